What follows belongs to an exercise in optimizing a design on an open flow for small area; a production flow would make more cautious choices.
RTL that was checked went through simulation tests only; none was proved equivalent to the original.
Runs are listed by start time; runs that overlapped did not see each other's results, and the first one shown may already differ from the original design.
Not every run is shown, and edits may drop behaviour that the tests do not exercise.
Only the layout flow was run in run 10; the RTL was not checked for function there.

$ cat run.sh
#!/bin/bash
# synth_recipe.tcl (not shown) runs the flow's synth.tcl, then flattens the netlist and writes it again
# the make line also repeats each setting of config.mk as NAME=value (left out here)
make -C /OpenROAD-flow-scripts/flow DESIGN_CONFIG=/design/flow/config.mk WORK_HOME=/design/flow/orfs CLKGATE_MAP_FILE= SYNTH_SCRIPT=/design/flow/synth_recipe.tcl finish
$ cat config.mk
export PLATFORM = sky130hd
export DESIGN_NAME = pool_frame_buffer
export DESIGN_NICKNAME = pool_frame_buffer
export VERILOG_FILES = /design/flow/design.v
export SDC_FILE = /design/flow/constraint.sdc
export NUM_CORES = 4
export LEC_CHECK = 0
export CAP_MARGIN = 20
export CORE_MARGIN = 2
export CORE_UTILIZATION = 40
export SLEW_MARGIN = 20
export SYNTH_MEMORY_MAX_BITS = 8192
$ cat constraint.sdc
create_clock -name core_clock -period 10.0 [get_ports {clk}]
set_input_delay 2.0000 -clock core_clock [delete_from_list [all_inputs] [get_ports {clk}]]
set_output_delay 2.0000 -clock core_clock [all_outputs]
set_load 0.01 [all_outputs]
$ cat design.v
package pool_frame_buffer_pkg;
  localparam int PP = 8;
  localparam int DIM = 28;
  localparam int POOL = 2;
  localparam int OUT_DIM = DIM / POOL;
  localparam int N = OUT_DIM * OUT_DIM;
  localparam int AW = $clog2(N);
  typedef enum logic [1:0] {RD_IDLE, RD_LOAD, RD_STREAM} rd_state_t;
endpackage
import pool_frame_buffer_pkg::*;
module pfb_bank_ram
#(
  parameter int W = PP + 1,
  parameter int D = N
) (
  input  logic          clk,
  input  logic          sh,
  input  logic [W-1:0]  din,
  output logic [W-1:0]  head
);
  logic [W*D-1:0] sr;
  always_ff @(posedge clk) begin
    if (sh) sr <= {sr[W*(D-1)-1:0], din};
  end
  assign head = sr[W*D-1 -: W];
endmodule
import pool_frame_buffer_pkg::*;
module pool_frame_buffer
(
  input  logic          clk,
  input  logic          reset,
  input  logic [PP:0]   in_data,
  input  logic          in_valid,
  output logic [PP:0]   out_data,
  output logic [AW-1:0] out_idx,
  output logic          out_valid,
  input  logic          out_ready,
  output logic          out_last,
  output logic          frame_done,
  output logic          overflow
);
  localparam logic [AW-1:0] LAST = AW'(N - 1);
  logic wbank, rbank, wr_en, wr_last, hs, rel, ld, wfull;
  logic [1:0] bank_full, sh;
  logic [AW-1:0] wr_idx;
  logic [PP:0] head0, head1;
  assign wfull = wbank ? bank_full[1] : bank_full[0];
  assign wr_en = in_valid && !wfull;
  assign wr_last = wr_en && wr_idx == LAST;
  assign hs = out_valid && out_ready;
  assign out_last = out_idx[7] && out_idx[6] && out_idx[1] && out_idx[0];
  assign rel = hs && out_last;
  assign sh[0] = (wr_en && !wbank) || (hs && !rbank);
  assign sh[1] = (wr_en && wbank) || (hs && rbank);
  pfb_bank_ram #(.W(PP + 1), .D(N)) bank0 (.clk(clk), .sh(sh[0]), .din(in_data), .head(head0));
  pfb_bank_ram #(.W(PP + 1), .D(N)) bank1 (.clk(clk), .sh(sh[1]), .din(in_data), .head(head1));
  assign out_data = rbank ? head1 : head0;
  always_ff @(posedge clk) begin
    if (!reset) begin
      wbank <= 1'b0;
      rbank <= 1'b0;
      wr_idx <= '0;
      bank_full <= 2'b00;
      frame_done <= 1'b0;
      overflow <= 1'b0;
      ld <= 1'b0;
      out_valid <= 1'b0;
      out_idx <= '0;
    end else begin
      frame_done <= wr_last;
      if (in_valid && wfull) overflow <= 1'b1;
      if (wr_en) wr_idx <= wr_last ? '0 : wr_idx + AW'(1);
      if (wr_last) wbank <= !wbank;
      if (rel) rbank <= !rbank;
      bank_full <= (bank_full & ~(rel ? 2'b01 << rbank : 2'b00)) | (wr_last ? 2'b01 << wbank : 2'b00);
      ld <= !ld && !out_valid && (rbank ? bank_full[1] : bank_full[0]);
      if (ld) out_valid <= 1'b1;
      else if (rel) out_valid <= 1'b0;
      if (hs) out_idx <= out_last ? '0 : out_idx + AW'(1);
    end
  end
endmodule
==> impl_metrics.env, run 1 <==
export IMPL_post_route_util=0.462
export IMPL_rsz0062_at_grt="false"
export IMPL_syn_area_per_cell_um2=29.3
export IMPL_grt_pass1_vias=33700
export IMPL_synth_ff_type="edfxtp_1"
export IMPL_crit_top_cell="buf_4"
export IMPL_fin_area_um2=123000
export IMPL_clk_latency_ps=850
export IMPL_timing_final_crit_share=0.497
export IMPL_nets=4083
export IMPL_dr_pass1_iters=4
export IMPL_final_setup_skew_ps=39.9
export IMPL_dpl_cell_area_um2=112000
export IMPL_cpLargestDelayFamily="buffers and inverters"
export IMPL_routed_wl_mm=116
export IMPL_ys_seq_area_frac=0.994
export IMPL_hold_violations=0
export IMPL_yosysTopAreaCell="edfxtp_1"
export IMPL_initial_core_util=0.403
export IMPL_synthTopCellsByCount="edfxtp_1, dfxtp_1, a21oi_1"
export IMPL_whs_ps=390
export IMPL_drv_cap=0
export IMPL_cp_end_kind="flip-flop"
export IMPL_cts_max_level=5
export IMPL_worst_pin_slew_ps=1080
export IMPL_crit_slowest_cell="buf_4"
export IMPL_slew_viol_final=0
export IMPL_track_usage=0.0835
export IMPL_dpl_hpwl_mm=46.6
export IMPL_wl_per_cell_um=14.8
export IMPL_fin_setup_tns_ps=0
export IMPL_gp_congestion=0.693
export IMPL_fmax_mhz=201
export IMPL_netlist_instances=3661
export IMPL_cts_buffers_inserted=335
export IMPL_cts_tree="done"
export IMPL_cts_clk_slew_worst_paths_ps=60
export IMPL_synth_edf_count=3528
export IMPL_syn_nets=3676
export IMPL_period_needed_ps=4970
export IMPL_path_buf_inv=4
export IMPL_yosysUniqueCellTypes=26
export IMPL_avgViaCountPerCell=4.36
export IMPL_hp_class="reg -> reg"
export IMPL_slowest_delay_ps=920
export IMPL_clockRootBuffer="clkbuf_16"
export IMPL_critPathKind="in -> reg"
export IMPL_cp_arrival_ps=5420
export IMPL_die_h_um=521
export IMPL_drtIter0Drc=3146
export IMPL_antenna_found_initial=1
export IMPL_cts_path_max_buffers=4
export IMPL_synthTopCellsByArea="edfxtp_1, dfxtp_1, mux2_2, a21oi_1, o21ai_0"
export IMPL_grt_max_degree=222
export IMPL_pin_count=34
export IMPL_port_buffer_count=33
export IMPL_crit_required_ps=10450
export IMPL_synth_area_um2=107000
export IMPL_core_area_um2=266000
export IMPL_cp_max_fo=86
export IMPL_crit_path_start_kind="input pin"
export IMPL_die_width_um=521
export IMPL_drc_errors=0
export IMPL_synth_async_reset_ratio=0
export IMPL_diodes=0
export IMPL_cts_resized=0
export IMPL_path_cells="clkdlybuf4s50_1 -> inv_1 -> o32ai_4 -> buf_4 -> buf_4"
export IMPL_hold_buffers=0
export IMPL_yosys_warnings=2
export IMPL_rows=189
export IMPL_setup_viol=0
export IMPL_fp_dieArea_um2=272000
export IMPL_maxSlewHeadroom=0.281
export IMPL_synth_top_cell_area_share=0.989
export IMPL_post_cts_buffers=0
export IMPL_yosysMostFrequentCell="edfxtp_1"
export IMPL_postRouteAntennaNets=0
export IMPL_grt_first_pass_wirelength_mm=188
export IMPL_num_vias=34200
export IMPL_ys_ff_latch=3552
export IMPL_area_growth_pct=14.6
export IMPL_outcome="timing/DRC/antenna clean"
export IMPL_grt_ovfl_total=0
export IMPL_drive_gt1_frac=0.117
export IMPL_cts_sinks=3552
-- worst paths after layout --
kind | startpoint | endpoint | slack (ps) | depth (start not counted)
worst max-delay path | in_valid | bank0.sr[683] | 5030 | 5
worst min-delay path | bank1.sr[1118] | bank1.sr[1127] | 390 | 0
worst max register to register | rbank | bank1.sr[1104] | 6120 | 5
worst min register to register | bank1.sr[1118] | bank1.sr[1127] | 390 | 0
-- metrics by stage --
stage / setup WS (ps) / cells
detailed placement: 4180 / 7263
CTS: 5110 / 7848
global placement: 4270 / 7263
finish: 5030 / 7849
global route: 4840 / 7849
floorplan: -32740 / 3661
-- flip-flops by register name, indices dropped and copies added (netlist names) --
| name | count |
|---|---|
| bank0.sr | 1764 |
| bank1.sr | 1764 |
| bank_full | 2 |
| frame_done | 1 |
| ld | 1 |
| out_idx | 8 |
| out_valid | 1 |
| overflow | 1 |
| rbank | 1 |
| wbank | 1 |
| wr_idx | 8 |
-- per-layer routing --
metal / track usage / wire length, µm
met5: 0 / 0
met1: 0.135 / 60600
met4: 0.0370 / 4040
met3: 0.0203 / 4600
met2: 0.105 / 46700
-- cell usage in the layout (no fill, tap or decap) --
| cell | instances |
|---|---|
| a21oi_1 | 17 |
| buf_12 | 13 |
| buf_16 | 1 |
| buf_4 | 26 |
| bufinv_16 | 25 |
| clkbuf_1 | 66 |
| clkbuf_16 | 340 |
| clkdlybuf4s50_1 | 33 |
| clkinv_1 | 68 |
| clkinv_2 | 55 |
| clkinv_4 | 4 |
| clkinv_8 | 5 |
| clkinvlp_4 | 11 |
| dfxtp_1 | 24 |
| edfxtp_1 | 3528 |
| ha_1 | 2 |
| inv_1 | 10 |
| inv_16 | 1 |
| inv_6 | 10 |
| mux2_2 | 10 |
| mux2i_1 | 2 |
| nand2_1 | 5 |
| nand2b_1 | 2 |
| nand3_1 | 6 |
| nand3b_1 | 1 |
| nand4_1 | 6 |
| nor2_1 | 4 |
| nor4_1 | 1 |
| o21ai_0 | 14 |
| o21ai_4 | 1 |
| o311ai_0 | 2 |
| o31ai_1 | 3 |
| o32ai_4 | 1 |
| o41ai_2 | 1 |
| or3_1 | 10 |
| or4_1 | 4 |
| or4_4 | 1 |
| or4b_4 | 1 |
| xnor2_1 | 1 |
| xor2_1 | 1 |
-- layout make-up --
cell class                      instances  area [µm²]
Clock buffer                          406        8760
Fill cell                           21400      143000
Inverter                               10        37.5
Sequential cell                      3552      106000
Multi-Input combinational cell         96         676
Clock inverter                        179        1590
Tap cell                             3533        4420
Timing Repair Buffer                   73         813
-- cells by family after synthesis --
kind of cell / share of synthesized area
buffers and inverters: 0.000456
and+or+nand+nor: 0.00229
AOI/OAI and AO/OA: 0.00210
muxes: 0.00124
adders and majority gates: 0.000234
xor gates and xnor gates: 0.000164
DFF: 0.994
Power of run 1 is not shown: the default activity estimate is doubtful for this run.
==> run 2, diff against run 1 <==
--- a/design.v
+++ b/design.v
@@ -15,14 +15,17 @@
 ) (
   input  logic          clk,
   input  logic          sh,
-  input  logic [W-1:0]  din,
-  output logic [W-1:0]  head
+  input  logic          nsh,
+  input  logic [W-1:0]  din,     
+  output logic [W-1:0]  head,    
+  output logic [W-1:0]  next     
 );
   logic [W*D-1:0] sr;
   always_ff @(posedge clk) begin
-    if (sh) sr <= {sr[W*(D-1)-1:0], din};
+    sr <= ~(({(W*D){sh}} | sr) & ({(W*D){nsh}} | {sr[W*(D-1)-1:0], din}));
   end
   assign head = sr[W*D-1 -: W];
+  assign next = sr[W*(D-1)-1 -: W];
 endmodule
 import pool_frame_buffer_pkg::*;
 module pool_frame_buffer
@@ -40,21 +43,29 @@
   output logic          overflow
 );
   localparam logic [AW-1:0] LAST = AW'(N - 1);
-  logic wbank, rbank, wr_en, wr_last, hs, rel, ld, wfull;
-  logic [1:0] bank_full, sh;
+  logic wbank, rbank, wr_en, wr_last, hs, rel, ld, wfull, p;
+  logic [1:0] bank_full, sh_n, sh, nsh;
   logic [AW-1:0] wr_idx;
-  logic [PP:0] head0, head1;
+  logic [PP:0] in_q, head0, head1, next0, next1, word0, word1;
   assign wfull = wbank ? bank_full[1] : bank_full[0];
   assign wr_en = in_valid && !wfull;
   assign wr_last = wr_en && wr_idx == LAST;
   assign hs = out_valid && out_ready;
   assign out_last = out_idx[7] && out_idx[6] && out_idx[1] && out_idx[0];
   assign rel = hs && out_last;
-  assign sh[0] = (wr_en && !wbank) || (hs && !rbank);
-  assign sh[1] = (wr_en && wbank) || (hs && rbank);
-  pfb_bank_ram #(.W(PP + 1), .D(N)) bank0 (.clk(clk), .sh(sh[0]), .din(in_data), .head(head0));
-  pfb_bank_ram #(.W(PP + 1), .D(N)) bank1 (.clk(clk), .sh(sh[1]), .din(in_data), .head(head1));
-  assign out_data = rbank ? head1 : head0;
+  assign sh_n[0] = (wr_en && !wbank) || (hs && !rbank);
+  assign sh_n[1] = (wr_en && wbank) || (hs && rbank);
+  always_ff @(posedge clk) begin
+    p <= !p;
+    in_q <= in_data ^ {(PP + 1){!p}};
+    sh <= sh_n;
+    nsh <= ~sh_n;
+  end
+  pfb_bank_ram #(.W(PP + 1), .D(N)) bank0 (.clk(clk), .sh(sh[0]), .nsh(nsh[0]), .din(in_q), .head(head0), .next(next0));
+  pfb_bank_ram #(.W(PP + 1), .D(N)) bank1 (.clk(clk), .sh(sh[1]), .nsh(nsh[1]), .din(in_q), .head(head1), .next(next1));
+  assign word0 = sh[0] ? next0 : head0;
+  assign word1 = sh[1] ? next1 : head1;
+  assign out_data = (rbank ? word1 : word0) ^ {(PP + 1){p}};
   always_ff @(posedge clk) begin
     if (!reset) begin
       wbank <= 1'b0;
--- a/config.mk
+++ b/config.mk
@@ -5,8 +5,9 @@
 export SDC_FILE = /design/flow/constraint.sdc
 export NUM_CORES = 4
 export LEC_CHECK = 0
+export ABC_AREA = 1
 export CAP_MARGIN = 20
 export CORE_MARGIN = 2
-export CORE_UTILIZATION = 40
+export CORE_UTILIZATION = 60
 export SLEW_MARGIN = 20
 export SYNTH_MEMORY_MAX_BITS = 8192
==> run 2 against run 1 <==
- final cell count is 30% higher
- synthesized area fell by 7.9%
- setup slack lost 350 ps
- first-iteration DRC count is 5.5% lower
- register-to-register slack worse by 810 ps
- design area decreased by 11%
- clock skew increased by 1.4 ps
- synthesized cell count is 120% higher
- sequential share of layout area decreased by 21 points
==> impl_metrics.env, run 2 <==
export IMPL_setup_viol=0
export IMPL_rows=148
export IMPL_grt_ovfl_total=0
export IMPL_cts_resized=0
export IMPL_yosysUniqueCellTypes=29
export IMPL_core_area_um2=163000
export IMPL_timing_final_crit_share=0.532
export IMPL_netlist_instances=8134
export IMPL_dr_pass1_iters=5
export IMPL_fin_setup_tns_ps=0
export IMPL_holdPathEnd="bank1.sr[1641]"
export IMPL_biggestRegsByFlops="bank0.sr: 1764 flops, bank1.sr: 1764 flops, in_q: 9 flops"
export IMPL_clockRootBuffer="clkbuf_16"
export IMPL_avgViaCountPerCell=5.89
export IMPL_num_vias=60000
export IMPL_gp_congestion=0.730
export IMPL_timing_rr_start="sh[0]"
export IMPL_routed_wl_mm=149
export IMPL_syn_area_per_cell_um2=12.1
export IMPL_yosysMostFrequentCell="dfxtp_1"
export IMPL_yosysTopAreaCell="dfxtp_1"
export IMPL_crit_top_cell="nand2_1"
export IMPL_synth_xor_area_share=0.00115
export IMPL_final_cell_mix="dfxtp_1, o22ai_1, clkbuf_16"
export IMPL_synth_area_um2=98700
export IMPL_cts_sinks=3566
export IMPL_fill_cells=12400
export IMPL_drc_errors=0
export IMPL_cp_max_fo=96
export IMPL_period_needed_ps=5320
export IMPL_ys_ff_latch=3566
export IMPL_synth_edf_count=0
export IMPL_maxSlewHeadroom=0.210
export IMPL_initial_core_util=0.605
export IMPL_slew_viol_final=0
export IMPL_synth_top_cell_area_share=0.724
export IMPL_cts_max_level=5
export IMPL_critPathKind="reg -> out"
export IMPL_synthTopCellsByCount="dfxtp_1, o22ai_1, buf_2"
export IMPL_syn_nets=8149
export IMPL_final_setup_skew_ps=41.3
export IMPL_synthMuxAreaShare=0
export IMPL_port_buffer_count=33
export IMPL_nets=7789
export IMPL_wl_per_cell_um=14.7
export IMPL_clk_latency_ps=910
export IMPL_crit_path_start_kind="flip-flop"
export IMPL_hold_buffers=0
export IMPL_drv_cap=0
export IMPL_synth_async_reset_ratio=0
export IMPL_synthAdderAreaFrac=0.000254
export IMPL_rsz0062_at_grt="false"
export IMPL_path_buf_inv=2
export IMPL_holdPathStages=1
export IMPL_rr_worst_depth=5
export IMPL_grt_max_degree=273
export IMPL_grt_first_pass_wirelength_mm=261
export IMPL_slowest_delay_ps=960
export IMPL_yosys_warnings=2
export IMPL_path_cells="inv_1 -> nand2_1 -> o211ai_1 -> nand2_1 -> xor2_1 -> clkdlybuf4s50_1"
export IMPL_hp_class="reg -> reg"
export IMPL_hold_violations=0
export IMPL_cts_clk_slew_worst_paths_ps=60
export IMPL_cts_path_max_buffers=4
export IMPL_antenna_found_initial=0
export IMPL_fmax_mhz=188
export IMPL_die_width_um=410
export IMPL_final_common_cell="dfxtp_1"
export IMPL_crit_slowest_cell="dfxtp_4"
export IMPL_worst_pin_slew_ps=1180
export IMPL_worstHoldStart="bank1.sr[1632]"
export IMPL_cp_arrival_ps=3320
export IMPL_pin_count=34
export IMPL_ys_seq_area_frac=0.724
export IMPL_postRouteAntennaNets=0
export IMPL_outcome="timing/DRC/antenna clean"
export IMPL_r2r_setup_slack_ps=5310
export IMPL_synth_compound_area_frac=0.225
export IMPL_synthSimpleGateAreaFrac=0.00753
export IMPL_synth_comb_area_leader="compound AO/OA/AOI/OAI gates"
export IMPL_fp_dieArea_um2=168000
export IMPL_cts_buffers_inserted=344
export IMPL_synth_ff_type="dfxtp_1"
export IMPL_cts_tree="done"
export IMPL_r2r_end="bank0.sr[440]"
export IMPL_track_usage=0.174
export IMPL_cpLargestDelayFamily="flip-flops"
export IMPL_synthTopCellsByArea="dfxtp_1, o22ai_1, buf_2, buf_4, nand2_1"
export IMPL_post_cts_buffers=0
export IMPL_area_growth_pct=10.9
export IMPL_diodes=0
export IMPL_grt_pass1_vias=57300
export IMPL_drtIter0Drc=2973
export IMPL_crit_required_ps=8000
export IMPL_dpl_hpwl_mm=75.7
export IMPL_die_h_um=410
export IMPL_cp_end_kind="primary output"
export IMPL_drive_gt1_frac=0.0747
run 2: changes by cell type after synthesis, sizes merged, moves of 21 or more:
cell | before | now
dfxtp | 24 | 3566
edfxtp | 3528 | 0
o22ai | 0 | 3519
buf | 0 | 736
nand2 | 5 | 99
clkbuf | 3 | 56
nand3 | 6 | 33
inv | 10 | 35
nor2 | 4 | 25
run 2: area by class of cell:
type | count | area [µm²] | area share
flip-flops and latches | 3566 | 71400 | 0.652
repair buffers | 86 | 932 | 0.00852
multi-input cells | 3740 | 23100 | 0.211
inverters | 36 | 135 | 0.00123
well taps | 2175 | 2720 | 0.0249
clock buffers | 503 | 10300 | 0.0937
clock inverters | 87 | 900 | 0.00822
run 2: kinds of logic (layout without fill, tap and decap cells):
group	after synthesis	after routing
buffers and inverters	828	712
and+or+nand+nor	169	169
AOI/OAI and AO/OA	3556	3556
xor gates and xnor gates	13	13
DFF	3566	3566
adders and majority gates	2	2
run 2: through the flow:
| step | hold slack, ps | util | worst slack (ps) | std cells | area, µm² |
|---|---|---|---|---|---|
| CTS | 399 | 0.672 | 4570 | 10200 | 109000 |
| detailed placement | 422 | 0.603 | 5380 | 9603 | 98300 |
| global placement | 416 | 0.603 | 5460 | 9603 | 98300 |
| floorplan | 412 | - | 6920 | 8134 | 98700 |
| finish | 401 | 0.672 | 4680 | 10200 | 109000 |
| global route | 421 | 0.672 | 4370 | 10200 | 109000 |
run 2: how the worst max path moves through the flow:
| stage | startpoint | to | slack [ps] | cells past startpoint |
|---|---|---|---|---|
| floorplan | sh[1] | out_data[1] | 6920 | 7 |
| global placement | sh[0] | bank0.sr[404] | 5460 | 5 |
| detailed placement | sh[0] | bank0.sr[422] | 5380 | 5 |
| CTS | sh[1] | out_data[7] | 4570 | 6 |
| global route | sh[1] | out_data[7] | 4370 | 6 |
| finish | sh[1] | out_data[7] | 4680 | 6 |
run 2: layer usage:
layer  track usage  up-vias  wire length (µm)
li1              -    31100                 -
met1         0.237    28200             75500
met2         0.282      461             66000
met3        0.0323      291              4420
met4        0.0577        0              3380
met5             0        -                 0
Power of run 2 is not shown: the default activity estimate is doubtful for this run.
==> run 3, diff against run 2 <==
--- a/config.mk
+++ b/config.mk
@@ -9,5 +9,7 @@
 export CAP_MARGIN = 20
 export CORE_MARGIN = 2
 export CORE_UTILIZATION = 60
+export CTS_BUF_LIST = sky130_fd_sc_hd__clkbuf_4 sky130_fd_sc_hd__clkbuf_8
+export CTS_CLUSTER_SIZE = 30
 export SLEW_MARGIN = 20
 export SYNTH_MEMORY_MAX_BITS = 8192
==> run 3 against run 2 <==
- clock skew fell by 9.5 ps
- routed wire length rose by 1.5%
- global-route usage rose by 0.25 points
- critical path depth did not move
- synthesized area did not move
- setup slack got worse by 130 ps
- sequential cell count did not move
- maximum frequency fell by 2.3%
- core utilization rose by 0.065 points
- die area did not move
- still clean
- hold slack improved by 5.2 ps
==> impl_metrics.env, run 3 <==
export IMPL_hold_buffers=0
export IMPL_wl_per_cell_um=14.4
export IMPL_cpLargestDelayFamily="flip-flops"
export IMPL_crit_top_cell="nand2_1"
export IMPL_clockRootBuffer="clkbuf_8"
export IMPL_hold_violations=0
export IMPL_fin_setup_tns_ps=0
export IMPL_crit_slowest_cell="dfxtp_4"
export IMPL_synth_async_reset_ratio=0
export IMPL_antenna_found_initial=2
export IMPL_path_buf_inv=2
export IMPL_drive_gt1_frac=0.119
export IMPL_yosysUniqueCellTypes=29
export IMPL_drv_cap=0
export IMPL_dr_pass1_iters=5
export IMPL_setup_viol=0
export IMPL_synth_area_um2=98700
export IMPL_drtIter0Drc=2973
export IMPL_drc_errors=0
export IMPL_rows=148
export IMPL_cp_max_fo=96
export IMPL_ys_seq_area_frac=0.724
export IMPL_avgViaCountPerCell=5.81
export IMPL_slew_viol_final=0
export IMPL_biggestRegsByFlops="bank0.sr: 1764 flops, bank1.sr: 1764 flops, in_q: 9 flops"
export IMPL_path_cells="inv_1 -> nand2_1 -> o211ai_1 -> nand2_1 -> xor2_1 -> clkdlybuf4s50_1"
export IMPL_synthTopCellsByCount="dfxtp_1, o22ai_1, buf_2"
export IMPL_cts_tree="done"
export IMPL_slowest_delay_ps=960
export IMPL_cp_arrival_ps=3450
export IMPL_syn_area_per_cell_um2=12.1
export IMPL_post_cts_buffers=0
export IMPL_core_area_um2=163000
export IMPL_cts_max_level=6
export IMPL_grt_ovfl_total=0
export IMPL_grt_pass1_vias=59100
export IMPL_final_cell_mix="dfxtp_1, o22ai_1, clkbuf_8"
export IMPL_area_growth_pct=11.0
export IMPL_cts_path_max_buffers=4
export IMPL_cts_buffers_inserted=559
export IMPL_cp_end_kind="primary output"
export IMPL_yosysTopAreaCell="dfxtp_1"
export IMPL_port_buffer_count=33
export IMPL_final_common_cell="dfxtp_1"
export IMPL_dpl_hpwl_mm=75.7
export IMPL_crit_required_ps=8000
export IMPL_synthTopCellsByArea="dfxtp_1, o22ai_1, buf_2, buf_4, nand2_1"
export IMPL_netlist_instances=8134
export IMPL_final_cells=10500
export IMPL_cts_clk_slew_worst_paths_ps=70
export IMPL_die_width_um=410
export IMPL_outcome="timing/DRC/antenna clean"
export IMPL_clk_latency_ps=1000
export IMPL_die_h_um=410
export IMPL_worst_pin_slew_ps=1360
export IMPL_fp_dieArea_um2=168000
export IMPL_cts_resized=0
export IMPL_yosysMostFrequentCell="dfxtp_1"
export IMPL_syn_nets=8149
export IMPL_critPathKind="reg -> out"
export IMPL_cts_sinks=3566
export IMPL_place_inst=9603
export IMPL_synth_edf_count=0
export IMPL_yosys_warnings=2
export IMPL_pin_count=34
export IMPL_crit_path_start_kind="flip-flop"
export IMPL_initial_core_util=0.605
export IMPL_fmax_mhz=184
export IMPL_timing_final_crit_share=0.545
export IMPL_grt_first_pass_wirelength_mm=265
export IMPL_routed_wl_mm=152
export IMPL_period_needed_ps=5450
export IMPL_gp_congestion=0.730
export IMPL_grt_max_degree=273
export IMPL_ys_ff_latch=3566
export IMPL_nets=8004
export IMPL_postRouteAntennaNets=0
export IMPL_synth_ff_type="dfxtp_1"
export IMPL_synth_top_cell_area_share=0.724
export IMPL_hp_class="reg -> reg"
export IMPL_rsz0062_at_grt="false"
export IMPL_final_setup_skew_ps=31.8
export IMPL_track_usage=0.177
export IMPL_num_vias=61200
export IMPL_maxSlewHeadroom=0.0931
==> run 3: cell count changes in the layout (fill, tap and decap cells not counted), sizes merged <==
cell,delta
clkbuf,+369
bufinv,-15
diode,+2
clkinv,-32
clkinvlp,+2
==> run 3: worst paths after layout <==
path                            depth (start not counted)       endpoint  slack [ps]     startpoint
worst min-delay path                                    1  bank1.sr[692]         410  bank1.sr[683]
worst max-delay path                                    6    out_data[1]        4550          sh[1]
worst max register to register                          5  bank0.sr[422]        5280          sh[0]
worst min register to register                          1  bank1.sr[692]         410  bank1.sr[683]
==> run 3: cell families after synthesis <==
kind of cell	Yosys count	share of synthesized area
flip-flops	3566	0.724
AO/OA/AOI/OAI	3556	0.225
buffers and inverters	828	0.0423
AND/OR/NAND/NOR	169	0.00753
XOR/XNOR	13	0.00115
adder cells (fa/ha/maj)	2	0.000254
==> run 3: per-layer routing <==
| layer | track usage | part of all wire | vias to the layer above |
|---|---|---|---|
| li1 | - | - | 31600 |
| met1 | 0.236 | 0.50 | 28600 |
| met2 | 0.278 | 0.44 | 648 |
| met3 | 0.0413 | 0.037 | 325 |
| met4 | 0.0736 | 0.026 | 0 |
| met5 | 0 | 0 | - |
==> run 3: stage by stage <==
stage               instance area (µm²)  hold slack [ps]  worst slack (ps)  utilization
floorplan                         98700              412              6920            -
global placement                  98300              416              5460        0.603
detailed placement                98300              422              5380        0.603
CTS                              110000              400              4390        0.672
global route                     110000              428              4210        0.672
finish                           110000              406              4550        0.672
==> run 3: cell type report <==
cell class                      instances  area [µm²]
Sequential cell                      3566       71400
Clock inverter                         42         300
Multi-Input combinational cell       3740       23100
Clock buffer                          872       11000
Fill cell                           12500       53400
Timing Repair Buffer                   86         932
Tap cell                             2175        2720
Antenna cell                            2        5.00
Inverter                               36         135
Power of run 3 is not shown: the default activity estimate is doubtful for this run.
==> run 4, diff against run 3 <==
--- a/config.mk
+++ b/config.mk
@@ -9,7 +9,8 @@
 export CAP_MARGIN = 20
 export CORE_MARGIN = 2
 export CORE_UTILIZATION = 60
-export CTS_BUF_LIST = sky130_fd_sc_hd__clkbuf_4 sky130_fd_sc_hd__clkbuf_8
-export CTS_CLUSTER_SIZE = 30
+export CTS_BUF_LIST = sky130_fd_sc_hd__clkbuf_2 sky130_fd_sc_hd__clkbuf_4 sky130_fd_sc_hd__clkbuf_8
+export CTS_CLUSTER_DIAMETER = 50
+export CTS_CLUSTER_SIZE = 20
 export SLEW_MARGIN = 20
 export SYNTH_MEMORY_MAX_BITS = 8192
==> run 4 against run 3 <==
- sequential share of layout area up 4.3 points
- still clean on timing, DRC and antenna
- core utilization is 4.1 points lower
- design area is 6.1% lower
- die area is the same
- non-clock buffer count unchanged
- highest routed layer unchanged
- routed wire length fell by 4.6%
- critical path depth is the same
==> impl_metrics.env, run 4 <==
export IMPL_path_buf_inv=2
export IMPL_synth_ff_type="dfxtp_1"
export IMPL_cts_sinks=3566
export IMPL_num_vias=59000
export IMPL_fmax_mhz=185
export IMPL_synth_area_um2=98700
export IMPL_grt_max_degree=273
export IMPL_hold_buffers=0
export IMPL_core_area_um2=163000
export IMPL_outcome="timing/DRC/antenna clean"
export IMPL_crit_slowest_cell="dfxtp_4"
export IMPL_clk_latency_ps=970
export IMPL_startpoint="sh[1]"
export IMPL_drc_errors=0
export IMPL_die_width_um=410
export IMPL_synth_async_reset_ratio=0
export IMPL_ys_ff_latch=3566
export IMPL_dr_pass1_iters=5
export IMPL_drive_gt1_frac=0.0543
export IMPL_fp_dieArea_um2=168000
export IMPL_fin_area_um2=103000
export IMPL_antenna_found_initial=1
export IMPL_cp_end_kind="primary output"
export IMPL_timing_final_crit_share=0.541
export IMPL_gp_congestion=0.730
export IMPL_port_buffer_count=33
export IMPL_track_usage=0.169
export IMPL_yosys_warnings=2
export IMPL_cts_path_max_buffers=3
export IMPL_nets=7662
export IMPL_grt_pass1_vias=55600
export IMPL_biggestRegsByFlops="bank0.sr: 1764 flops, bank1.sr: 1764 flops, in_q: 9 flops"
export IMPL_post_route_util=0.631
export IMPL_slew_viol_final=0
export IMPL_maxSlewHeadroom=0.183
export IMPL_worstHoldStart="bank1.sr[1278]"
export IMPL_synthTopCellsByArea="dfxtp_1, o22ai_1, buf_2, buf_4, nand2_1"
export IMPL_crit_required_ps=8000
export IMPL_synth_top_cell_area_share=0.724
export IMPL_cts_tree="done"
export IMPL_syn_area_per_cell_um2=12.1
export IMPL_crit_path_start_kind="flip-flop"
export IMPL_dpl_cell_area_um2=98300
export IMPL_setup_viol=0
export IMPL_ys_seq_area_frac=0.724
export IMPL_critPathKind="reg -> out"
export IMPL_setup_ws_ps=4590
export IMPL_synth_xor_area_share=0.00115
export IMPL_final_common_cell="dfxtp_1"
export IMPL_pin_count=34
export IMPL_timing_rr_start="sh[0]"
export IMPL_final_setup_skew_ps=32.0
export IMPL_cts_resized=0
export IMPL_synthTopCellsByCount="dfxtp_1, o22ai_1, buf_2"
export IMPL_cp_max_fo=96
export IMPL_cts_clk_slew_worst_paths_ps=100
export IMPL_grt_first_pass_wirelength_mm=254
export IMPL_netlist_instances=8134
export IMPL_yosysTopAreaCell="dfxtp_1"
export IMPL_yosysUniqueCellTypes=29
export IMPL_yosysMostFrequentCell="dfxtp_1"
export IMPL_crit_top_cell="nand2_1"
export IMPL_synthMuxAreaShare=0
export IMPL_avgViaCountPerCell=5.93
export IMPL_rows=148
export IMPL_drv_cap=0
export IMPL_period_needed_ps=5410
export IMPL_clockRootBuffer="clkbuf_8"
export IMPL_dpl_hpwl_mm=75.7
export IMPL_hold_violations=0
export IMPL_synthSimpleGateAreaFrac=0.00753
export IMPL_synth_edf_count=0
export IMPL_rsz0062_at_grt="false"
export IMPL_grt_ovfl_total=0
export IMPL_synth_compound_area_frac=0.225
export IMPL_path_cells="inv_1 -> nand2_1 -> o211ai_1 -> nand2_1 -> xor2_1 -> clkdlybuf4s50_1"
export IMPL_final_cell_mix="dfxtp_1, o22ai_1, clkbuf_8"
export IMPL_fin_setup_tns_ps=0
export IMPL_slowest_delay_ps=980
export IMPL_synth_comb_area_leader="compound AO/OA/AOI/OAI gates"
export IMPL_area_growth_pct=4.21
export IMPL_syn_nets=8149
export IMPL_drtIter0Drc=3095
export IMPL_routed_wl_mm=145
export IMPL_cpLargestDelayFamily="flip-flops"
export IMPL_wl_per_cell_um=14.5
export IMPL_pre_cts_ws_ps=5380
export IMPL_worst_pin_slew_ps=1230
export IMPL_post_cts_buffers=0
export IMPL_initial_core_util=0.605
export IMPL_die_h_um=410
export IMPL_cts_max_level=4
export IMPL_cts_buffers_inserted=217
export IMPL_hp_class="reg -> reg"
export IMPL_synthAdderAreaFrac=0.000254
export IMPL_cp_arrival_ps=3410
export IMPL_postRouteAntennaNets=0
run 4: logic make-up after synthesis:
kind of cell | count (synthesis)
buf+inv | 828
simple gates | 169
fa+ha+maj | 2
compound gates | 3556
xor+xnor | 13
flops | 3566
run 4: layout make-up:
cell class	count	area, µm²
well taps	2175	2720
clock inverters	81	1010
flip-flops and latches	3566	71400
diodes	3	7.51
fillers	13100	60100
clock buffers	264	3510
multi-input cells	3740	23100
repair buffers	86	932
inverters	36	135
run 4: metal layers:
layer | GRT usage | vias to the layer above | routed length [µm]
li1 | - | 30600 | -
met1 | 0.234 | 27800 | 74500
met2 | 0.275 | 360 | 63600
met3 | 0.0285 | 213 | 3790
met4 | 0.0443 | 0 | 2670
met5 | 0 | - | 0
run 4: stage by stage:
stage          hold WS [ps]  std cells
2_1_floorplan           412       8134
3_3_place_gp            416       9603
3_5_place_dp            422       9603
4_1_cts                 404       9948
5_1_grt                 425       9949
6_report                409       9951
run 4: final timing paths:
kind,to,slack (ps),cells past startpoint
max,out_data[1],4590,6
min,bank1.sr[1287],410,1
max reg2reg,bank0.sr[422],5330,5
min reg2reg,bank1.sr[1287],410,1
run 4: worst reg2reg max path, cell delays in order (launching register included):
cell	delay [ps]
dfxtp_4	840
buf_4	750
buf_4	930
buf_4	900
buf_12	650
o22ai_1	440
Power of run 4 is not shown: the default activity estimate is doubtful for this run.
==> run 5, diff against run 4 <==
==> flow/run.sh (new file) <==
#!/bin/bash
# Standard layout (standard.sh, unchanged synthesis) with two CTS/port-buffer options:
# clock tree built without dummy loads, and small buffers on the ports.
set -e
export CTS_ARGS="-sink_clustering_enable -repair_clock_nets -dont_use_dummy_load -buf_list {sky130_fd_sc_hd__clkbuf_2 sky130_fd_sc_hd__clkbuf_4 sky130_fd_sc_hd__clkbuf_8} -sink_clustering_size 20 -sink_clustering_max_diameter 50"
export BUFFER_PORTS_ARGS="-buffer_cell sky130_fd_sc_hd__buf_1"
bash standard.sh > standard.log 2>&1
==> standard.sh (new file) <==
#!/bin/bash
# synth_recipe.tcl (not shown) runs the flow's synth.tcl, then flattens the netlist and writes it again
# the make line also repeats each setting of config.mk as NAME=value (left out here)
make -C /OpenROAD-flow-scripts/flow DESIGN_CONFIG=/design/flow/config.mk WORK_HOME=/design/flow/orfs CLKGATE_MAP_FILE= SYNTH_SCRIPT=/design/flow/synth_recipe.tcl "${@:-finish}"
removed: run.sh
==> run 5 against run 4 <==
- critical path depth unchanged
- clock skew increased by 7.7 ps
- hold slack worse by 19 ps
- non-clock buffer count grew 3
- setup slack improved by 200 ps
- via count shrank 0.79%
- routed wire length down 2.2%
- count of clock-buffer cells in the layout decreased by 48
- largest cell class unchanged
- still clean on timing, DRC and antenna
==> impl_metrics.env, run 5 <==
export IMPL_outcome="timing/DRC/antenna clean"
export IMPL_maxSlewHeadroom=0.201
export IMPL_hold_buffers=0
export IMPL_cts_resized=0
export IMPL_grt_first_pass_wirelength_mm=249
export IMPL_syn_nets=8149
export IMPL_fp_dieArea_um2=168000
export IMPL_slowest_delay_ps=1060
export IMPL_yosys_warnings=2
export IMPL_initial_core_util=0.605
export IMPL_hold_violations=0
export IMPL_post_route_util=0.621
export IMPL_rsz0062_at_grt="false"
export IMPL_fmax_mhz=192
export IMPL_period_needed_ps=5210
export IMPL_crit_path_start_kind="flip-flop"
export IMPL_synth_edf_count=0
export IMPL_final_cell_mix="dfxtp_1, o22ai_1, clkbuf_8"
export IMPL_critPathKind="reg -> out"
export IMPL_cp_end_kind="primary output"
export IMPL_grt_ovfl_total=0
export IMPL_synth_top_cell_area_share=0.724
export IMPL_rr_worst_depth=5
export IMPL_grt_max_degree=276
export IMPL_biggestRegsByFlops="bank0.sr: 1764 flops, bank1.sr: 1764 flops, in_q: 9 flops"
export IMPL_postRouteAntennaNets=0
export IMPL_port_buffer_count=33
export IMPL_clockRootBuffer="clkbuf_8"
export IMPL_final_common_cell="dfxtp_1"
export IMPL_cpLargestDelayFamily="flip-flops"
export IMPL_num_vias=58500
export IMPL_cts_max_level=4
export IMPL_syn_area_per_cell_um2=12.1
export IMPL_routed_wl_mm=141
export IMPL_worstHoldStart="bank1.sr[1735]"
export IMPL_drv_cap=0
export IMPL_core_area_um2=163000
export IMPL_path_buf_inv=2
export IMPL_synth_area_um2=98700
export IMPL_synthTopCellsByArea="dfxtp_1, o22ai_1, buf_2, buf_4, nand2_1"
export IMPL_yosysTopAreaCell="dfxtp_1"
export IMPL_timing_final_crit_share=0.521
export IMPL_final_setup_skew_ps=39.7
export IMPL_setup_viol=0
export IMPL_slew_viol_final=0
export IMPL_pin_count=34
export IMPL_die_width_um=410
export IMPL_ys_ff_latch=3566
export IMPL_r2r_setup_slack_ps=5120
export IMPL_cp_max_fo=110
export IMPL_cp_arrival_ps=3210
export IMPL_crit_required_ps=8000
export IMPL_holdPathEnd="bank1.sr[1744]"
export IMPL_cts_sinks=3566
export IMPL_fin_setup_tns_ps=0
export IMPL_whs_ps=390
export IMPL_timing_rr_start="sh[1]"
export IMPL_dpl_hpwl_mm=74.2
export IMPL_nets=7664
export IMPL_area_growth_pct=2.51
export IMPL_clk_latency_ps=960
export IMPL_crit_slowest_cell="dfxtp_4"
export IMPL_cts_buffers_inserted=216
export IMPL_track_usage=0.165
export IMPL_grt_pass1_vias=54900
export IMPL_wl_per_cell_um=14.4
export IMPL_post_cts_buffers=0
export IMPL_synthTopCellsByCount="dfxtp_1, o22ai_1, buf_2"
export IMPL_yosysMostFrequentCell="dfxtp_1"
export IMPL_synth_ff_type="dfxtp_1"
export IMPL_cts_tree="done"
export IMPL_rows=148
export IMPL_drive_gt1_frac=0.0387
export IMPL_worst_pin_slew_ps=1200
export IMPL_drc_errors=0
export IMPL_dr_pass1_iters=5
export IMPL_holdPathStages=1
export IMPL_yosysUniqueCellTypes=29
export IMPL_gp_congestion=0.700
export IMPL_antenna_found_initial=1
export IMPL_crit_top_cell="nand2_1"
export IMPL_netlist_instances=8134
export IMPL_die_h_um=410
export IMPL_cts_path_max_buffers=3
export IMPL_r2r_end="bank1.sr[188]"
export IMPL_hp_class="reg -> reg"
export IMPL_avgViaCountPerCell=5.96
export IMPL_cts_clk_slew_worst_paths_ps=110
export IMPL_path_cells="inv_1 -> nand2_1 -> o211ai_1 -> nand2_1 -> xor2_1 -> buf_1"
export IMPL_ys_seq_area_frac=0.724
export IMPL_synth_async_reset_ratio=0
export IMPL_drtIter0Drc=2848
[run 5: cell count changes in the layout (fill, tap and decap cells not counted), sizes merged]
cell and delta:
clkinvlp -11, clkbuf -48, clkdlybuf4s50 -33, clkinv -38
buf +36, inv -15, diode +1, bufinv -17
[run 5: per-stage QoR]
step | std cells | cell area (µm²) | worst slack, ps
6_report | 9826 | 101000 | 4790
5_1_grt | 9823 | 101000 | 4420
4_1_cts | 9819 | 101000 | 4630
3_5_place_dp | 9603 | 98100 | 5170
3_3_place_gp | 9603 | 98100 | 5270
2_1_floorplan | 8134 | 98700 | 6920
[run 5: final cells by class]
type / count / area [µm²]
antenna: 4 / 10.0
clock buffer: 216 / 2970
fill: 13100 / 61800
inverter: 36 / 135
multi-input combinational: 3740 / 23100
sequential: 3566 / 71400
tap: 2175 / 2720
timing repair buffer: 89 / 792
[run 5: worst max-delay path by stage]
stage	startpoint	slack [ps]	to	depth (start not counted)
after floorplan	sh[1]	6920	out_data[1]	7
after global placement	sh[1]	5270	bank1.sr[359]	5
after detailed placement	sh[1]	5170	bank1.sr[293]	5
after CTS	sh[1]	4630	out_data[7]	6
after global routing	sh[1]	4420	out_data[1]	6
final	sh[1]	4790	out_data[7]	6
[run 5: routing by layer]
layer	vias to the layer above	global-route usage	part of all wire
met4	0	0.0449	0.020
met5	-	0	0
met3	217	0.0283	0.026
li1	30500	-	-
met2	314	0.270	0.44
met1	27500	0.226	0.51
[run 5: logic make-up (layout without fill, tap and decap cells)]
group                      Yosys count  after routing  share of synthesized area
adders and majority gates            2              2                   0.000254
xor gates and xnor gates            13             13                    0.00115
and+or+nand+nor                    169            169                    0.00753
buffers and inverters              828            341                     0.0423
DFF                               3566           3566                      0.724
AOI/OAI and AO/OA                 3556           3556                      0.225
other                                0              4                          0
Power of run 5 is not shown: the default activity estimate is doubtful for this run.
==> run 6, diff against run 5 <==
--- a/config.mk
+++ b/config.mk
@@ -8,7 +8,7 @@
 export ABC_AREA = 1
 export CAP_MARGIN = 20
 export CORE_MARGIN = 2
-export CORE_UTILIZATION = 60
+export CORE_UTILIZATION = 80
 export CTS_BUF_LIST = sky130_fd_sc_hd__clkbuf_2 sky130_fd_sc_hd__clkbuf_4 sky130_fd_sc_hd__clkbuf_8
 export CTS_CLUSTER_DIAMETER = 50
 export CTS_CLUSTER_SIZE = 20
==> run 6 against run 5 <==
- global-route usage rose by 6.8 points
- critical path depth grew 2
- critical endpoint is now out_data[6]
- maximum frequency decreased by 4.6%
- count of clock-buffer cells in the layout down 13
- setup slack worse by 250 ps
- sequential cell count did not move
- synthesized cell count unchanged
- routed wire length grew 6.6%
==> impl_metrics.env, run 6 <==
export IMPL_worstHoldStart="bank0.sr[115]"
export IMPL_grt_first_pass_wirelength_mm=258
export IMPL_wl_per_cell_um=16.3
export IMPL_crit_top_cell="nand2_1"
export IMPL_cts_buffers_inserted=203
export IMPL_drtIter0Drc=3553
export IMPL_die_width_um=355
export IMPL_area_growth_pct=1.61
export IMPL_fmax_mhz=183
export IMPL_syn_area_per_cell_um2=12.1
export IMPL_fin_area_um2=100000
export IMPL_slowest_delay_ps=720
export IMPL_synth_ff_type="dfxtp_1"
export IMPL_crit_slowest_cell="buf_4"
export IMPL_routed_wl_mm=151
export IMPL_yosysUniqueCellTypes=29
export IMPL_drv_cap=0
export IMPL_maxSlewHeadroom=0.207
export IMPL_cts_clk_slew_worst_paths_ps=100
export IMPL_cp_max_fo=87
export IMPL_hold_violations=0
export IMPL_clockRootBuffer="clkbuf_8"
export IMPL_grt_pass1_vias=56600
export IMPL_hold_buffers=0
export IMPL_yosysMostFrequentCell="dfxtp_1"
export IMPL_synthTopCellsByCount="dfxtp_1, o22ai_1, buf_2"
export IMPL_rows=128
export IMPL_synth_edf_count=0
export IMPL_rr_worst_depth=6
export IMPL_cts_max_level=4
export IMPL_gp_congestion=0.774
export IMPL_dpl_cell_area_um2=97400
export IMPL_r2r_end="bank1.sr[1005]"
export IMPL_holdPathStages=1
export IMPL_fp_dieArea_um2=126000
export IMPL_startpoint="sh[0]"
export IMPL_cpLargestDelayFamily="buffers and inverters"
export IMPL_avgViaCountPerCell=6.42
export IMPL_slew_viol_final=0
export IMPL_crit_path_start_kind="flip-flop"
export IMPL_final_common_cell="dfxtp_1"
export IMPL_cts_tree="done"
export IMPL_period_needed_ps=5460
export IMPL_final_cell_mix="dfxtp_1, o22ai_1, clkbuf_8"
export IMPL_syn_nets=8149
export IMPL_synth_top_cell_area_share=0.724
export IMPL_dpl_hpwl_mm=84.0
export IMPL_setup_viol=0
export IMPL_cts_sinks=3566
export IMPL_clk_latency_ps=940
export IMPL_grt_max_degree=295
export IMPL_yosysTopAreaCell="dfxtp_1"
export IMPL_synthTopCellsByArea="dfxtp_1, o22ai_1, buf_2, buf_4, nand2_1"
export IMPL_biggestRegsByFlops="bank0.sr: 1764 flops, bank1.sr: 1764 flops, in_q: 9 flops"
export IMPL_grt_ovfl_total=0
export IMPL_synth_async_reset_ratio=0
export IMPL_cp_end_kind="primary output"
export IMPL_fin_setup_tns_ps=0
export IMPL_core_area_um2=122000
export IMPL_hp_class="reg -> reg"
export IMPL_die_h_um=355
export IMPL_holdPathEnd="bank0.sr[124]"
export IMPL_antenna_found_initial=1
export IMPL_cp_arrival_ps=3460
export IMPL_final_setup_skew_ps=40.6
export IMPL_crit_required_ps=8000
export IMPL_path_buf_inv=3
export IMPL_netlist_instances=8134
export IMPL_fill_cells=7156
export IMPL_nets=7644
export IMPL_worst_pin_slew_ps=1190
export IMPL_r2r_setup_slack_ps=5560
export IMPL_pin_count=34
export IMPL_drc_errors=0
export IMPL_ys_seq_area_frac=0.724
export IMPL_port_buffer_count=33
export IMPL_num_vias=59400
export IMPL_cts_path_max_buffers=3
export IMPL_drive_gt1_frac=0.0362
export IMPL_track_usage=0.233
export IMPL_dr_pass1_iters=5
export IMPL_outcome="timing/DRC/antenna clean"
export IMPL_yosys_warnings=2
export IMPL_ys_ff_latch=3566
export IMPL_synth_area_um2=98700
export IMPL_critPathKind="reg -> out"
export IMPL_postRouteAntennaNets=0
export IMPL_timing_final_crit_share=0.546
export IMPL_path_cells="buf_4 -> inv_1 -> o21ai_0 -> nand2_1 -> nand2_1 -> nand2_1 -> nand2_1 -> buf_1"
export IMPL_timing_rr_start="sh[1]"
export IMPL_initial_core_util=0.808
export IMPL_rsz0062_at_grt="false"
export IMPL_cts_resized=0
export IMPL_post_cts_buffers=0
[run 6: cell count changes in the layout (fill, tap and decap cells not counted)]
cell | before | now
buf_12 | 16 | 17
diode_2 | 4 | 1
buf_6 | 2 | 3
clkbuf_8 | 216 | 203
buf_4 | 36 | 26
buf_16 | 2 | 3
[run 6: routing by layer]
metal | GRT usage | part of all wire | up-vias
li1 | - | - | 30400
met4 | 0.0627 | 0.020 | 0
met5 | 0 | 0 | -
met1 | 0.320 | 0.49 | 28100
met2 | 0.389 | 0.46 | 585
met3 | 0.0341 | 0.029 | 228
[run 6: stage by stage]
step	hold slack [ps]	cells	setup WS [ps]	util
floorplan	412	8134	6920	-
global placement	416	9046	5560	0.798
detailed placement	422	9046	5400	0.798
CTS	404	9249	4480	0.821
global route	410	9253	4260	0.821
finish	408	9253	4540	0.821
[run 6: cell families (layout without fill, tap and decap cells)]
family | count (synthesis) | in the layout | synth area share
xor+xnor | 13 | 13 | 0.00115
compound gates | 3556 | 3556 | 0.225
fa+ha+maj | 2 | 2 | 0.000254
flops | 3566 | 3566 | 0.724
simple gates | 169 | 169 | 0.00753
buf+inv | 828 | 321 | 0.0423
other cells | 0 | 1 | 0
[run 6: worst reg2reg max path, cell delays in order (launching register included)]
cell and delay [ps]:
dfxtp_4 740, buf_4 810, buf_4 770, buf_4 490, buf_16 340, buf_4 860
o22ai_1 270
[run 6: how the worst max path moves through the flow]
stage                          end  slack, ps  cells past startpoint
floorplan              out_data[1]       6920                      7
global placement       out_data[1]       5560                      6
detailed placement  bank1.sr[1310]       5400                      5
CTS                    out_data[6]       4480                      8
global route           out_data[6]       4260                      8
finish                 out_data[6]       4540                      8
[run 6: cell type report]
cell class                 instances  area, µm²  share of cell area
sequential                      3566      71400               0.712
multi-input combinational       3740      23100               0.230
clock buffer                     203       2790              0.0279
tap                             1625       2030              0.0203
timing repair buffer              82        776             0.00774
inverter                          36        135             0.00135
antenna                            1       2.50           0.0000250
Power of run 6 is not shown: the default activity estimate is doubtful for this run.
==> run 7, diff against run 6 <==
==> config.mk (replaced) <==
export PLATFORM = sky130hd
export DESIGN_NAME = pool_frame_buffer
export DESIGN_NICKNAME = pool_frame_buffer
export VERILOG_FILES = /design/flow/design.v
export SDC_FILE = /design/flow/constraint.sdc
export NUM_CORES = 4
export LEC_CHECK = 0
export ABC_AREA = 1
export CAP_MARGIN = 5
export CORE_MARGIN = 2
export CORE_UTILIZATION = 80
export SLEW_MARGIN = 5
export SYNTH_MEMORY_MAX_BITS = 8192
==> run 7 against run 6 <==
- non-clock buffer count down 3
- still clean on timing, DRC and antenna
- via count about the same
- design area about the same
- die area unchanged
- core utilization down 0.077 points
- largest cell class unchanged
- global-route usage unchanged
- critical path type unchanged
- highest routed layer unchanged
==> impl_metrics.env, run 7 <==
export IMPL_crit_path_start_kind="flip-flop"
export IMPL_die_h_um=355
export IMPL_cts_buffers_inserted=203
export IMPL_drtIter0Drc=3507
export IMPL_cts_tree="done"
export IMPL_track_usage=0.233
export IMPL_clk_latency_ps=940
export IMPL_worst_pin_slew_ps=1390
export IMPL_die_width_um=355
export IMPL_cp_end_kind="primary output"
export IMPL_outcome="timing/DRC/antenna clean"
export IMPL_drv_cap=0
export IMPL_syn_area_per_cell_um2=12.1
export IMPL_wl_per_cell_um=16.2
export IMPL_place_inst=9046
export IMPL_num_vias=59500
export IMPL_cp_arrival_ps=3470
export IMPL_final_common_cell="dfxtp_1"
export IMPL_slowest_delay_ps=720
export IMPL_hold_buffers=0
export IMPL_pin_count=34
export IMPL_period_needed_ps=5470
export IMPL_synthTopCellsByCount="dfxtp_1, o22ai_1, buf_2"
export IMPL_rsz0062_at_grt="false"
export IMPL_grt_pass1_vias=56600
export IMPL_crit_top_cell="nand2_1"
export IMPL_area_growth_pct=1.51
export IMPL_cts_clk_slew_worst_paths_ps=110
export IMPL_synth_ff_type="dfxtp_1"
export IMPL_maxSlewHeadroom=0.0732
export IMPL_cp_max_fo=87
export IMPL_yosysMostFrequentCell="dfxtp_1"
export IMPL_clockRootBuffer="clkbuf_8"
export IMPL_yosysUniqueCellTypes=29
export IMPL_ys_seq_area_frac=0.724
export IMPL_crit_slowest_cell="dfxtp_4"
export IMPL_netlist_instances=8134
export IMPL_yosys_warnings=2
export IMPL_r2r_setup_slack_ps=5310
export IMPL_cpLargestDelayFamily="buffers and inverters"
export IMPL_final_cell_mix="dfxtp_1, o22ai_1, clkbuf_8"
export IMPL_nets=7641
export IMPL_cts_sinks=3566
export IMPL_crit_cells=8
export IMPL_setup_viol=0
export IMPL_final_setup_skew_ps=40.1
export IMPL_crit_required_ps=8000
export IMPL_grt_max_degree=295
export IMPL_postRouteAntennaNets=0
export IMPL_initial_core_util=0.808
export IMPL_cts_path_max_buffers=3
export IMPL_seqCellArea_um2=71400
export IMPL_routed_wl_mm=150
export IMPL_rows=128
export IMPL_dpl_hpwl_mm=84.0
export IMPL_use_met2=0.389
export IMPL_synth_top_cell_area_share=0.724
export IMPL_met1_usage=0.320
export IMPL_final_cells=9250
export IMPL_synth_edf_count=0
export IMPL_timing_final_crit_share=0.547
export IMPL_fin_setup_tns_ps=0
export IMPL_syn_nets=8149
export IMPL_core_area_um2=122000
export IMPL_antenna_found_initial=1
export IMPL_post_route_util=0.821
export IMPL_cts_max_level=4
export IMPL_hold_violations=0
export IMPL_grt_first_pass_wirelength_mm=258
export IMPL_rr_worst_depth=5
export IMPL_post_cts_buffers=0
export IMPL_yosysTopAreaCell="dfxtp_1"
export IMPL_fp_dieArea_um2=126000
export IMPL_fmax_mhz=183
export IMPL_grtUsageMet3=0.0341
export IMPL_cts_resized=0
export IMPL_dr_pass1_iters=5
export IMPL_path_buf_inv=3
export IMPL_grt_busiest_layer="met2"
export IMPL_hp_class="reg -> reg"
export IMPL_holdPathStages=1
export IMPL_synth_area_um2=98700
export IMPL_port_buffer_count=33
export IMPL_fill_cells=7184
export IMPL_synth_async_reset_ratio=0
export IMPL_synthTopCellsByArea="dfxtp_1, o22ai_1, buf_2, buf_4, nand2_1"
export IMPL_drive_gt1_frac=0.0358
export IMPL_slew_viol_final=0
export IMPL_critPathKind="reg -> out"
export IMPL_gp_congestion=0.774
export IMPL_path_cells="buf_4 -> inv_1 -> o21ai_0 -> nand2_1 -> nand2_1 -> nand2_1 -> nand2_1 -> buf_1"
export IMPL_grt_ovfl_total=0
export IMPL_multi_input_area_um2=23100
export IMPL_ys_ff_latch=3566
export IMPL_drc_errors=0
export IMPL_avgViaCountPerCell=6.43
export IMPL_biggestRegsByFlops="bank0.sr: 1764 flops, bank1.sr: 1764 flops, in_q: 9 flops"
## run 7: changes by cell type in the layout (fill, tap and decap cells not counted), sizes merged
cell  change
buf       -3
## run 7: logic make-up after synthesis
group	count (synthesis)	synth area share
AOI/OAI and AO/OA	3556	0.225
adders and majority gates	2	0.000254
buffers and inverters	828	0.0423
xor gates and xnor gates	13	0.00115
DFF	3566	0.724
and+or+nand+nor	169	0.00753
## run 7: layer usage
layer  part of all wire  wire length, µm  vias to the layer above
met5                  0                0                        -
met4              0.020             2980                        0
met3              0.028             4200                      226
met2               0.46            69100                      544
met1               0.49            74000                    28200
li1                   -                -                    30400
## run 7: worst paths after layout
kind,startpoint,to
hold / removal,bank1.sr[936],bank1.sr[945]
setup / recovery,sh[0],out_data[6]
setup reg to reg,sh[1],bank1.sr[1005]
hold reg to reg,bank1.sr[936],bank1.sr[945]
## run 7: final cells by class
type                       instances  share of cell area
tap                             1625              0.0203
inverter                          36             0.00135
clock buffer                     203              0.0279
multi-input combinational       3740               0.231
sequential                      3566               0.713
antenna                            1           0.0000250
timing repair buffer              79             0.00681
## run 7: metrics by stage
stage               area, µm²  hold WS (ps)  worst slack [ps]
global route           100000           410              4260
floorplan               98700           412              6920
CTS                    100000           404              4480
finish                 100000           408              4530
global placement        97400           416              5560
detailed placement      97400           422              5400
Power of run 7 is not shown: the default activity estimate is doubtful for this run.
==> run 8, diff against run 7 <==
==> design.v (replaced) <==
package pool_frame_buffer_pkg;
  localparam int PP = 8;
  localparam int DIM = 28;
  localparam int POOL = 2;
  localparam int OUT_DIM = DIM / POOL;
  localparam int N = OUT_DIM * OUT_DIM;
  localparam int AW = $clog2(N);
  localparam int RL = 4;
  localparam int RW = $clog2(RL + 1);
  typedef enum logic [1:0] {RD_IDLE, RD_LOAD, RD_STREAM} rd_state_t;
endpackage
import pool_frame_buffer_pkg::*;
module pfb_bank_ram
#(
  parameter int W = PP + 1,
  parameter int D = N,
  parameter int L = RL
) (
  input  logic             clk,
  input  logic             sh,
  input  logic             nsh,
  input  logic [W-1:0]     din,
  output logic [W*L-1:0]   head_ring,   
  output logic [W-1:0]     prev_last    
);
  localparam int M = D / L;
  logic [W-1:0] f [D];
  always_ff @(posedge clk) begin
    for (int r = 0; r < M; r++) begin
      for (int j = 0; j < L; j++) begin
        if (j == 0)
          f[r*L] <= ({W{sh}} | f[r*L + L - 1]) & ({W{nsh}} | (r == 0 ? din : f[r*L - 1]));
        else
          f[r*L + j] <= f[r*L + j - 1];
      end
    end
  end
  always_comb begin
    for (int j = 0; j < L; j++) head_ring[W*j +: W] = f[(M-1)*L + j];
  end
  assign prev_last = f[(M-1)*L - 1];
endmodule
import pool_frame_buffer_pkg::*;
module pool_frame_buffer
(
  input  logic          clk,
  input  logic          reset,
  input  logic [PP:0]   in_data,
  input  logic          in_valid,
  output logic [PP:0]   out_data,
  output logic [AW-1:0] out_idx,
  output logic          out_valid,
  input  logic          out_ready,
  output logic          out_last,
  output logic          frame_done,
  output logic          overflow
);
  localparam logic [AW-1:0] LAST = AW'(N - 1);
  localparam int W = PP + 1;
  logic wbank, rbank, wr_en, wr_last, hs, rel, ld, wfull;
  logic [1:0] bank_full;
  logic [AW-1:0] wr_idx;
  assign wfull = wbank ? bank_full[1] : bank_full[0];
  assign wr_en = in_valid && !wfull;
  assign wr_last = wr_en && wr_idx == LAST;
  assign hs = out_valid && out_ready;
  assign out_last = out_idx[7] && out_idx[6] && out_idx[1] && out_idx[0];
  assign rel = hs && out_last;
  logic [W-1:0] d [RL];
  always_ff @(posedge clk) begin
    d[0] <= in_data;
    for (int k = 1; k < RL; k++) d[k] <= d[k-1];
  end
  logic [W-1:0] word [2];
  logic [1:0] sh, nsh;
  for (genvar b = 0; b < 2; b++) begin : g_bank
    logic wreq, req, relb, busy;
    logic [RW-1:0] cnt, cnt_n, phi, phi_n;
    logic [RL-1:0] hist, hist_n;
    logic [W-1:0] din;
    logic [W*RL-1:0] head_ring;
    logic [W-1:0] prev_last;
    int oldest, slot;
    assign wreq = wr_en && wbank == b;
    assign req = wreq || (hs && rbank == b);
    assign relb = rel && rbank == b;
    always_comb begin
      oldest = 0;
      for (int k = 0; k < RL; k++) if (hist[k]) oldest = k;
      busy = hist != '0;
      din = d[oldest];
      hist_n = hist;
      if (sh[b] && busy) hist_n[oldest] = 1'b0;
      hist_n = {hist_n[RL-2:0], wreq};
      phi_n = sh[b] ? phi : (phi == RW'(RL - 1) ? '0 : phi + RW'(1));
      cnt_n = relb ? '0 : cnt + RW'(req) - RW'(sh[b]);
      if (!reset) begin
        hist_n = '0;
        phi_n = '0;
        cnt_n = '0;
      end
    end
    always_ff @(posedge clk) begin
      hist <= hist_n;
      phi <= phi_n;
      cnt <= cnt_n;
      sh[b] <= phi_n == '0 && cnt_n != '0;
      nsh[b] <= !(phi_n == '0 && cnt_n != '0);
    end
    pfb_bank_ram #(.W(W), .D(N), .L(RL)) bank (
      .clk(clk), .sh(sh[b]), .nsh(nsh[b]), .din(din), .head_ring(head_ring), .prev_last(prev_last)
    );
    always_comb begin
      slot = (RL - 1 - int'(cnt) + int'(phi)) % RL;
      if (cnt == RW'(RL)) word[b] = prev_last;
      else word[b] = head_ring[W*slot +: W];
    end
  end
  assign out_data = rbank ? word[1] : word[0];
  always_ff @(posedge clk) begin
    if (!reset) begin
      wbank <= 1'b0;
      rbank <= 1'b0;
      wr_idx <= '0;
      bank_full <= 2'b00;
      frame_done <= 1'b0;
      overflow <= 1'b0;
      ld <= 1'b0;
      out_valid <= 1'b0;
      out_idx <= '0;
    end else begin
      frame_done <= wr_last;
      if (in_valid && wfull) overflow <= 1'b1;
      if (wr_en) wr_idx <= wr_last ? '0 : wr_idx + AW'(1);
      if (wr_last) wbank <= !wbank;
      if (rel) rbank <= !rbank;
      bank_full <= (bank_full & ~(rel ? 2'b01 << rbank : 2'b00)) | (wr_last ? 2'b01 << wbank : 2'b00);
      ld <= !ld && !out_valid && (rbank ? bank_full[1] : bank_full[0]);
      if (ld) out_valid <= 1'b1;
      else if (rel) out_valid <= 1'b0;
      if (hs) out_idx <= out_last ? '0 : out_idx + AW'(1);
    end
  end
endmodule
--- a/config.mk
+++ b/config.mk
@@ -5,9 +5,8 @@
 export SDC_FILE = /design/flow/constraint.sdc
 export NUM_CORES = 4
 export LEC_CHECK = 0
-export ABC_AREA = 1
-export CAP_MARGIN = 5
+export CAP_MARGIN = 20
 export CORE_MARGIN = 2
 export CORE_UTILIZATION = 80
-export SLEW_MARGIN = 5
+export SLEW_MARGIN = 20
 export SYNTH_MEMORY_MAX_BITS = 8192
==> run 8 against run 7 <==
- critical endpoint is now out_data[3]
- non-clock buffer count is 29 lower
- critical path depth is 1 lower
- setup slack better by 400 ps
- first-iteration DRC count is 44% lower
- critical path type unchanged
- maximum frequency is 8.0% higher
- clock skew is 14 ps higher
- synthesized cell count is 38% lower
- hold slack worse by 110 ps
- design area is 13% lower
- register-to-register slack better by 1600 ps
==> impl_metrics.env, run 8 <==
export IMPL_largest_reg_flops=3528
export IMPL_grt_max_degree=200
export IMPL_synth_xor_area_share=0.00266
export IMPL_dr_pass1_iters=5
export IMPL_timing_final_crit_share=0.506
export IMPL_pin_count=34
export IMPL_rsz0062_at_grt="false"
export IMPL_area_growth_pct=4.79
export IMPL_cts_buffers_inserted=201
export IMPL_num_vias=35100
export IMPL_cp_arrival_ps=3060
export IMPL_final_common_cell="dfxtp_1"
export IMPL_nets=5132
export IMPL_gp_congestion=0.773
export IMPL_grt_first_pass_wirelength_mm=180
export IMPL_synth_top_cell_area_share=0.869
export IMPL_postRouteAntennaNets=0
export IMPL_port_buffer_count=33
export IMPL_synth_comb_area_leader="compound AO/OA/AOI/OAI gates"
export IMPL_final_cell_mix="dfxtp_1, o22a_1, clkbuf_8"
export IMPL_synthTopCellsByCount="dfxtp_1, o22a_1, clkbuf_1"
export IMPL_ys_seq_area_frac=0.869
export IMPL_post_cts_buffers=0
export IMPL_top_register="g_bank.bank.f"
export IMPL_dpl_hpwl_mm=60.0
export IMPL_synthTopCellsByArea="dfxtp_1, o22a_1, clkbuf_1, nand2_1, nor2b_1"
export IMPL_antenna_found_initial=3
export IMPL_yosysUniqueCellTypes=56
export IMPL_cts_max_level=4
export IMPL_critPathKind="reg -> out"
export IMPL_clockRootBuffer="clkbuf_8"
export IMPL_worst_pin_slew_ps=1070
export IMPL_synth_area_um2=83200
export IMPL_yosys_warnings=5
export IMPL_wl_per_cell_um=16.7
export IMPL_syn_area_per_cell_um2=16.4
export IMPL_fmax_mhz=198
export IMPL_synthAdderAreaFrac=0.00198
export IMPL_syn_nets=5091
export IMPL_routed_wl_mm=108
export IMPL_cts_resized=0
export IMPL_track_usage=0.203
export IMPL_synth_async_reset_ratio=0
export IMPL_synthMuxAreaShare=0.00200
export IMPL_cts_path_max_buffers=3
export IMPL_synthSimpleGateAreaFrac=0.0134
export IMPL_avgViaCountPerCell=5.40
export IMPL_die_h_um=327
export IMPL_drtIter0Drc=1969
export IMPL_hold_violations=0
export IMPL_drive_gt1_frac=0.0474
export IMPL_final_setup_skew_ps=53.7
export IMPL_hold_buffers=0
export IMPL_cts_clk_slew_worst_paths_ps=110
export IMPL_rows=118
export IMPL_drv_cap=0
export IMPL_hp_class="reg -> reg"
export IMPL_maxSlewHeadroom=0.284
export IMPL_core_area_um2=103000
export IMPL_grt_pass1_vias=35400
export IMPL_die_width_um=327
export IMPL_cp_end_kind="primary output"
export IMPL_drc_errors=0
export IMPL_setup_viol=0
export IMPL_cts_sinks=3612
export IMPL_crit_required_ps=8000
export IMPL_period_needed_ps=5060
export IMPL_synth_compound_area_frac=0.100
export IMPL_netlist_instances=5066
export IMPL_crit_path_start_kind="flip-flop"
export IMPL_fin_setup_tns_ps=0
export IMPL_clk_latency_ps=880
export IMPL_biggestRegsByFlops="g_bank.bank.f: 3528 flops, d: 36 flops"
export IMPL_cts_tree="done"
export IMPL_slew_viol_final=0
export IMPL_ys_ff_latch=3612
export IMPL_synth_ff_type="dfxtp_1"
export IMPL_yosysTopAreaCell="dfxtp_1"
export IMPL_cp_max_fo=25
export IMPL_synth_edf_count=0
export IMPL_outcome="timing/DRC/antenna clean"
export IMPL_initial_core_util=0.805
export IMPL_yosysMostFrequentCell="dfxtp_1"
export IMPL_fp_dieArea_um2=107000
export IMPL_grt_ovfl_total=0
==> run 8: changes by cell type after synthesis, sizes merged, moves of 27 or more <==
cell,change
nand3,-27
o22a,+867
o22ai,-3505
nand2,-39
clkbuf,+142
dfxtp,+46
buf,-722
==> run 8: layer usage <==
| layer | global-route usage | routed length [µm] | vias to the layer above |
|---|---|---|---|
| met1 | 0.302 | 54200 | 17100 |
| li1 | - | - | 17200 |
| met4 | 0.0617 | 2370 | 2 |
| met3 | 0.0416 | 4380 | 208 |
| met5 | 0 | 14 | - |
| met2 | 0.307 | 47300 | 490 |
==> run 8: final timing paths <==
check,cells past startpoint,end,slack (ps),startpoint
setup / recovery,7,out_data[3],4940,g_bank[1].cnt[0]
hold / removal,0,g_bank[0].bank.f[179][7],300,g_bank[0].bank.f[178][7]
setup reg to reg,3,g_bank[1].bank.f[148][7],6890,sh[1]
hold reg to reg,0,g_bank[0].bank.f[179][7],300,g_bank[0].bank.f[178][7]
==> run 8: area by class of cell <==
cell class	count	area, µm²
clock buffers	201	2770
flip-flops and latches	3612	72300
multi-input cells	1221	9990
fillers	4893	16100
repair buffers	50	299
well taps	1380	1730
inverters	21	78.8
diodes	4	10.0
==> run 8: cells by family (layout without fill, tap and decap cells) <==
group / after synthesis / in the layout
multiplexers: 16 / 16
AND/OR/NAND/NOR: 200 / 200
flip-flops: 3612 / 3612
XOR/XNOR: 20 / 20
other: 0 / 4
AO/OA/AOI/OAI: 973 / 973
adder cells (fa/ha/maj): 12 / 12
buffers and inverters: 233 / 272
==> run 8: worst max-delay path, stage by stage, from the launching register on <==
cell and delay (ps):
dfxtp_1 360, inv_1 70, ha_1 200, xnor3_2 640, mux2i_1 150, a32o_1 230
nor4_2 370, buf_1 190
==> run 8: stage by stage <==
| stage | worst slack [ps] | utilization | std cells | area [µm²] | hold slack [ps] |
|---|---|---|---|---|---|
| 2_1_floorplan | 6020 | - | 5066 | 83200 | 310 |
| 3_3_place_gp | 5580 | 0.817 | 6283 | 84400 | 310 |
| 3_5_place_dp | 5520 | 0.817 | 6284 | 84400 | 312 |
| 4_1_cts | 4850 | 0.844 | 6485 | 87200 | 292 |
| 5_1_grt | 4770 | 0.844 | 6486 | 87200 | 307 |
| 6_report | 4940 | 0.844 | 6489 | 87200 | 296 |
Power of run 8 is not shown: the default activity estimate is doubtful for this run.
==> run 9, diff against run 8 <==
--- a/design.v
+++ b/design.v
@@ -5,8 +5,9 @@
   localparam int OUT_DIM = DIM / POOL;
   localparam int N = OUT_DIM * OUT_DIM;
   localparam int AW = $clog2(N);
-  localparam int RL = 4;
+  localparam int RL = 7;
   localparam int RW = $clog2(RL + 1);
+  localparam int PW = $clog2(RL);
   typedef enum logic [1:0] {RD_IDLE, RD_LOAD, RD_STREAM} rd_state_t;
 endpackage
 import pool_frame_buffer_pkg::*;
@@ -74,46 +75,53 @@
   logic [W-1:0] word [2];
   logic [1:0] sh, nsh;
   for (genvar b = 0; b < 2; b++) begin : g_bank
-    logic wreq, req, relb, busy;
-    logic [RW-1:0] cnt, cnt_n, phi, phi_n;
-    logic [RL-1:0] hist, hist_n;
+    logic wreq, req, relb, busy, s_n;
+    logic [RW-1:0] cnt, cnt_n;
+    logic [PW-1:0] phi, phi_n, q, q_n;
+    logic [RL-1:0] hist, hist_n, old1;
     logic [W-1:0] din;
     logic [W*RL-1:0] head_ring;
     logic [W-1:0] prev_last;
-    int oldest, slot;
     assign wreq = wr_en && wbank == b;
     assign req = wreq || (hs && rbank == b);
     assign relb = rel && rbank == b;
     always_comb begin
-      oldest = 0;
-      for (int k = 0; k < RL; k++) if (hist[k]) oldest = k;
+      for (int k = 0; k < RL; k++) begin
+        old1[k] = hist[k];
+        for (int m = k + 1; m < RL; m++) if (hist[m]) old1[k] = 1'b0;
+      end
       busy = hist != '0;
-      din = d[oldest];
-      hist_n = hist;
-      if (sh[b] && busy) hist_n[oldest] = 1'b0;
-      hist_n = {hist_n[RL-2:0], wreq};
-      phi_n = sh[b] ? phi : (phi == RW'(RL - 1) ? '0 : phi + RW'(1));
+      din = '0;
+      for (int k = 0; k < RL; k++) if (old1[k]) din = din | d[k];
+      hist_n = {hist[RL-2:0] & ~(sh[b] ? old1[RL-2:0] : '0), wreq};
+      phi_n = sh[b] ? phi : (phi == PW'(RL - 1) ? '0 : phi + PW'(1));
       cnt_n = relb ? '0 : cnt + RW'(req) - RW'(sh[b]);
+      if (relb) q_n = phi_n;
+      else if (req) q_n = q;
+      else q_n = q == PW'(RL - 1) ? '0 : q + PW'(1);
       if (!reset) begin
         hist_n = '0;
         phi_n = '0;
         cnt_n = '0;
+        q_n = '0;
       end
+      s_n = phi_n == '0 && cnt_n != '0;
     end
     always_ff @(posedge clk) begin
       hist <= hist_n;
       phi <= phi_n;
       cnt <= cnt_n;
-      sh[b] <= phi_n == '0 && cnt_n != '0;
-      nsh[b] <= !(phi_n == '0 && cnt_n != '0);
+      q <= q_n;
+      sh[b] <= s_n;
+      nsh[b] <= !s_n;
     end
     pfb_bank_ram #(.W(W), .D(N), .L(RL)) bank (
       .clk(clk), .sh(sh[b]), .nsh(nsh[b]), .din(din), .head_ring(head_ring), .prev_last(prev_last)
     );
     always_comb begin
-      slot = (RL - 1 - int'(cnt) + int'(phi)) % RL;
+      word[b] = '0;
+      for (int k = 0; k < RL; k++) if (q == PW'(k)) word[b] = head_ring[W*((RL - 1 + k) % RL) +: W];
       if (cnt == RW'(RL)) word[b] = prev_last;
-      else word[b] = head_ring[W*slot +: W];
     end
   end
   assign out_data = rbank ? word[1] : word[0];
==> run 9 against run 8 <==
- still clean
- final cell count decreased by 2.5%
- core utilization increased by 0.22 points
- setup slack got worse by 620 ps
- hold slack improved by 0.91 ps
- synthesized cell count decreased by 4.1%
- die area decreased by 1.9%
==> impl_metrics.env, run 9 <==
export IMPL_outcome="timing/DRC/antenna clean"
export IMPL_cts_max_level=4
export IMPL_final_cell_mix="dfxtp_1, o22a_1, clkbuf_8"
export IMPL_gp_congestion=0.811
export IMPL_num_vias=32900
export IMPL_rr_worst_depth=4
export IMPL_final_setup_skew_ps=58.4
export IMPL_die_h_um=323
export IMPL_maxSlewHeadroom=0.284
export IMPL_hold_buffers=0
export IMPL_largest_reg_flops=3528
export IMPL_fmax_mhz=176
export IMPL_yosysTopAreaCell="dfxtp_1"
export IMPL_crit_cells=8
export IMPL_ys_seq_area_frac=0.896
export IMPL_drc_errors=0
export IMPL_synth_async_reset_ratio=0
export IMPL_cts_clk_slew_worst_paths_ps=110
export IMPL_core_area_um2=101000
export IMPL_synth_edf_count=0
export IMPL_cp_end_kind="primary output"
export IMPL_timing_final_crit_share=0.568
export IMPL_routed_wl_mm=110
export IMPL_clk_latency_ps=870
export IMPL_cp_max_fo=33
export IMPL_path_cells="buf_4 -> and2_1 -> ha_1 -> nor2_1 -> a221oi_1 -> a2111oi_0 -> a311o_1 -> buf_1"
export IMPL_hold_violations=0
export IMPL_path_buf_inv=2
export IMPL_drtIter0Drc=1989
export IMPL_synthTopCellsByCount="dfxtp_1, o22a_1, clkbuf_1"
export IMPL_grt_first_pass_wirelength_mm=177
export IMPL_synthTopCellsByArea="dfxtp_1, o22a_1, clkbuf_1, nand2_1, mux2i_1"
export IMPL_cts_tree="done"
export IMPL_final_common_cell="dfxtp_1"
export IMPL_post_cts_buffers=0
export IMPL_clockRootBuffer="clkbuf_8"
export IMPL_yosysUniqueCellTypes=62
export IMPL_top_register="g_bank.bank.f"
export IMPL_grt_max_degree=92
export IMPL_pin_count=34
export IMPL_fp_dieArea_um2=105000
export IMPL_cts_buffers_inserted=205
export IMPL_antenna_found_initial=3
export IMPL_cts_path_max_buffers=3
export IMPL_grt_pass1_vias=33500
export IMPL_cts_sinks=3651
export IMPL_setup_viol=0
export IMPL_critPathKind="reg -> out"
export IMPL_wl_per_cell_um=17.5
export IMPL_cp_arrival_ps=3680
export IMPL_grt_ovfl_total=0
export IMPL_dpl_hpwl_mm=63.7
export IMPL_met1_usage=0.314
export IMPL_use_met2=0.326
export IMPL_worst_pin_slew_ps=1070
export IMPL_rows=117
export IMPL_crit_slowest_cell="a2111oi_0"
export IMPL_die_width_um=323
export IMPL_slew_viol_final=0
export IMPL_cts_resized=0
export IMPL_track_usage=0.214
export IMPL_holdPathStages=0
export IMPL_synth_area_um2=81600
export IMPL_crit_required_ps=8000
export IMPL_cpLargestDelayFamily="compound AO/OA/AOI/OAI gates"
export IMPL_yosys_warnings=5
export IMPL_postRouteAntennaNets=0
export IMPL_syn_nets=4883
export IMPL_hp_class="reg -> reg"
export IMPL_synth_top_cell_area_share=0.896
export IMPL_biggestRegsByFlops="g_bank.bank.f: 3528 flops, d: 63 flops, g_bank.hist: 14 flops"
export IMPL_syn_area_per_cell_um2=16.8
export IMPL_nets=4981
export IMPL_r2r_setup_slack_ps=6360
export IMPL_area_growth_pct=5.16
export IMPL_ys_ff_latch=3651
export IMPL_drv_cap=0
export IMPL_avgViaCountPerCell=5.19
export IMPL_fin_setup_tns_ps=0
export IMPL_dr_pass1_iters=6
export IMPL_yosysMostFrequentCell="dfxtp_1"
export IMPL_drive_gt1_frac=0.0476
export IMPL_slowest_delay_ps=740
export IMPL_period_needed_ps=5680
export IMPL_port_buffer_count=33
export IMPL_crit_path_start_kind="flip-flop"
export IMPL_grtUsageMet3=0.0418
export IMPL_initial_core_util=0.804
export IMPL_synth_ff_type="dfxtp_1"
export IMPL_rsz0062_at_grt="false"
export IMPL_netlist_instances=4860
export IMPL_grt_busiest_layer="met2"
==> run 9: changes by cell type after synthesis, moves of 11 or more <==
cell,before,now
clkbuf_1,198,140
a31oi_1,0,11
nand2_1,57,90
nor2_1,36,48
nand3b_1,1,17
mux2i_1,13,30
o21ai_0,9,39
o221ai_1,15,0
a22oi_1,0,23
o22a_1,867,486
a221oi_1,0,22
dfxtp_1,3612,3651
==> run 9: worst paths after layout <==
check	startpoint	end
worst max-delay path	g_bank[0].q[0]	out_data[7]
worst min-delay path	g_bank[1].bank.f[190][2]	g_bank[1].bank.f[191][2]
worst max register to register	sh[0]	g_bank[0].bank.f[56][6]
worst min register to register	g_bank[1].bank.f[190][2]	g_bank[1].bank.f[191][2]
==> run 9: kinds of logic after synthesis <==
group,share of synthesized area
xor+xnor,0.00182
compound gates,0.0718
buf+inv,0.00828
mux,0.00396
flops,0.896
fa+ha+maj,0.00172
simple gates,0.0168
==> run 9: per-layer routing <==
metal | part of all wire | routed length [µm] | vias up
met2 | 0.44 | 48500 | 525
met5 | 0.00022 | 24 | -
met3 | 0.040 | 4450 | 207
met1 | 0.50 | 54700 | 15900
met4 | 0.025 | 2770 | 4
li1 | - | - | 16200
==> run 9: layout make-up <==
cell class	count	area, µm²
Clock buffer	205	2820
Sequential cell	3651	73100
Timing Repair Buffer	51	260
Antenna cell	2	5.00
Inverter	15	56.3
Fill cell	4560	15600
Multi-Input combinational cell	1034	7860
Tap cell	1368	1710
==> run 9: through the flow <==
stage          utilization  cells  cell area (µm²)  hold WS (ps)  setup slack (ps)
4_1_cts              0.846   6324            85800           287              4290
5_1_grt              0.846   6325            85800           285              3990
2_1_floorplan            -   4860            81600           310              5850
3_5_place_dp         0.818   6119            83000           312              5230
3_3_place_gp         0.818   6119            83000           310              5210
6_report             0.846   6326            85800           297              4320
Power of run 9 is not shown: the default activity estimate is doubtful for this run.
==> run 10, diff against run 9 <==
--- a/design.v
+++ b/design.v
@@ -118,13 +118,15 @@
     pfb_bank_ram #(.W(W), .D(N), .L(RL)) bank (
       .clk(clk), .sh(sh[b]), .nsh(nsh[b]), .din(din), .head_ring(head_ring), .prev_last(prev_last)
     );
+    logic [RL:0] pick;
     always_comb begin
-      word[b] = '0;
-      for (int k = 0; k < RL; k++) if (q == PW'(k)) word[b] = head_ring[W*((RL - 1 + k) % RL) +: W];
-      if (cnt == RW'(RL)) word[b] = prev_last;
+      for (int k = 0; k < RL; k++) pick[k] = rbank == b && cnt != RW'(RL) && q == PW'(k);
+      pick[RL] = rbank == b && cnt == RW'(RL);
+      word[b] = {W{pick[RL]}} & prev_last;
+      for (int k = 0; k < RL; k++) word[b] = word[b] | ({W{pick[k]}} & head_ring[W*((RL - 1 + k) % RL) +: W]);
     end
   end
-  assign out_data = rbank ? word[1] : word[0];
+  assign out_data = word[0] | word[1];
   always_ff @(posedge clk) begin
     if (!reset) begin
       wbank <= 1'b0;
==> flow/run.sh (replaced) <==
#!/bin/bash
# Standard layout (standard.sh, unchanged synthesis) with two CTS/port-buffer options:
# clock tree built without dummy loads, and small buffers on the ports.
set -e
export CTS_ARGS="-sink_clustering_enable -repair_clock_nets -dont_use_dummy_load -buf_list {sky130_fd_sc_hd__clkbuf_2 sky130_fd_sc_hd__clkbuf_4 sky130_fd_sc_hd__clkbuf_8} -sink_clustering_size 18 -sink_clustering_max_diameter 50"
export BUFFER_PORTS_ARGS="-buffer_cell sky130_fd_sc_hd__buf_1"
bash standard.sh > standard.log 2>&1
==> run 10 against run 9 <==
- global-route usage up 1.4 points
- synthesized cell count down 0.45%
- highest routed layer unchanged
- sequential cell count unchanged
==> impl_metrics.env, run 10 <==
export IMPL_hp_class="reg -> reg"
export IMPL_fill_cells=4354
export IMPL_dpl_hpwl_mm=65.8
export IMPL_critPathKind="reg -> out"
export IMPL_grt_first_pass_wirelength_mm=187
export IMPL_initial_core_util=0.804
export IMPL_num_vias=33300
export IMPL_area_growth_pct=5.42
export IMPL_cts_sinks=3651
export IMPL_port_buffer_count=33
export IMPL_worst_pin_slew_ps=1130
export IMPL_grt_ovfl_total=0
export IMPL_synth_ff_type="dfxtp_1"
export IMPL_cts_buffers_inserted=223
export IMPL_synth_area_um2=81500
export IMPL_postRouteAntennaNets=0
export IMPL_drv_cap=0
export IMPL_crit_path_start_kind="flip-flop"
export IMPL_final_cells=6320
export IMPL_antenna_found_initial=2
export IMPL_syn_area_per_cell_um2=16.8
export IMPL_top_register="g_bank.bank.f"
export IMPL_gp_congestion=0.830
export IMPL_yosysUniqueCellTypes=69
export IMPL_yosys_warnings=5
export IMPL_slew_viol_final=0
export IMPL_grt_pass1_vias=34300
export IMPL_synth_top_cell_area_share=0.897
export IMPL_clk_latency_ps=910
export IMPL_yosysTopAreaCell="dfxtp_1"
export IMPL_nets=4976
export IMPL_timing_final_crit_share=0.565
export IMPL_crit_slowest_cell="nor3b_1"
export IMPL_path_cells="and2_1 -> ha_1 -> nor3b_1 -> a22o_1 -> nor2_1 -> nand3_1 -> buf_1"
export IMPL_avgViaCountPerCell=5.27
export IMPL_cp_arrival_ps=3650
export IMPL_post_cts_buffers=0
export IMPL_synth_async_reset_ratio=0
export IMPL_cp_max_fo=17
export IMPL_rsz0062_at_grt="false"
export IMPL_final_cell_mix="dfxtp_1, o22a_1, clkbuf_8"
export IMPL_routed_wl_mm=120
export IMPL_rows=117
export IMPL_yosysMostFrequentCell="dfxtp_1"
export IMPL_syn_nets=4861
export IMPL_fmax_mhz=177
export IMPL_biggestRegsByFlops="g_bank.bank.f: 3528 flops, d: 63 flops, g_bank.hist: 14 flops"
export IMPL_drc_errors=0
export IMPL_synth_edf_count=0
export IMPL_final_setup_skew_ps=77.4
export IMPL_final_common_cell="dfxtp_1"
export IMPL_cp_end_kind="primary output"
export IMPL_pre_cts_ws_ps=5230
export IMPL_netlist_instances=4838
export IMPL_place_inst=6096
export IMPL_setup_viol=0
export IMPL_synthTopCellsByArea="dfxtp_1, o22a_1, clkbuf_1, nand2_1, a21oi_1"
export IMPL_die_h_um=323
export IMPL_path_buf_inv=1
export IMPL_crit_required_ps=8000
export IMPL_hold_buffers=0
export IMPL_die_width_um=323
export IMPL_largest_reg_flops=3528
export IMPL_cts_path_max_buffers=3
export IMPL_track_usage=0.228
export IMPL_grt_max_degree=171
export IMPL_cts_max_level=4
export IMPL_period_needed_ps=5650
export IMPL_synthTopCellsByCount="dfxtp_1, o22a_1, clkbuf_1"
export IMPL_setup_ws_ps=4350
export IMPL_outcome="timing/DRC/antenna clean"
export IMPL_cts_resized=0
export IMPL_core_area_um2=101000
export IMPL_fin_setup_tns_ps=0
export IMPL_dr_pass1_iters=6
export IMPL_drive_gt1_frac=0.0533
export IMPL_clockRootBuffer="clkbuf_8"
export IMPL_slowest_delay_ps=830
export IMPL_pin_count=34
export IMPL_ys_seq_area_frac=0.897
export IMPL_cts_clk_slew_worst_paths_ps=100
export IMPL_cpLargestDelayFamily="simple AND/OR/NAND/NOR gates"
export IMPL_hold_violations=0
export IMPL_ys_ff_latch=3651
export IMPL_wl_per_cell_um=18.9
export IMPL_drtIter0Drc=2186
export IMPL_cts_tree="done"
export IMPL_maxSlewHeadroom=0.246
export IMPL_fp_dieArea_um2=104000
run 10: path summary, 6_finish.rpt:
kind,from,depth (start not counted),end,slack [ps]
max reg2reg,sh[1],6,nsh[1],6460
min,g_bank[0].bank.f[82][1],0,g_bank[0].bank.f[83][1],290
min reg2reg,g_bank[0].bank.f[82][1],0,g_bank[0].bank.f[83][1],290
max,g_bank[0].q[1],7,out_data[4],4350
run 10: final cells by class:
type                       instances  area [µm²]  area share
antenna                            1        2.50   0.0000291
clock buffer                     223        3070      0.0357
tap                             1368        1710      0.0199
inverter                          21        78.8    0.000917
timing repair buffer              48         263     0.00306
multi-input combinational       1008        7700      0.0896
sequential                      3651       73100       0.851
run 10: stage by stage:
step	hold slack, ps	area [µm²]	utilization
after detailed placement	312	82800	0.817
after CTS	294	85900	0.847
after floorplan	310	81500	-
after global placement	310	82800	0.817
after global routing	296	85900	0.847
final	287	85900	0.847
run 10: logic make-up (layout without fill, tap and decap cells):
logic type               Yosys count  after routing  synth area share
adder cells (fa/ha/maj)           10             10           0.00172
AND/OR/NAND/NOR                  249            249            0.0164
XOR/XNOR                          16             16           0.00172
flip-flops                      3651           3651             0.897
AO/OA/AOI/OAI                    705            705            0.0710
buffers and inverters            179            292           0.00901
multiplexers                      28             28           0.00355
other                              0              1                 0
run 10: routing by layer:
metal	GRT usage	vias to the layer above	wire length (µm)
met5	0	-	12
met4	0.0753	2	2720
met3	0.0404	213	4880
met2	0.363	620	56700
met1	0.324	16300	55400
li1	-	16200	-
Power of run 10 is not shown: the default activity estimate is doubtful for this run.

[static timing again, ports no longer ideal]
How much do the figures lean on ideal ports? The routed layouts below were timed once more, with nothing changed but the port constraints.
Step 1 (the two cells are an assumption about what drives the block):
set clk [get_ports {clk}]
set_driving_cell -lib_cell sky130_fd_sc_hd__clkbuf_16 $clk
set_driving_cell -lib_cell sky130_fd_sc_hd__buf_2 [delete_from_list [all_inputs] $clk]
Step 2, shift: input delay + t, output delay - t, t = (earliest + latest rising clock arrival at the registers) / 2. This alone moves slack from input paths to output paths.
Three values: ideal, step 1, step 2; two values: the first two.
run	t (ns)	setup WS [ns]	worst hold slack (ns)	clock arrival spread, ns	pins driven straight from the clock port
run 1	0.908	5.032 / 5.088 / 4.180	0.390 / 0.390 / 0.390	0.042 / 0.042	1
run 2	0.966	4.677 / 4.601 / 5.311	0.401 / 0.401 / 0.401	0.043 / 0.043	1
run 3	1.068	4.552 / 4.476 / 5.282	0.406 / 0.406 / 0.406	0.043 / 0.042	1
run 4	1.026	4.592 / 4.516 / 5.327	0.409 / 0.409 / 0.409	0.039 / 0.039	1
run 5	1.023	4.791 / 4.718 / 5.116	0.390 / 0.390 / 0.390	0.056 / 0.056	1
run 6	0.981	4.541 / 4.472 / 5.453	0.408 / 0.408 / 0.408	0.052 / 0.052	1
run 7	0.977	4.535 / 4.467 / 5.307	0.408 / 0.408 / 0.408	0.051 / 0.051	1
run 8	0.922	4.937 / 4.868 / 5.450	0.296 / 0.296 / 0.296	0.054 / 0.054	1
run 9	0.915	4.319 / 4.251 / 5.167	0.297 / 0.297 / 0.297	0.069 / 0.069	1
run 10	0.934	4.348 / 4.281 / 5.215	0.287 / 0.287 / 0.287	0.092 / 0.092	1
After both steps every run listed still meets setup and hold. For run 1, which loses most, drivers alone change the setup slack by +0.056 ns; drivers and shift together by -0.852 ns.
